What follows belongs to an exercise in optimizing a design on an open flow for small area; a production flow would make more cautious choices. Only simulation tests tie the RTL to the original design; equivalence was not proved. Order is by start time. A run may have started before the one above it ended, and the first run may already hold edits. The series may have gaps, and a smaller design here may also do less where the tests do not look. No activity file was given, so power comes from the tool's default toggle rates.

==> config.mk <==
export PLATFORM = sky130hd
export DESIGN_NAME = reg_file_mp
export DESIGN_NICKNAME = reg_file_mp
export VERILOG_FILES = /design/flow/design.v
export SDC_FILE = /design/flow/constraint.sdc
export NUM_CORES = 8
export LEC_CHECK = 0
export CAP_MARGIN = 20
export CORE_MARGIN = 2
export CORE_UTILIZATION = 40
export SLEW_MARGIN = 20
==> constraint.sdc <==
create_clock -name core_clock -period 8.0 [get_ports {clk}]
set_input_delay 1.6000 -clock core_clock [delete_from_list [all_inputs] [get_ports {clk}]]
set_output_delay 1.6000 -clock core_clock [all_outputs]
set_load 0.01 [all_outputs]
==> design.v <==
package reg_file_pkg;
    localparam int DATA_W_DEF = 32;
    localparam int ADDR_W_DEF = 5;
    localparam int ZERO_ADDR  = 0;
    function automatic integer lo(input integer idx, input integer w);
        lo = idx * w;
    endfunction
endpackage
module reg_file_wr_select
#(
    parameter int DATA_W = reg_file_pkg::DATA_W_DEF,
    parameter int ADDR_W = reg_file_pkg::ADDR_W_DEF,
    parameter int NUM_WR = 2
) (
    input  logic [NUM_WR-1:0]        wr_en_i,
    input  logic [NUM_WR*ADDR_W-1:0] wr_addr_i,
    input  logic [NUM_WR*DATA_W-1:0] wr_data_i,
    input  logic [ADDR_W-1:0]        addr_i,
    output logic                     hit_o,
    output logic [DATA_W-1:0]        data_o
);
    always_comb begin
        hit_o  = 1'b0;
        data_o = '0;
        for (int p = 0; p < NUM_WR; p++)
            if (wr_en_i[p] && wr_addr_i[reg_file_pkg::lo(p, ADDR_W) +: ADDR_W] == addr_i) begin
                hit_o  = 1'b1;
                data_o = wr_data_i[reg_file_pkg::lo(p, DATA_W) +: DATA_W];
            end
    end
endmodule
module reg_file_mp
#(
    parameter int DATA_W   = reg_file_pkg::DATA_W_DEF,
    parameter int ADDR_W   = reg_file_pkg::ADDR_W_DEF,
    parameter int NUM_RD   = 2,
    parameter int NUM_WR   = 2,
    parameter int ZERO_REG = 1,
    parameter int BYPASS   = 1
) (
    input  logic                     clk,
    input  logic                     reset,
    input  logic [NUM_RD-1:0]        rd_en,
    input  logic [NUM_RD*ADDR_W-1:0] rd_addr,
    output logic [NUM_RD*DATA_W-1:0] rd_data,
    output logic [NUM_RD-1:0]        rd_busy,
    input  logic [NUM_WR-1:0]        wr_en,
    input  logic [NUM_WR*ADDR_W-1:0] wr_addr,
    input  logic [NUM_WR*DATA_W-1:0] wr_data,
    input  logic                     res_en,
    input  logic [ADDR_W-1:0]        res_addr,
    output logic [2**ADDR_W-1:0]     busy_vec
);
    localparam int DEPTH = 2**ADDR_W;
    logic [DEPTH-1:0][DATA_W-1:0] mem_q;
    logic [DEPTH-1:0][DATA_W-1:0] mem_d;
    logic [DEPTH-1:0][DATA_W-1:0] w_data;
    logic [DEPTH-1:0]         w_hit;
    logic [DEPTH-1:0]         busy_q, busy_d;
    logic [ADDR_W-1:0]        ra [NUM_RD];
    logic [NUM_RD*DATA_W-1:0] rd_data_q, rd_data_d;
    logic [NUM_RD-1:0]        rd_busy_q, rd_busy_d;
    for (genvar a = 0; a < DEPTH; a++) begin : g_addr
        localparam bit ZA = ZERO_REG != 0 && a == reg_file_pkg::ZERO_ADDR;
        logic hit_raw;
        reg_file_wr_select #(.DATA_W(DATA_W), .ADDR_W(ADDR_W), .NUM_WR(NUM_WR)) u_sel (
            .wr_en_i  (wr_en),
            .wr_addr_i(wr_addr),
            .wr_data_i(wr_data),
            .addr_i   (ADDR_W'(a)),
            .hit_o    (hit_raw),
            .data_o   (w_data[a])
        );
        assign w_hit[a]  = hit_raw && !ZA;
        assign mem_d[a]  = w_hit[a] ? w_data[a] : mem_q[a];
        assign busy_d[a] = (res_en && res_addr == ADDR_W'(a) && !ZA) ? 1'b1 :
                           w_hit[a] ? 1'b0 : busy_q[a];
    end
    for (genvar i = 0; i < NUM_RD; i++) begin : g_ra
        assign ra[i] = rd_addr[reg_file_pkg::lo(i, ADDR_W) +: ADDR_W];
    end
    always_comb begin
        rd_data_d = rd_data_q;
        rd_busy_d = rd_busy_q;
        for (int i = 0; i < NUM_RD; i++)
            if (rd_en[i]) begin
                rd_data_d[reg_file_pkg::lo(i, DATA_W) +: DATA_W] = (BYPASS != 0 && w_hit[ra[i]]) ? w_data[ra[i]] : mem_q[ra[i]];
                rd_busy_d[i] = (BYPASS != 0) ? busy_d[ra[i]] : busy_q[ra[i]];
            end
    end
    always_ff @(posedge clk or posedge reset)
        if (reset) begin
            mem_q     <= '0;
            busy_q    <= '0;
            rd_data_q <= '0;
            rd_busy_q <= '0;
        end else begin
            mem_q     <= mem_d;
            busy_q    <= busy_d;
            rd_data_q <= rd_data_d;
            rd_busy_q <= rd_busy_d;
        end
    assign rd_data  = rd_data_q;
    assign rd_busy  = rd_busy_q;
    assign busy_vec = busy_q;
endmodule
==> run.sh <==
#!/bin/bash
# synth_recipe.tcl (not shown) runs the flow's synth.tcl, then flattens the netlist and writes it again
# the make line also repeats each setting of config.mk as NAME=value (left out here)
make -C /OpenROAD-flow-scripts/flow DESIGN_CONFIG=/design/flow/config.mk WORK_HOME=/design/flow/orfs CLKGATE_MAP_FILE= SYNTH_SCRIPT=/design/flow/synth_recipe.tcl finish
==> impl_metrics.toml, run 1 <==
[clock_tree]
cts_resized = 0
cts_tree = "done"
post_cts_buffers = 0
cts_root_buffer = "clkbuf_16"
htreeDepth = 4
cts_hold_buffers = 0
cts_made_buffers = 141
cts.path.max_buffers = 3
clock_sinks = 1089
insertion_delay_ns = 0.86
clk_pin_slew_ns = 0.06

[power_and_ir_drop]
vdd_drop_max_mv = 0.258
p_leak_uw = 0.0415
power_density_mw_per_mm2 = 222

[timing]
rsz0062_at_grt = "no"
tightest_slew_ns = 1.36
post-route-min-period_ns = 7.11
worst_clock_skew_ns = 0.0411
setup_ws_ns = 0.886
slew_viol_final = 0
fmax_mhz = 141
report.final.setup_viol = 0
max_slew_margin_pct = 8.62
min_period_over_period_pct = 88.9
hold_violations = 0

[global_route]
grt_pass1_wl_um = 722000
grt_overflow = 0
grt_pass1_vias = 87900
antenna_found_initial = 80
grt_max_degree = 142
grt_usage_pct = 47.8

[floorplanning]
rows = 168
die-area_mm2 = 0.216
coreArea_mm2 = 0.210
fp.dieW_um = 464
die_h_um = 464
ioPinCount = 194
start_util_pct = 40.3

[yosys]
ys_types = 96
synthCells = 9202
synth-edff-count = 0
ys_ff_latch = 1089
seq_area_frac_synth_pct = 32.2
ys.flop_type = "dfrtp_1"
syn_area_per_cell_um2 = 9.21
synth_area_mm2 = 0.0847
synth.area.top_cells = "dfrtp_1, mux4_2, a22o_1"
synthTopCellsByCount = "nand2_1, dfrtp_1, nor2_1"
yosys.area.top_type = "dfrtp_1"
yosysMostFrequentCell = "nand2_1"
yosysWarnings = 3
synth_top_area_share_pct = 32.2
async_flop_share_pct = 100

[placement]
dp_slack_ns = 0.413
io_buffers = 192
routabilityCongestion = 1.07
place_hpwl_um = 330000
place_area_mm2 = 0.0910
placed_cells = 11600

[drt]
route.detailed.drc = 0
vias = 97300
drt_iter0_drc = 19800
ant_nets = 0
viasPerCell = 8.10
finalWirelength_um = 534000
routedWlPerCell_um = 44.5
firstDrtPassIters = 11

[worst_hold_path]
hold_depth = 1
hold_path_class = "register to register"
hold-path-endpoint = "mem_q[67]"
hold_start = "mem_q[67]"

[worst_setup_path]
cp.arrival_ns = 7.90
r2r_slack_ns = 5.30
cp_max_fo = 61
r2r-start = "mem_q[906]"
crit_required_ns = 8.79
reg2reg_to = "rd_data_q[10]"
cp-end-kind = "register"
r2r_cells = 7
crit_type = "primary input to register"
crit_start = "wr_addr[1]"
crit_path_start_kind = "primary input"

[finish]
stdcell_count = 12000
drive_gt1_share_pct = 17.4
area_growth_syn_to_layout_pct = 13.5
finalInstanceArea_mm2 = 0.0962
final_core_util_pct = 45.8
nNetsFinal = 9081

[run_status]
outcome = "no timing/DRC/antenna violations"

[flow_run]
maxCapViolCount = 0
-- cell families (layout without fill, tap and decap cells) --
family / Yosys count / after routing / share of synthesized area [%]
multiplexers: 1024 / 1024 / 20.6
flip-flops: 1089 / 1089 / 32.2
other: 1 / 119 / 0.00443
AO/OA/AOI/OAI: 3244 / 3244 / 27.9
AND/OR/NAND/NOR: 2648 / 2648 / 13.3
buffers and inverters: 1196 / 1085 / 6.01
-- cell usage in the layout (no fill, tap or decap), types with 131 or more instances in the layout --
cell	n
buf_4	506
mux4_2	572
mux2i_1	433
clkbuf_16	146
a22o_1	646
clkdlybuf4s50_1	153
nand3_1	206
a21o_1	612
o21ai_0	520
nor2_1	800
o22ai_1	131
nand2_1	1084
nor3_1	191
a22oi_1	229
dfrtp_1	1089
a211oi_1	153
o211ai_1	138
a21oi_1	239
-- sequential cells by signal, summed over array words and instances (netlist names) --
register and cells:
busy_q 31, mem_q 992, rd_busy_q 2, rd_data_q 64
-- worst max-delay path by stage --
stage | to | slack, ns | cells past startpoint
after global placement | rd_data_q[59] | 0.44 | 12
after floorplan | busy_q[10] | -8.62 | 1
final | rd_data_q[63] | 0.89 | 14
after detailed placement | rd_data_q[63] | 0.41 | 14
after CTS | rd_data_q[63] | 1.28 | 14
after global routing | rd_data_q[63] | 0.88 | 15
-- per-layer routing --
layer  track usage (%)  up-vias  part of all wire [%]
met2              59.7    11400                    36
li1                  -    35000                     -
met3              30.0     3547                    20
met5              3.07        -                  0.24
met4              40.3       83                    11
met1              55.9    47300                    33
-- worst max-delay path: stages --
cell and delay [ns]:
clkdlybuf4s50_1 0.85, nand4b_2 0.56, o22ai_1 0.31, mux2i_1 0.14, a311oi_2 0.68, a32o_4 0.62
buf_12 0.36, buf_4 0.56, mux4_2 0.31, mux2_2 0.15, o21ai_0 0.08, o31ai_1 1.13
buf_4 0.26, o2111a_1 0.18
-- report_power, final --
| part | switching [uW] | internal (uW) |
|---|---|---|
| registers | 1160 | 6820 |
| clock network | 2920 | 4030 |
| logic | 3680 | 2770 |
-- per-stage QoR --
step                setup TNS, ns  total power, uW  hold slack, ns
floorplan                -9390.58            11800           0.447
global placement                0            13900           0.461
detailed placement              0            14100           0.484
CTS                             0            20900           0.497
global route                    0            21800           0.508
finish                          0            21400           0.498
-- area by class of cell --
type / count / area [um^2]
fill: 19800 / 114000
antenna: 118 / 295
clock buffer: 216 / 4270
tap: 2805 / 3510
inverter: 81 / 327
multi-input combinational: 6917 / 53300
timing repair buffer: 755 / 6720
sequential: 1089 / 27300
clock inverter: 33 / 556
==> run 2: changes to the inputs <==
==> design.v (replaced) <==
package reg_file_pkg;
    localparam int DATA_W_DEF = 32;
    localparam int ADDR_W_DEF = 5;
    localparam int ZERO_ADDR  = 0;
    function automatic integer lo(input integer idx, input integer w);
        lo = idx * w;
    endfunction
endpackage
module reg_file_wr_select
#(
    parameter int ADDR_W = reg_file_pkg::ADDR_W_DEF
) (
    input  logic [1:0]        wr_en_i,
    input  logic [2*ADDR_W-1:0] wr_addr_i,
    input  logic [ADDR_W-1:0] addr_i,
    output logic              s1_o,
    output logic              s0_o,
    output logic              sh_o
);
    logic h0, h1;
    assign h0   = wr_en_i[0] && wr_addr_i[0 +: ADDR_W] == addr_i;
    assign h1   = wr_en_i[1] && wr_addr_i[ADDR_W +: ADDR_W] == addr_i;
    assign s1_o = h1;
    assign s0_o = h0 && !h1;
    assign sh_o = !(h0 || h1);
endmodule
module reg_file_mp
#(
    parameter int DATA_W   = reg_file_pkg::DATA_W_DEF,
    parameter int ADDR_W   = reg_file_pkg::ADDR_W_DEF,
    parameter int NUM_RD   = 2,
    parameter int NUM_WR   = 2,
    parameter int ZERO_REG = 1,
    parameter int BYPASS   = 1
) (
    input  logic                     clk,
    input  logic                     reset,
    input  logic [NUM_RD-1:0]        rd_en,
    input  logic [NUM_RD*ADDR_W-1:0] rd_addr,
    output logic [NUM_RD*DATA_W-1:0] rd_data,
    output logic [NUM_RD-1:0]        rd_busy,
    input  logic [NUM_WR-1:0]        wr_en,
    input  logic [NUM_WR*ADDR_W-1:0] wr_addr,
    input  logic [NUM_WR*DATA_W-1:0] wr_data,
    input  logic                     res_en,
    input  logic [ADDR_W-1:0]        res_addr,
    output logic [2**ADDR_W-1:0]     busy_vec
);
    localparam int DEPTH = 2**ADDR_W;
    logic [DEPTH-1:1][DATA_W-1:0] mem_q;
    logic [DEPTH-1:1]             valid_q;
    logic [DEPTH-1:1]             busy_q;
    logic                         par_q;
    logic [DEPTH-1:1]             s1, s0, sh;
    logic [DATA_W-1:0]            wd0, wd1, a0, a1;
    logic [NUM_RD*DATA_W-1:0]     rd_data_q, rd_data_d;
    logic [NUM_RD-1:0]            rd_busy_q, rd_busy_d;
    assign wd0 = wr_data[0 +: DATA_W];
    assign wd1 = wr_data[DATA_W +: DATA_W];
    assign a0  = wd0 ^ {DATA_W{par_q}};
    assign a1  = wd1 ^ {DATA_W{par_q}};
    for (genvar a = 1; a < DEPTH; a++) begin : g_addr
        reg_file_wr_select #(.ADDR_W(ADDR_W)) u_sel (
            .wr_en_i  (wr_en),
            .wr_addr_i(wr_addr),
            .addr_i   (ADDR_W'(a)),
            .s1_o     (s1[a]),
            .s0_o     (s0[a]),
            .sh_o     (sh[a])
        );
        always_ff @(posedge clk)
            mem_q[a] <= ~(({DATA_W{s1[a]}} & a1) | ({DATA_W{s0[a]}} & a0) |
                          ({DATA_W{sh[a]}} & mem_q[a]));
    end
    for (genvar i = 0; i < NUM_RD; i++) begin : g_rd
        logic [ADDR_W-1:0] ra;
        logic              nz, b1, b0, en_m, en_1, en_0, hold, busy_r, res_hit;
        logic [DEPTH-1:1]  msel;
        logic [DATA_W-1:0] m;
        assign ra  = rd_addr[i*ADDR_W +: ADDR_W];
        assign nz  = ra != '0;
        assign b1  = nz && wr_en[1] && wr_addr[ADDR_W +: ADDR_W] == ra;
        assign b0  = nz && wr_en[0] && wr_addr[0 +: ADDR_W] == ra && !b1;
        for (genvar a = 1; a < DEPTH; a++) begin : g_sel
            assign msel[a] = ra == ADDR_W'(a) && valid_q[a];
        end
        always_comb begin
            m = '0;
            for (int a = 1; a < DEPTH; a++)
                m = m | ({DATA_W{msel[a]}} & mem_q[a]);
        end
        assign en_m = rd_en[i] && |msel && !b1 && !b0;
        assign en_1 = rd_en[i] && b1;
        assign en_0 = rd_en[i] && b0;
        assign hold = !rd_en[i];
        assign rd_data_d[i*DATA_W +: DATA_W] =
            ({DATA_W{en_m}} & (m ^ {DATA_W{par_q}})) | ({DATA_W{en_1}} & wd1) |
            ({DATA_W{en_0}} & wd0) | ({DATA_W{hold}} & rd_data_q[i*DATA_W +: DATA_W]);
        assign res_hit = nz && res_en && res_addr == ra;
        assign busy_r  = res_hit || (!b1 && !b0 && busy_vec[ra]);
        assign rd_busy_d[i] = rd_en[i] ? busy_r : rd_busy_q[i];
    end
    always_ff @(posedge clk or posedge reset)
        if (reset) begin
            valid_q   <= '0;
            busy_q    <= '0;
            par_q     <= 1'b0;
            rd_data_q <= '0;
            rd_busy_q <= '0;
        end else begin
            valid_q   <= valid_q | ~sh;
            for (int a = 1; a < DEPTH; a++)
                busy_q[a] <= (res_en && res_addr == ADDR_W'(a)) || (sh[a] && busy_q[a]);
            par_q     <= !par_q;
            rd_data_q <= rd_data_d;
            rd_busy_q <= rd_busy_d;
        end
    assign rd_data  = rd_data_q;
    assign rd_busy  = rd_busy_q;
    assign busy_vec = {busy_q, 1'b0};
endmodule
==> run 2 against run 1 <==
  * The layout now fails its checks (antenna rules)
  * Synthesized cell count fell by 16%
  * Global-route usage rose by 11 points
  * Clock skew fell by 0.0097 ns
  * Die area fell by 28%
  * Total power rose by 2.6%
  * Non-clock buffer count fell by 185
  * Flip-flop and latch count rose by 32
  * Sequential share of layout area rose by 4.4 points
  * Sequential power rose by 22%
  * Design area fell by 27%
  * Highest routed layer unchanged
==> impl_metrics.toml, run 2 <==
[worst_setup_path]
r2r_cells = 9
reg2reg_to = "rd_data_q[47]"
r2r_slack_ns = 3.47
crit_required_ns = 8.70
cp_max_fo = 21
crit_type = "primary input to register"
crit_chain = "buf_2, nor2b_2, buf_4, and3_2, buf_4, a22oi_1, nand4_1, or3_1, mux2i_1, o21ai_0"
crit_path_start_kind = "primary input"
slowest_delay_ns = 1.11
critical-path-top-delay-family = "simple AND/OR/NAND/NOR gates"
cpMaxStageDelayCell = "nor2b_2"
cp.arrival_ns = 6.65
cp.buffers_inverters = 3
cp-end-kind = "register"
r2r-start = "valid_q[13]"
path_common_cell = "buf_4"

[drt]
drt_iter0_drc = 18700
route.detailed.drc = 0
viasPerCell = 8.06
firstDrtPassIters = 14
ant_nets = 1
routedWlPerCell_um = 49.6
vias = 77800
finalWirelength_um = 479000

[timing]
setup_tns_ns = 0
fmax_mhz = 168
worst_clock_skew_ns = 0.0313
rsz0062_at_grt = "no"
hold_violations = 0
min_period_over_period_pct = 74.3
post-route-min-period_ns = 5.95
tightest_slew_ns = 1.42
max_slew_margin_pct = 4.75
slew_viol_final = 0
report.final.setup_viol = 0

[finish]
final_common_cell = "nor2_1"
final_core_util_pct = 47.0
top_register = "mem_q"
largest_reg_flops = 992
area_growth_syn_to_layout_pct = 16.5
drive_gt1_share_pct = 11.5
nNetsFinal = 7538
reg_top3 = "mem_q (992), rd_data_q (64)"
nFillCells = 14700
layout_common_cells = "nor2_1, a21oi_1, a211oi_1"
stdcell_count = 9658

[global_route]
grt_overflow = 0
grt_pass1_vias = 66100
grt_max_degree = 72
antenna_found_initial = 76
grt_usage_pct = 58.7
grt_pass1_wl_um = 620000

[yosys]
ys_types = 75
synth-edff-count = 0
synth_area_mm2 = 0.0606
yosysWarnings = 1
synth_top_area_share_pct = 32.8
ys.flop_type = "dfxtp_1"
ys_ff_latch = 1121
synthCells = 7732
async_flop_share_pct = 11.5
synth.area.top_cells = "dfxtp_1, a211oi_1, a21oi_1"
synthTopCellsByCount = "nor2_1, a21oi_1, a211oi_1"
syn_area_per_cell_um2 = 7.84
seq_area_frac_synth_pct = 38.1
yosysMostFrequentCell = "nor2_1"
yosys.area.top_type = "dfxtp_1"

[placement]
place_hpwl_um = 303000
placed_cells = 9313
io_buffers = 192
routabilityCongestion = 1.10

[floorplanning]
rows = 142
fp.dieW_um = 393
start_util_pct = 40.4
coreArea_mm2 = 0.150
die-area_mm2 = 0.155
ioPinCount = 194
die_h_um = 393

[power_and_ir_drop]
swShare_pct = 39.0
p_comb_share_pct = 25.3
intPower_uw = 13400
p_leak_uw = 0.0256
p_total_uw = 21900
pwr-share-clk_pct = 30.2
power_density_mw_per_mm2 = 311
vdd_drop_max_mv = 0.256
power_switching_uw = 8560
seq_power_share_pct = 44.4

[clock_tree]
htreeDepth = 4
cts_resized = 0
cts_tree = "done"
post_cts_buffers = 0
cts_root_buffer = "clkbuf_16"
clk_pin_slew_ns = 0.07
cts_hold_buffers = 0
cts.path.max_buffers = 3
cts_made_buffers = 134
clock_sinks = 1121
insertion_delay_ns = 0.84

[flow_run]
maxCapViolCount = 0

[worst_hold_path]
hold-path-endpoint = "valid_q[3]"
hold_depth = 1
hold_path_class = "register to register"
hold_start = "valid_q[3]"

[run_status]
outcome = "failed layout checks"
failed_checks = "antenna rules"
==> run 2: cell types whose count changed after synthesis, moves of 403 or more <==
cell and delta:
a22o_1 -595, o21ai_0 -458, dfxtp_1 +992, a211oi_1 +844, nand2_1 -909, mux4_2 -556, a21o_1 -608, mux2i_1 -403
dfrtp_1 -960, a21oi_1 +778
==> run 2: layout make-up <==
cell class | instances | area, um^2 | area share, %
multi-input cells | 5574 | 35000 | 49.6
inverters | 41 | 159 | 0.225
repair buffers | 570 | 5010 | 7.09
well taps | 2016 | 2520 | 3.57
clock buffers | 195 | 4020 | 5.70
diodes | 101 | 253 | 0.358
flip-flops and latches | 1121 | 23100 | 32.7
clock inverters | 40 | 557 | 0.788
==> run 2: metal layers <==
layer | routed length [um] | share of wire, % | GRT usage [%] | up-vias
li1 | - | - | - | 28600
met1 | 170000 | 36 | 71.3 | 37200
met2 | 172000 | 36 | 73.9 | 9231
met3 | 89700 | 19 | 35.8 | 2775
met4 | 45400 | 9.5 | 42.1 | 42
met5 | 1250 | 0.26 | 3.82 | -
==> run 2: worst max path at each step <==
stage,start,slack (ns),to,depth (start not counted)
final,rd_addr[6],2.05,rd_data_q[45],10
after detailed placement,rd_addr[3],1.83,rd_data_q[18],9
after floorplan,reset,2.96,busy_q[10],1
after global placement,rd_addr[3],1.81,rd_data_q[18],9
after global routing,rd_addr[3],2.47,rd_data_q[4],9
after CTS,rd_addr[3],2.69,rd_data_q[18],9
==> run 2: power by group through the flow <==
stage / logic [uW] / registers, uW / clock network [uW]
floorplan: 3280 / 8370 / 0
global placement: 5020 / 9620 / 0
detailed placement: 5130 / 9580 / 0
CTS: 5160 / 9480 / 6550
global route: 5820 / 9670 / 6780
finish: 5560 / 9750 / 6630
==> run 2: cells by family after synthesis <==
kind of cell | after synthesis | synth area share (%)
compound gates | 3053 | 34.2
xor+xnor | 117 | 1.69
buf+inv | 1037 | 6.61
other cells | 1 | 0.00618
simple gates | 2355 | 18.3
flops | 1121 | 38.1
mux | 48 | 1.13
==> run 2: worst reg2reg max path, stage by stage (launching register included) <==
cell and delay, ns:
dfrtp_1 0.35, buf_4 0.24, and3b_1 0.60, and2_2 0.72, buf_4 0.44, a2111oi_0 0.49, nor4bb_1 0.55, nand4_1 0.56
mux2i_1 0.33, o21ai_0 0.12
==> run 2: per-stage QoR <==
stage / instance area [um^2] / worst slack (ns) / hold WS, ns
floorplan: 60600 / 2.96 / 0.465
global placement: 65500 / 1.81 / 0.486
detailed placement: 65600 / 1.83 / 0.498
CTS: 70200 / 2.69 / 0.512
global route: 70400 / 2.47 / 0.547
finish: 70600 / 2.05 / 0.513
==> run 3: changes to the inputs <==
==> flow/run.sh (new file) <==
#!/bin/bash
# Layout flow: the standard flow (standard.sh) with these changes:
#  - synthesis: ABC maps with an area-oriented script (flow/abc_area.script) instead of
#    ORFS's delay-oriented one; every other synthesis step is the standard flow's own;
#  - port buffers use the smallest buffer cell;
#  - clock tree synthesis adds no dummy loads and drives larger clusters of registers;
#  - up to 10 rounds of antenna repair after detailed routing (5 in ORFS).
set -euo pipefail
HERE=$PWD
export FLOW_ABC_SCRIPT=$HERE/flow/abc_area.script
export FLOW_SYNTH_TCL=$HERE/synth_recipe.tcl
bash standard.sh SYNTH_SCRIPT=$HERE/flow/synth.tcl synth > $HERE/synth.log 2>&1
bash standard.sh \
  "BUFFER_PORTS_ARGS=-buffer_cell sky130_fd_sc_hd__buf_1" \
  MAX_REPAIR_ANTENNAS_ITER_DRT=10 \
  "CTS_ARGS=-sink_clustering_enable -repair_clock_nets -dont_use_dummy_load -buf_list {sky130_fd_sc_hd__clkbuf_16} -sink_clustering_size 25 -sink_clustering_max_diameter 100" \
  > $HERE/layout.log 2>&1
==> flow/abc_area.script (new file) <==
&get -n
&st
&dch -f
&nf -R 1000 -F 8 -C 32
&st
&dch -f
&nf -R 1000 -F 8 -C 32
&put
==> flow/synth.tcl (new file) <==
# The standard flow's synthesis script (synth_recipe.tcl) with ABC run on flow/abc_area.script
proc abc {args} {
  set i [lsearch -exact $args -script]
  lset args [expr {$i + 1}] $::env(FLOW_ABC_SCRIPT)
  yosys abc {*}$args
}
source $::env(FLOW_SYNTH_TCL)
==> standard.sh (new file) <==
#!/bin/bash
# synth_recipe.tcl (not shown) runs the flow's synth.tcl, then flattens the netlist and writes it again
# the make line also repeats each setting of config.mk as NAME=value (left out here)
make -C /OpenROAD-flow-scripts/flow DESIGN_CONFIG=/design/flow/config.mk WORK_HOME=/design/flow/orfs CLKGATE_MAP_FILE= SYNTH_SCRIPT=/design/flow/synth_recipe.tcl "${@:-finish}"
removed: run.sh
==> run 3 against run 2 <==
  * The run now finishes clean
  * First-iteration DRC count down 3.6%
  * Critical path depth unchanged
  * Wire length fell by 42%
  * Hold slack worse by 0.040 ns
  * Total power fell by 34%
  * Design area down 22%
  * Flip-flop and latch count did not move
  * Critical path type unchanged
  * Critical endpoint is now rd_data_q[37]
  * Largest cell class unchanged
==> impl_metrics.toml, run 3 <==
[global_route]
grt_pass1_vias = 50700
grt_pass1_wl_um = 388000
grt_max_degree = 75
grt_usage_pct = 43.6
antenna_found_initial = 13
grt_overflow = 0

[timing]
rsz0062_at_grt = "no"
min_period_over_period_pct = 65.3
worst_clock_skew_ns = 0.0437
post-route-min-period_ns = 5.23
hold_slack_ns = 0.473
hold_violations = 0
setup_tns_ns = 0
report.final.setup_viol = 0
tightest_slew_ns = 1.24
slew_viol_final = 0
max_slew_margin_pct = 17.2
fmax_mhz = 191

[worst_setup_path]
cp.arrival_ns = 5.84
cp.buffers_inverters = 3
crit_required_ns = 8.61
cp_max_fo = 32
cp-end-kind = "register"
r2r_slack_ns = 4.60
cpMaxStageDelayCell = "clkbuf_2"
critical_path_depth = 10
critical-path-top-delay-family = "compound AO/OA/AOI/OAI gates"
crit_chain = "clkbuf_2, clkinv_1, a221oi_1, nand3b_1, a2111oi_0, nand2_1, nor2_4, buf_4, a222oi_1, o21ai_0"
r2r_cells = 8
slowest_delay_ns = 0.71
crit_type = "primary input to register"
crit_path_start_kind = "primary input"

[floorplanning]
coreArea_mm2 = 0.118
fp.dieW_um = 348
ioPinCount = 194
die_h_um = 348
die-area_mm2 = 0.121
start_util_pct = 40.1
rows = 126

[yosys]
synthTopCellsByCount = "a222oi_1, dfxtp_1, a22oi_1"
seq_area_frac_synth_pct = 48.9
yosysMostFrequentCell = "a222oi_1"
synth_area_mm2 = 0.0472
async_flop_share_pct = 11.5
synthCells = 4165
synth.area.top_cells = "dfxtp_1, a222oi_1, a22oi_1"
yosys.area.top_type = "dfxtp_1"
ys_types = 37
ys_ff_latch = 1121
yosysWarnings = 1
synth-edff-count = 0
ys.flop_type = "dfxtp_1"
syn_area_per_cell_um2 = 11.3
synth_top_area_share_pct = 42.1

[clock_tree]
cts_tree = "done"
cts_resized = 0
htreeDepth = 2
cts_root_buffer = "clkbuf_16"
clk_pin_slew_ns = 0.10
cts_hold_buffers = 0
cts.path.max_buffers = 3
post_cts_buffers = 0
insertion_delay_ns = 0.72
clock_sinks = 1121
cts_made_buffers = 51

[power_and_ir_drop]
power_density_mw_per_mm2 = 266
p_comb_share_pct = 18.8
power_switching_uw = 4960
seq_power_share_pct = 60.2
p_leak_uw = 0.0199
swShare_pct = 34.0
p_total_uw = 14600
intPower_uw = 9610
vdd_drop_max_mv = 0.178
pwr-share-clk_pct = 21.1

[placement]
place_hpwl_um = 163000
io_buffers = 192
routabilityCongestion = 1.04

[finish]
largest_reg_flops = 992
top_register = "mem_q"
area_growth_syn_to_layout_pct = 16.1
final_common_cell = "a222oi_1"
drive_gt1_share_pct = 11.6
nNetsFinal = 4763
regArea_mm2 = 0.0231
final_core_util_pct = 46.6
reg_top3 = "mem_q (992), rd_data_q (64)"
multi_input_area_mm2 = 0.0256
layout_common_cells = "a222oi_1, dfxtp_1, a22oi_1"
nFillCells = 11000

[drt]
route.detailed.drc = 0
viasPerCell = 8.90
firstDrtPassIters = 22
routedWlPerCell_um = 44.8
drt_iter0_drc = 18000
vias = 55200
ant_nets = 0
finalWirelength_um = 278000

[worst_hold_path]
hold_path_class = "register to register"
hold_depth = 1

[run_status]
outcome = "no timing/DRC/antenna violations"

[flow_run]
maxCapViolCount = 0
run 3: cell types whose count changed after synthesis, moves of 312 or more:
| cell | change |
|---|---|
| a22oi_1 | +312 |
| a222oi_1 | +1094 |
| nor2_1 | -1141 |
| a21oi_1 | -1004 |
| clkbuf_1 | -816 |
| a211oi_1 | -997 |
run 3: power groups by stage:
stage,clock network [uW],logic (uW),registers [uW]
after floorplan,0,1620,8440
after global placement,0,2530,8750
after detailed placement,0,2630,8740
after CTS,3030,2610,8650
after global routing,3220,2880,8920
final,3070,2730,8760
run 3: logic make-up (layout without fill, tap and decap cells):
group / Yosys count / in the layout / synth area share (%)
AND/OR/NAND/NOR: 662 / 662 / 7.72
XOR/XNOR: 135 / 135 / 2.51
flip-flops: 1121 / 1121 / 48.9
buffers and inverters: 31 / 531 / 0.254
other: 1 / 5 / 0.00795
AO/OA/AOI/OAI: 2215 / 2215 / 40.6
run 3: layout make-up:
| class | count | area share [%] |
|---|---|---|
| diodes | 4 | 0.0183 |
| clock buffers | 51 | 2.33 |
| inverters | 30 | 0.219 |
| multi-input cells | 3013 | 46.8 |
| flip-flops and latches | 1121 | 42.1 |
| well taps | 1536 | 3.51 |
| repair buffers | 450 | 4.98 |
run 3: metal layers:
metal	share of wire [%]	global-route usage (%)	up-vias
met1	34	54.2	26800
met3	18	18.0	1323
met4	9.7	35.9	20
met2	39	58.4	6065
li1	-	-	21000
met5	0.061	0.640	-
run 3: path summary, 6_finish.rpt:
check,from,to
hold reg to reg,mem_q[952],mem_q[952]
max in group asynchronous,reset,busy_q[21]
setup reg to reg,valid_q[14],rd_data_q[23]
hold / removal,mem_q[952],mem_q[952]
setup / recovery,rd_addr[9],rd_data_q[37]
min in group asynchronous,reset,rd_data_q[12]
run 3: metrics by stage:
stage | setup slack [ns] | instance area, um^2 | std cells
finish | 2.77 | 54800 | 6205
global route | 2.89 | 54800 | 6201
CTS | 3.13 | 54700 | 6200
detailed placement | 2.39 | 53500 | 6149
global placement | 1.88 | 53400 | 6144
floorplan | 1.78 | 47200 | 4165
==> run 4: changes to the inputs <==
==> design.v (replaced) <==
package reg_file_pkg;
    localparam int DATA_W_DEF = 32;
    localparam int ADDR_W_DEF = 5;
    localparam int ZERO_ADDR  = 0;
    function automatic integer lo(input integer idx, input integer w);
        lo = idx * w;
    endfunction
endpackage
module reg_file_wr_select
#(
    parameter int ADDR_W = reg_file_pkg::ADDR_W_DEF
) (
    input  logic [1:0]        wr_en_i,
    input  logic [2*ADDR_W-1:0] wr_addr_i,
    input  logic [ADDR_W-1:0] addr_i,
    output logic              s1_o,
    output logic              s0_o,
    output logic              sh_o
);
    logic h0, h1;
    assign h0   = wr_en_i[0] && wr_addr_i[0 +: ADDR_W] == addr_i;
    assign h1   = wr_en_i[1] && wr_addr_i[ADDR_W +: ADDR_W] == addr_i;
    assign s1_o = h1;
    assign s0_o = h0 && !h1;
    assign sh_o = !(h0 || h1);
endmodule
module reg_file_aoi3 (
    input  logic A1, A2, B1, B2, C1, C2,
    output logic Y
);
    assign Y = ~((A1 && A2) || (B1 && B2) || (C1 && C2));
endmodule
module reg_file_mp
#(
    parameter int DATA_W   = reg_file_pkg::DATA_W_DEF,
    parameter int ADDR_W   = reg_file_pkg::ADDR_W_DEF,
    parameter int NUM_RD   = 2,
    parameter int NUM_WR   = 2,
    parameter int ZERO_REG = 1,
    parameter int BYPASS   = 1
) (
    input  logic                     clk,
    input  logic                     reset,
    input  logic [NUM_RD-1:0]        rd_en,
    input  logic [NUM_RD*ADDR_W-1:0] rd_addr,
    output logic [NUM_RD*DATA_W-1:0] rd_data,
    output logic [NUM_RD-1:0]        rd_busy,
    input  logic [NUM_WR-1:0]        wr_en,
    input  logic [NUM_WR*ADDR_W-1:0] wr_addr,
    input  logic [NUM_WR*DATA_W-1:0] wr_data,
    input  logic                     res_en,
    input  logic [ADDR_W-1:0]        res_addr,
    output logic [2**ADDR_W-1:0]     busy_vec
);
    localparam int DEPTH = 2**ADDR_W;
    logic [DEPTH-1:1][DATA_W-1:0] mem_q;       
    logic [DEPTH-1:1][DATA_W-1:0] mem_d;       
    logic [DEPTH-1:1]             valid_q, valid_d;
    logic [DEPTH-1:1]             busy_q, busy_d;
    logic [DEPTH-1:0]             busy_all_d;        
    logic                         par_q;
    logic [DEPTH-1:1]             s1, s0, sh;
    logic [DATA_W-1:0]            a0, a1;
    logic [NUM_RD*DATA_W-1:0]     rd_data_q, rd_data_d;
    logic [NUM_RD-1:0]            rd_busy_q, rd_busy_d;
    assign a0 = wr_data[0 +: DATA_W] ^ {DATA_W{par_q}};
    assign a1 = wr_data[DATA_W +: DATA_W] ^ {DATA_W{par_q}};
    for (genvar a = 1; a < DEPTH; a++) begin : g_addr
        reg_file_wr_select #(.ADDR_W(ADDR_W)) u_sel (
            .wr_en_i  (wr_en),
            .wr_addr_i(wr_addr),
            .addr_i   (ADDR_W'(a)),
            .s1_o     (s1[a]),
            .s0_o     (s0[a]),
            .sh_o     (sh[a])
        );
        for (genvar b = 0; b < DATA_W; b++) begin : g_bit
            reg_file_aoi3 u_nx (
                .A1(s1[a]), .A2(a1[b]), .B1(s0[a]), .B2(a0[b]), .C1(sh[a]), .C2(mem_q[a][b]),
                .Y (mem_d[a][b])
            );
        end
        assign valid_d[a] = valid_q[a] || !sh[a];
        assign busy_d[a]  = (res_en && res_addr == ADDR_W'(a)) || (sh[a] && busy_q[a]);
    end
    assign busy_all_d = {busy_d, 1'b0};
    for (genvar i = 0; i < NUM_RD; i++) begin : g_rd
        logic [ADDR_W-1:0] ra;
        logic              x;
        logic [DEPTH-1:1]  msel;
        logic [DATA_W-1:0] m;
        assign ra = rd_addr[i*ADDR_W +: ADDR_W];
        for (genvar a = 1; a < DEPTH; a++) begin : g_sel
            assign msel[a] = ra == ADDR_W'(a) && valid_d[a];
        end
        for (genvar b = 0; b < DATA_W; b++) begin : g_bit
            logic [10:0] y;
            for (genvar k = 0; k < 10; k++) begin : g_t
                reg_file_aoi3 u_t (
                    .A1(msel[3*k+1]), .A2(mem_d[3*k+1][b]),
                    .B1(msel[3*k+2]), .B2(mem_d[3*k+2][b]),
                    .C1(msel[3*k+3]), .C2(mem_d[3*k+3][b]),
                    .Y (y[k])
                );
            end
            assign y[10] = !(msel[31] && mem_d[31][b]);
            assign m[b] = !(&y);
        end
        assign x = !par_q && |msel;
        assign rd_data_d[i*DATA_W +: DATA_W] = rd_en[i] ? (m ^ {DATA_W{x}}) :
                                                rd_data_q[i*DATA_W +: DATA_W];
        assign rd_busy_d[i] = rd_en[i] ? busy_all_d[ra] : rd_busy_q[i];
    end
    always_ff @(posedge clk)
        mem_q <= mem_d;
    always_ff @(posedge clk or posedge reset)
        if (reset) begin
            valid_q   <= '0;
            busy_q    <= '0;
            par_q     <= 1'b0;
            rd_data_q <= '0;
            rd_busy_q <= '0;
        end else begin
            valid_q   <= valid_d;
            busy_q    <= busy_d;
            par_q     <= !par_q;
            rd_data_q <= rd_data_d;
            rd_busy_q <= rd_busy_d;
        end
    assign rd_data  = rd_data_q;
    assign rd_busy  = rd_busy_q;
    assign busy_vec = {busy_q, 1'b0};
endmodule
==> flow/run.sh (replaced) <==
#!/bin/bash
# Layout flow: the standard flow (standard.sh) with these changes:
#  - synthesis (flow/synth.tcl): ABC maps with an area-oriented script
#    (flow/abc_area.script) instead of ORFS's delay-oriented one, and the RTL's
#    reg_file_aoi3 instances are mapped to the a222oi cell; every other synthesis
#    step is the standard flow's own;
#  - port buffers use the smallest buffer cell;
#  - clock tree synthesis adds no dummy loads and drives larger clusters of registers;
#  - up to 10 rounds of antenna repair after detailed routing (5 in ORFS);
#  - global routing derates met1 more (flow/fastroute.tcl), leaving it for pin access.
set -euo pipefail
HERE=$PWD
export FLOW_ABC_SCRIPT=$HERE/flow/abc_area.script
export FLOW_SYNTH_TCL=$HERE/synth_recipe.tcl
bash standard.sh SYNTH_SCRIPT=$HERE/flow/synth.tcl synth > $HERE/synth.log 2>&1
bash standard.sh \
  "BUFFER_PORTS_ARGS=-buffer_cell sky130_fd_sc_hd__buf_1" \
  MAX_REPAIR_ANTENNAS_ITER_DRT=10 \
  FASTROUTE_TCL=$HERE/flow/fastroute.tcl \
  "CTS_ARGS=-sink_clustering_enable -repair_clock_nets -dont_use_dummy_load -buf_list {sky130_fd_sc_hd__clkbuf_16} -sink_clustering_size 25 -sink_clustering_max_diameter 100" \
  > $HERE/layout.log 2>&1
==> flow/fastroute.tcl (new file) <==
# Global routing setup: the platform's (sky130hd fastroute.tcl) with met1 derated
# more (70% instead of 20%), so that global routing leaves met1 free for pin access
# and the detailed router has fewer conflicts to resolve.
set_global_routing_layer_adjustment $::env(MIN_ROUTING_LAYER)-$::env(MAX_ROUTING_LAYER) 0.2
set_global_routing_layer_adjustment met1 0.7

set_routing_layers -clock $::env(MIN_CLK_ROUTING_LAYER)-$::env(MAX_ROUTING_LAYER)
set_routing_layers -signal $::env(MIN_ROUTING_LAYER)-$::env(MAX_ROUTING_LAYER)
==> flow/synth.tcl (replaced) <==
# The standard flow's synthesis script (synth_recipe.tcl) with two changes: ABC runs on
# flow/abc_area.script, and each reg_file_aoi3 instance becomes the library's
# a222oi cell (same function) right after the first hierarchy pass, before the
# design is flattened.
set ::my_mapped_aoi 0
proc hierarchy {args} {
  yosys hierarchy {*}$args
  if { !$::my_mapped_aoi } {
    set ::my_mapped_aoi 1
    yosys chtype -map reg_file_aoi3 sky130_fd_sc_hd__a222oi_1
    yosys hierarchy {*}$args
  }
}
proc abc {args} {
  set i [lsearch -exact $args -script]
  lset args [expr {$i + 1}] $::env(FLOW_ABC_SCRIPT)
  yosys abc {*}$args
}
source $::env(FLOW_SYNTH_TCL)
==> run 4 against run 3 <==
  * Still clean
  * Clock power is essentially flat
  * Via count shrank 9.6%
  * Die area shrank 4.2%
  * Wire length shrank 9.2%
  * Core utilization grew 1.0 points
  * Non-clock buffer count grew 27
  * Flip-flop and latch count is the same
  * Design area shrank 2.4%
  * Register-to-register slack lost 1.4 ns
  * Combinational power grew 35%
  * Global-route usage grew 10 points
  * Critical path type unchanged
  * Critical endpoint is now rd_data_q[28]
  * Largest cell class unchanged
  * Largest power group unchanged
==> impl_metrics.toml, run 4 <==
[run_status]
outcome = "no timing/DRC/antenna violations"

[finish]
final_common_cell = "a222oi_1"
nNetsFinal = 4311
layout_common_cells = "a222oi_1, dfxtp_1, buf_4"
stdcell_count = 5732
reg_top3 = "mem_q (992), rd_data_q (64)"
largest_reg_flops = 992
finalInstanceArea_mm2 = 0.0535
area_growth_syn_to_layout_pct = 18.3
drive_gt1_share_pct = 13.3
top_register = "mem_q"

[yosys]
synthTopCellsByCount = "a222oi_1, dfxtp_1, nand4_1"
synth_area_mm2 = 0.0452
synthCells = 3685
synth_top_area_share_pct = 43.9
async_flop_share_pct = 11.5
ys.flop_type = "dfxtp_1"
seq_area_frac_synth_pct = 51.1
synth-edff-count = 0
yosysWarnings = 1
syn_area_per_cell_um2 = 12.3
yosys.area.top_type = "dfxtp_1"
ys_types = 36
synth.area.top_cells = "dfxtp_1, a222oi_1, dfrtp_1"
yosysMostFrequentCell = "a222oi_1"
ys_ff_latch = 1121

[drt]
ant_nets = 0
viasPerCell = 8.71
drt_iter0_drc = 10400
finalWirelength_um = 252000
routedWlPerCell_um = 44.0
firstDrtPassIters = 17
vias = 49900
route.detailed.drc = 0

[clock_tree]
htreeDepth = 2
insertion_delay_ns = 0.71
post_cts_buffers = 0
cts_tree = "done"
clock_sinks = 1121
cts_hold_buffers = 0
cts_made_buffers = 52
cts_resized = 0
cts.path.max_buffers = 3
cts_root_buffer = "clkbuf_16"
clk_pin_slew_ns = 0.08

[floorplanning]
die-area_mm2 = 0.116
ioPinCount = 194
start_util_pct = 40.2
fp.dieW_um = 340
rows = 123
coreArea_mm2 = 0.112
die_h_um = 340

[worst_setup_path]
crit_chain = "buf_1, nand2_1, nor3_4, nor2b_4, nand2b_1, and3_2, or4_1, nor4_1, a41oi_4, buf_4, xor2_1, a21oi_1"
cp_max_fo = 33
slowest_delay_ns = 1.07
crit_type = "primary input to register"
cpMaxStageDelayCell = "nor3_4"
crit_required_ns = 8.49
cp.arrival_ns = 6.81
critical-path-top-delay-family = "simple AND/OR/NAND/NOR gates"
cp-end-kind = "register"
cp.buffers_inverters = 2
crit_path_start_kind = "primary input"

[placement]
io_buffers = 192
placed_cells = 5661
routabilityCongestion = 1.04
place_area_mm2 = 0.0521
dp_slack_ns = 1.42
place_hpwl_um = 149000

[timing]
fmax_mhz = 158
min_period_over_period_pct = 79.1
hold_violations = 0
post-route-min-period_ns = 6.33
hold_slack_ns = 0.457
report.final.setup_viol = 0
slew_viol_final = 0
worst_clock_skew_ns = 0.0703
setup_ws_ns = 1.67
max_slew_margin_pct = 14.8
rsz0062_at_grt = "no"
tightest_slew_ns = 1.27

[power_and_ir_drop]
vdd_drop_max_mv = 0.192
pwr-share-clk_pct = 20.8
power_switching_uw = 4990
p_comb_share_pct = 25.0
seq_power_share_pct = 54.2
intPower_uw = 9720
p_leak_uw = 0.0210
power_density_mw_per_mm2 = 275
swShare_pct = 33.9

[global_route]
grt_overflow = 0
grt_usage_pct = 53.7
antenna_found_initial = 42
grt_pass1_vias = 55200
grt_pass1_wl_um = 360000
grt_max_degree = 78

[flow_run]
maxCapViolCount = 0

[worst_hold_path]
hold_path_class = "register to register"
run 4: cell count changes after synthesis, sizes merged, moves of 59 or more:
cell     previous run  this run
a22oi             896         2
a222oi           1120      1636
nor4              142        50
o21ai              94         4
nor2               51       119
xnor2              66         0
a2111oi             2        65
nand4             198       137
xor2               69       128
run 4: cell type report:
class / count / area [um^2]
fill: 10200 / 58900
multi-input combinational: 2529 / 24100
sequential: 1121 / 23100
timing repair buffer: 477 / 2960
tap: 1500 / 1880
clock buffer: 52 / 1300
inverter: 34 / 133
antenna: 19 / 47.5
run 4: through the flow:
stage	setup TNS [ns]	total power [uW]	utilization (%)
after detailed placement	0	11600	46.4
after global routing	0	15300	47.6
after global placement	0	11400	46.4
after CTS	0	14500	47.5
final	0	14700	47.6
after floorplan	-2.86	10200	-
run 4: logic make-up (layout without fill, tap and decap cells):
kind of cell    Yosys count  in the layout  synth area share, %
other cells               1             20              0.00830
xor+xnor                128            128                 2.48
simple gates            561            561                 6.58
buf+inv                  35            563                0.299
compound gates         1839           1839                 39.6
flops                  1121           1121                 51.1
run 4: path summary, 6_finish.rpt:
check	cells past startpoint	endpoint	slack [ns]	startpoint
worst max-delay path	12	rd_data_q[28]	1.67	wr_addr[8]
worst min-delay path	1	mem_q[558]	0.46	mem_q[558]
worst max register to register	9	rd_data_q[21]	3.24	par_q
worst min register to register	1	mem_q[558]	0.46	mem_q[558]
max in group asynchronous	3	par_q	5.32	reset
min in group asynchronous	2	busy_q[30]	1.05	reset
run 4: worst register-to-register path, delay by kind of cell (launching register included):
| family | cells | cell delay [ns] |
|---|---|---|
| AOI/OAI and AO/OA | 4 | 1.99 |
| buffers and inverters | 2 | 0.89 |
| DFF | 1 | 0.83 |
| xor gates and xnor gates | 2 | 0.52 |
| and+or+nand+nor | 1 | 0.38 |
run 4: power by group through the flow:
stage          sequential [uW]  clock, uW  combinational (uW)
6_report                  7970       3060                3680
5_1_grt                   8120       3200                3970
4_1_cts                   7930       3040                3520
3_5_place_dp              8050          0                3510
3_3_place_gp              8030          0                3410
2_1_floorplan             7920          0                2300
run 4: per-layer routing:
metal,wire [um],GRT usage (%),vias up
met1,73100,70.1,23400
met3,52900,52.5,1421
met2,103000,62.0,5341
met5,2920,22.6,-
li1,-,-,19700
met4,20400,30.0,104
==> run 5: changes to the inputs <==
--- a/flow/run.sh
+++ b/flow/run.sh
@@ -4,6 +4,8 @@
 #    (flow/abc_area.script) instead of ORFS's delay-oriented one, and the RTL's
 #    reg_file_aoi3 instances are mapped to the a222oi cell; every other synthesis
 #    step is the standard flow's own;
+#  - floorplan skips ORFS's pre-placement setup repair (it sizes cells up against
+#    wire-load-model delays that placement does not bear out);
 #  - port buffers use the smallest buffer cell;
 #  - clock tree synthesis adds no dummy loads and drives larger clusters of registers;
 #  - up to 10 rounds of antenna repair after detailed routing (5 in ORFS);
@@ -16,6 +18,7 @@
 bash standard.sh \
   "BUFFER_PORTS_ARGS=-buffer_cell sky130_fd_sc_hd__buf_1" \
   MAX_REPAIR_ANTENNAS_ITER_DRT=10 \
+  REMOVE_ABC_BUFFERS=1 \
   FASTROUTE_TCL=$HERE/flow/fastroute.tcl \
   "CTS_ARGS=-sink_clustering_enable -repair_clock_nets -dont_use_dummy_load -buf_list {sky130_fd_sc_hd__clkbuf_16} -sink_clustering_size 25 -sink_clustering_max_diameter 100" \
   > $HERE/layout.log 2>&1
==> run 5 against run 4 <==
  * Hold slack better by 0.0019 ns
  * Largest cell class unchanged
  * Still clean
  * Die area unchanged
  * Global-route usage up 1.0 points
  * Clock power down 2%
  * Worst setup slack better by 0.15 ns
  * Fmax up 2.4%
  * Combinational power about the same
==> impl_metrics.toml, run 5 <==
[drt]
routedWlPerCell_um = 44.8
drt_iter0_drc = 10400
vias = 50400
viasPerCell = 8.77
route.detailed.drc = 0
ant_nets = 0
finalWirelength_um = 258000
firstDrtPassIters = 17

[yosys]
yosys.area_share.simple_pct = 6.58
syn_area_per_cell_um2 = 12.3
synth_compound_area_share_pct = 39.6
synthAdderAreaFrac_pct = 0
synth.area.top_cells = "dfxtp_1, a222oi_1, dfrtp_1"
synthCells = 3685
seq_area_frac_synth_pct = 51.1
synth-edff-count = 0
ys.flop_type = "dfxtp_1"
ys_types = 36
yosysMostFrequentCell = "a222oi_1"
yosys.area.top_type = "dfxtp_1"
synth_comb_area_leader = "compound AO/OA/AOI/OAI gates"
async_flop_share_pct = 11.5
synth-xor-area-share_pct = 2.48
yosysWarnings = 1
synthTopCellsByCount = "a222oi_1, dfxtp_1, nand4_1"
synth_area_mm2 = 0.0452
synth.area.mux_share_pct = 0
synth_top_area_share_pct = 43.9
ys_ff_latch = 1121

[placement]
routabilityCongestion = 1.10
place_area_mm2 = 0.0517
place_hpwl_um = 154000
io_buffers = 192

[timing]
post-route-min-period_ns = 6.18
setup_tns_ns = 0
min_period_over_period_pct = 77.2
fmax_mhz = 162
slew_viol_final = 0
report.final.setup_viol = 0
hold_slack_ns = 0.459
rsz0062_at_grt = "no"
tightest_slew_ns = 1.11
worst_clock_skew_ns = 0.0867
hold_violations = 0
max_slew_margin_pct = 23.9

[worst_hold_path]
hold-path-endpoint = "mem_q[672]"
hold_path_class = "register to register"
hold_depth = 1
hold_start = "mem_q[672]"

[floorplanning]
start_util_pct = 40.2
ioPinCount = 194
fp.dieW_um = 340
coreArea_mm2 = 0.112
die_h_um = 340
die-area_mm2 = 0.116
rows = 123

[worst_setup_path]
cp_max_fo = 19
reg2reg_to = "rd_data_q[60]"
r2r_cells = 10
crit_type = "primary input to register"
crit_path_start_kind = "primary input"
r2r_slack_ns = 3.06
crit_required_ns = 8.55
cp.arrival_ns = 6.72
r2r-start = "par_q"
cp-end-kind = "register"

[global_route]
grt_pass1_wl_um = 365000
grt_max_degree = 73
antenna_found_initial = 38
grt_usage_pct = 54.7
grt_pass1_vias = 55800
grt_overflow = 0

[clock_tree]
cts.path.max_buffers = 3
clock_sinks = 1121
post_cts_buffers = 0
clk_pin_slew_ns = 0.10
cts_made_buffers = 51
cts_hold_buffers = 0
insertion_delay_ns = 0.72
cts_resized = 0
cts_root_buffer = "clkbuf_16"
htreeDepth = 2
cts_tree = "done"

[power_and_ir_drop]
vdd_drop_max_mv = 0.189
p_total_uw = 14700
p_leak_uw = 0.0208
power_density_mw_per_mm2 = 277

[finish]
layout_common_cells = "a222oi_1, dfxtp_1, buf_4"
final_core_util_pct = 47.2
reg_top3 = "mem_q (992), rd_data_q (64)"
area_growth_syn_to_layout_pct = 17.2
top_register = "mem_q"
nFillCells = 10300
drive_gt1_share_pct = 13.5
final_common_cell = "a222oi_1"
largest_reg_flops = 992
finalInstanceArea_mm2 = 0.0530
nNetsFinal = 4323

[run_status]
outcome = "no timing/DRC/antenna violations"

[flow_run]
maxCapViolCount = 0
run 5: cell counts after synthesis:
No cell type changed its count.
run 5: worst max path at each step:
stage | from | endpoint | slack [ns] | cells past startpoint
2_1_floorplan | wr_en[1] | rd_data_q[32] | -2.49 | 10
3_3_place_gp | wr_addr[8] | rd_data_q[62] | 1.57 | 12
3_5_place_dp | wr_addr[8] | rd_data_q[62] | 1.49 | 12
4_1_cts | wr_addr[8] | rd_data_q[62] | 2.24 | 12
5_1_grt | wr_addr[0] | rd_data_q[15] | 1.55 | 10
6_report | wr_addr[0] | rd_data_q[60] | 1.82 | 11
run 5: critical path, stage by stage:
cell and delay, ns:
buf_1 0.54, nor2b_1 0.92, nand3_1 0.33, nor2_4 0.79, a222oi_1 0.27, a222oi_1 0.37
nand4_1 0.76, a2111oi_0 0.67, buf_4 0.23, xor2_1 0.14, a21oi_1 0.08
run 5: final cells by class:
type	count	area [um^2]	share of cell area, %
Antenna cell	22	55.1	0.104
Sequential cell	1121	23100	43.6
Timing Repair Buffer	490	3100	5.85
Multi-Input combinational cell	2529	23500	44.3
Clock buffer	51	1280	2.41
Tap cell	1500	1880	3.54
Inverter	34	133	0.250
run 5: kinds of logic after synthesis:
| logic type | Yosys count |
|---|---|
| buf+inv | 35 |
| compound gates | 1839 |
| other cells | 1 |
| xor+xnor | 128 |
| flops | 1121 |
| simple gates | 561 |
run 5: per-layer routing:
metal,track usage [%],vias up,wire [um]
li1,-,19800,-
met3,54.9,1438,55000
met2,61.8,5602,104000
met5,26.2,-,3440
met1,69.3,23500,73900
met4,32.6,118,21600
run 5: stage by stage:
stage          setup WS, ns  cells
3_3_place_gp           1.57   5673
2_1_floorplan         -2.49   3684
4_1_cts                2.24   5724
5_1_grt                1.55   5740
6_report               1.82   5747
3_5_place_dp           1.49   5673
run 5: power by group:
group | leakage [uW] | internal [uW] | switching, uW
logic | 0.0103 | 1220 | 2460
registers | 0.00988 | 7330 | 686
clock network | 0.000629 | 1140 | 1870
total | 0.0208 | 9690 | 5010
==> run 6: changes to the inputs <==
--- a/design.v
+++ b/design.v
@@ -29,6 +29,12 @@
     output logic Y
 );
     assign Y = ~((A1 && A2) || (B1 && B2) || (C1 && C2));
+endmodule
+module reg_file_inv (
+    input  logic A,
+    output logic Y
+);
+    assign Y = !A;
 endmodule
 module reg_file_mp
 #(
@@ -63,17 +69,23 @@
     logic [DATA_W-1:0]            a0, a1;
     logic [NUM_RD*DATA_W-1:0]     rd_data_q, rd_data_d;
     logic [NUM_RD-1:0]            rd_busy_q, rd_busy_d;
-    assign a0 = wr_data[0 +: DATA_W] ^ {DATA_W{par_q}};
-    assign a1 = wr_data[DATA_W +: DATA_W] ^ {DATA_W{par_q}};
+    for (genvar b = 0; b < DATA_W; b++) begin : g_wd
+        reg_file_inv u_a0 (.A(!(wr_data[b] ^ par_q)),          .Y(a0[b]));
+        reg_file_inv u_a1 (.A(!(wr_data[DATA_W + b] ^ par_q)), .Y(a1[b]));
+    end
     for (genvar a = 1; a < DEPTH; a++) begin : g_addr
+        logic s1_r, s0_r, sh_r;
         reg_file_wr_select #(.ADDR_W(ADDR_W)) u_sel (
             .wr_en_i  (wr_en),
             .wr_addr_i(wr_addr),
             .addr_i   (ADDR_W'(a)),
-            .s1_o     (s1[a]),
-            .s0_o     (s0[a]),
-            .sh_o     (sh[a])
+            .s1_o     (s1_r),
+            .s0_o     (s0_r),
+            .sh_o     (sh_r)
         );
+        reg_file_inv u_s1 (.A(!s1_r), .Y(s1[a]));
+        reg_file_inv u_s0 (.A(!s0_r), .Y(s0[a]));
+        reg_file_inv u_sh (.A(!sh_r), .Y(sh[a]));
         for (genvar b = 0; b < DATA_W; b++) begin : g_bit
             reg_file_aoi3 u_nx (
                 .A1(s1[a]), .A2(a1[b]), .B1(s0[a]), .B2(a0[b]), .C1(sh[a]), .C2(mem_q[a][b]),
@@ -91,7 +103,7 @@
         logic [DATA_W-1:0] m;
         assign ra = rd_addr[i*ADDR_W +: ADDR_W];
         for (genvar a = 1; a < DEPTH; a++) begin : g_sel
-            assign msel[a] = ra == ADDR_W'(a) && valid_d[a];
+            reg_file_inv u_ms (.A(!(ra == ADDR_W'(a) && valid_d[a])), .Y(msel[a]));
         end
         for (genvar b = 0; b < DATA_W; b++) begin : g_bit
             logic [10:0] y;
--- a/flow/run.sh
+++ b/flow/run.sh
@@ -2,8 +2,8 @@
 # Layout flow: the standard flow (standard.sh) with these changes:
 #  - synthesis (flow/synth.tcl): ABC maps with an area-oriented script
 #    (flow/abc_area.script) instead of ORFS's delay-oriented one, and the RTL's
-#    reg_file_aoi3 instances are mapped to the a222oi cell; every other synthesis
-#    step is the standard flow's own;
+#    reg_file_aoi3 / reg_file_inv instances are mapped to the a222oi / inv cells;
+#    every other synthesis step is the standard flow's own;
 #  - floorplan skips ORFS's pre-placement setup repair (it sizes cells up against
 #    wire-load-model delays that placement does not bear out);
 #  - port buffers use the smallest buffer cell;
==> flow/synth.tcl (replaced) <==
# The standard flow's synthesis script (synth_recipe.tcl) with two changes: ABC runs on
# flow/abc_area.script, and each reg_file_aoi3 / reg_file_inv instance becomes the
# library's a222oi / inv cell (same function) right after the first hierarchy
# pass, before the design is flattened.
set ::my_mapped_aoi 0
proc hierarchy {args} {
  yosys hierarchy {*}$args
  if { !$::my_mapped_aoi } {
    set ::my_mapped_aoi 1
    yosys chtype -map reg_file_aoi3 sky130_fd_sc_hd__a222oi_1
    yosys chtype -map reg_file_inv sky130_fd_sc_hd__inv_2
    yosys hierarchy {*}$args
  }
}
proc abc {args} {
  set i [lsearch -exact $args -script]
  lset args [expr {$i + 1}] $::env(FLOW_ABC_SCRIPT)
  yosys abc {*}$args
}
source $::env(FLOW_SYNTH_TCL)
==> run 6 against run 5 <==
  * Clock-buffer cell count unchanged
  * Combinational power decreased by 2%
  * Sequential power decreased by 1%
  * Critical endpoint is now rd_data_q[57]
==> impl_metrics.toml, run 6 <==
[drt]
drt_iter0_drc = 10200
met1_length_um = 77300
topRoutingLayerUsed = "met5"
viasPerCell = 8.63
route.detailed.drc = 0
routedWlPerCell_um = 43.9
vias = 50200
finalWirelength_um = 255000
ant_nets = 0
wl_met3_um = 55000
firstDrtPassIters = 15
wl_met2_um = 98600

[clock_tree]
post_cts_buffers = 0
cts_tree = "done"
cts_root_buffer = "clkbuf_16"
clk_pin_slew_ns = 0.10
cts_hold_buffers = 0
cts_made_buffers = 51
cts_resized = 0
insertion_delay_ns = 0.72
cts.path.max_buffers = 3
clock_sinks = 1121
htreeDepth = 2

[yosys]
seq_area_frac_synth_pct = 50.2
synth_area_mm2 = 0.0460
ys.flop_type = "dfxtp_1"
synth.area.top_cells = "dfxtp_1, a222oi_1, dfrtp_1"
synthCells = 3918
synth_top_area_share_pct = 43.2
ys_ff_latch = 1121
syn_area_per_cell_um2 = 11.7
yosys.area.top_type = "dfxtp_1"
ys_types = 34
yosysMostFrequentCell = "a222oi_1"
synthTopCellsByCount = "a222oi_1, dfxtp_1, inv_2"
synth-edff-count = 0
async_flop_share_pct = 11.5
yosysWarnings = 1

[global_route]
grt_overflow = 0
antenna_found_initial = 21
grt_pass1_wl_um = 362000
grt_pass1_vias = 54900
grt_usage_pct = 53.5
grt_max_degree = 67

[floorplanning]
coreArea_mm2 = 0.114
die-area_mm2 = 0.118
start_util_pct = 40.3
fp.dieW_um = 343
rows = 124
ioPinCount = 194
die_h_um = 343

[worst_setup_path]
crit_path_start_kind = "primary input"
cp.arrival_ns = 6.58
crit_required_ns = 8.52
cp-end-kind = "register"
crit_type = "primary input to register"
cp_max_fo = 21

[power_and_ir_drop]
power_switching_uw = 4900
swShare_pct = 33.6
intPower_uw = 9670
power_density_mw_per_mm2 = 286
p_leak_uw = 0.0205
seq_power_share_pct = 54.5
vdd_drop_max_mv = 0.162
p_comb_share_pct = 24.6
pwr-share-clk_pct = 20.9

[finish]
top_register = "mem_q"
nFillCells = 10800
largest_reg_flops = 992
area_growth_syn_to_layout_pct = 10.8
reg_top3 = "mem_q (992), rd_data_q (64)"
nNetsFinal = 4384
final_common_cell = "a222oi_1"
layout_common_cells = "a222oi_1, dfxtp_1, inv_2"
drive_gt1_share_pct = 9.66
stdcell_count = 5822

[placement]
io_buffers = 192
placed_cells = 5747
place_hpwl_um = 153000
routabilityCongestion = 1.04
dp_slack_ns = 1.57

[timing]
tightest_slew_ns = 1.41
worst_clock_skew_ns = 0.0431
setup_tns_ns = 0
slew_viol_final = 0
hold_violations = 0
fmax_mhz = 165
max_slew_margin_pct = 5.17
min_period_over_period_pct = 75.7
report.final.setup_viol = 0
post-route-min-period_ns = 6.06
rsz0062_at_grt = "no"
setup_ws_ns = 1.94

[flow_run]
maxCapViolCount = 0

[worst_hold_path]
hold_path_class = "register to register"

[run_status]
outcome = "no timing/DRC/antenna violations"
==> run 6: worst max-delay path: stages <==
cell,delay [ns]
buf_1,0.31
nor2b_1,0.23
and2_0,0.25
nand3_1,0.25
o21ai_0,0.17
inv_2,0.42
nor2b_1,0.29
nor2_1,0.06
nand3_1,0.11
inv_2,0.21
buf_4,0.33
nor4_1,0.33
nand4_1,0.36
o21ai_4,0.76
buf_4,0.58
xnor2_1,0.19
a21oi_1,0.09
==> run 6: final timing paths <==
kind                             from       endpoint  slack (ns)  depth (start not counted)
min                        mem_q[966]     mem_q[966]        0.46                          1
max                        wr_addr[9]  rd_data_q[57]        1.94                         17
min reg2reg                mem_q[966]     mem_q[966]        0.46                          1
min in group asynchronous       reset      busy_q[4]        0.99                          2
max in group asynchronous       reset  rd_data_q[28]        5.31                          4
max reg2reg                     par_q  rd_data_q[12]        3.12                          8
==> run 6: layout make-up <==
| cell class | instances | area (um^2) | area share [%] |
|---|---|---|---|
| multi-input combinational | 2556 | 22000 | 43.3 |
| inverter | 240 | 906 | 1.78 |
| sequential | 1121 | 23100 | 45.3 |
| timing repair buffer | 318 | 1680 | 3.29 |
| clock buffer | 51 | 1280 | 2.51 |
| antenna | 24 | 60.1 | 0.118 |
| tap | 1512 | 1890 | 3.71 |
==> run 6: metrics by stage <==
stage	instance area (um^2)	power (uW)	hold slack (ns)	util [%]
2_1_floorplan	46000	10200	0.415	-
3_3_place_gp	49600	11400	0.426	43.4
3_5_place_dp	49600	11500	0.437	43.4
4_1_cts	50900	14400	0.459	44.5
5_1_grt	50900	15100	0.474	44.6
6_report	50900	14600	0.459	44.6
==> run 6: kinds of logic (layout without fill, tap and decap cells) <==
logic type	Yosys count	count (layout)	share of synthesized area (%)
buffers and inverters	241	609	1.98
XOR/XNOR	128	128	2.44
AND/OR/NAND/NOR	572	572	6.37
flip-flops	1121	1121	50.2
AO/OA/AOI/OAI	1855	1855	39.0
other	1	25	0.00816
==> run 6: metal layers <==
metal | track usage, % | vias to the layer above
li1 | - | 19900
met1 | 71.8 | 23400
met2 | 57.1 | 5642
met3 | 54.4 | 1160
met4 | 34.3 | 65
met5 | 23.8 | -
==> run 6: power groups by stage <==
stage / Combinational, uW / Clock [uW] / Sequential [uW]
CTS: 3440 / 3020 / 7910
detailed placement: 3430 / 0 / 8040
finish: 3590 / 3040 / 7940
global route: 3840 / 3190 / 8080
global placement: 3340 / 0 / 8020
floorplan: 2260 / 0 / 7910
==> run 7: changes to the inputs <==
--- a/design.v
+++ b/design.v
@@ -103,7 +103,7 @@
         logic [DATA_W-1:0] m;
         assign ra = rd_addr[i*ADDR_W +: ADDR_W];
         for (genvar a = 1; a < DEPTH; a++) begin : g_sel
-            reg_file_inv u_ms (.A(!(ra == ADDR_W'(a) && valid_d[a])), .Y(msel[a]));
+            reg_file_inv u_ms (.A(!(rd_en[i] && ra == ADDR_W'(a) && valid_d[a])), .Y(msel[a]));
         end
         for (genvar b = 0; b < DATA_W; b++) begin : g_bit
             logic [10:0] y;
@@ -119,8 +119,8 @@
             assign m[b] = !(&y);
         end
         assign x = !par_q && |msel;
-        assign rd_data_d[i*DATA_W +: DATA_W] = rd_en[i] ? (m ^ {DATA_W{x}}) :
-                                                rd_data_q[i*DATA_W +: DATA_W];
+        assign rd_data_d[i*DATA_W +: DATA_W] = (m ^ {DATA_W{x}}) |
+                                               ({DATA_W{!rd_en[i]}} & rd_data_q[i*DATA_W +: DATA_W]);
         assign rd_busy_d[i] = rd_en[i] ? busy_all_d[ra] : rd_busy_q[i];
     end
     always_ff @(posedge clk)
--- a/config.mk
+++ b/config.mk
@@ -7,5 +7,6 @@
 export LEC_CHECK = 0
 export CAP_MARGIN = 20
 export CORE_MARGIN = 2
-export CORE_UTILIZATION = 40
+export CORE_UTILIZATION = 50
+export GPL_TIMING_DRIVEN = 0
 export SLEW_MARGIN = 20
==> run 7 against run 6 <==
  * Still clean
  * Global-route usage is 11 points higher
  * Clock skew is 0.0014 ns lower
  * Hold slack worse by 0.0012 ns
  * Combinational power is 8.1% lower
  * Flip-flop and latch count stayed put
  * Sequential power hardly changed
  * Clock-buffer cell count stayed put
  * Synthesized area hardly changed
  * Critical endpoint is now rd_data_q[27]
  * Largest cell class unchanged
==> impl_metrics.toml, run 7 <==
[run_status]
outcome = "no timing/DRC/antenna violations"

[clock_tree]
clock_sinks = 1121
cts_made_buffers = 51
cts_resized = 0
cts.path.max_buffers = 3
insertion_delay_ns = 0.72
clk_pin_slew_ns = 0.11
cts_hold_buffers = 0
post_cts_buffers = 0
cts_tree = "done"
htreeDepth = 2
cts_root_buffer = "clkbuf_16"

[timing]
fmax_mhz = 140
report.final.setup_viol = 0
worst_clock_skew_ns = 0.0417
max_slew_margin_pct = 13.4
hold_violations = 0
rsz0062_at_grt = "no"
min_period_over_period_pct = 89.3
tightest_slew_ns = 1.30
slew_viol_final = 0
post-route-min-period_ns = 7.15
hold_slack_ns = 0.458

[yosys]
syn_area_per_cell_um2 = 11.7
yosys.area.top_type = "dfxtp_1"
ys.flop_type = "dfxtp_1"
async_flop_share_pct = 11.5
synthCells = 3940
ys_ff_latch = 1121
synth_top_area_share_pct = 43.2
yosysMostFrequentCell = "a222oi_1"
yosysWarnings = 1
synth_area_mm2 = 0.0460
ys_types = 33
seq_area_frac_synth_pct = 50.2
synth-edff-count = 0
synth.area.top_cells = "dfxtp_1, a222oi_1, dfrtp_1"
synthTopCellsByCount = "a222oi_1, dfxtp_1, inv_2"

[floorplanning]
fp.dieW_um = 307
die_h_um = 307
die-area_mm2 = 0.0944
ioPinCount = 194
coreArea_mm2 = 0.0914
start_util_pct = 50.3
rows = 111

[worst_setup_path]
crit_required_ns = 8.57
slowest_delay_ns = 1.06
r2r_cells = 9
cpMaxStageDelayCell = "nor4_1"
critical_path_depth = 14
cp.buffers_inverters = 4
cp.arrival_ns = 7.72
cp_max_fo = 34
cp-end-kind = "register"
crit_chain = "buf_1, nor2_1, nand4_1, o21ai_0, inv_2, nand2b_1, nand3_1, clkinv_2, nor4_1, nand4_1, o21ai_4, buf_16, xnor2_1, o21ai_0"
crit_type = "primary input to register"
critical-path-top-delay-family = "simple AND/OR/NAND/NOR gates"
r2r_slack_ns = 3.32
crit_path_start_kind = "primary input"

[global_route]
grt_pass1_wl_um = 348000
antenna_found_initial = 12
grt_overflow = 0
grt_usage_pct = 64.3
grt_max_degree = 73
grt_pass1_vias = 53400

[finish]
nFillCells = 8207
top_register = "mem_q"
layout_common_cells = "a222oi_1, dfxtp_1, inv_2"
final_common_cell = "a222oi_1"
reg_top3 = "mem_q (992), rd_data_q (64)"
drive_gt1_share_pct = 7.01
final_core_util_pct = 54.5
nNetsFinal = 4290
largest_reg_flops = 992
area_growth_syn_to_layout_pct = 8.25

[drt]
route.detailed.drc = 0
vias = 49100
ant_nets = 0
firstDrtPassIters = 17
routedWlPerCell_um = 45.7
drt_iter0_drc = 10100
finalWirelength_um = 246000
viasPerCell = 9.10

[power_and_ir_drop]
p_leak_uw = 0.0200
p_total_uw = 14200
vdd_drop_max_mv = 0.194
power_density_mw_per_mm2 = 286

[placement]
place_hpwl_um = 133000
routabilityCongestion = 1.11
io_buffers = 192

[worst_hold_path]
hold_path_class = "register to register"
hold_depth = 1

[flow_run]
maxCapViolCount = 0
-- run 7: cell count changes in the layout (fill, tap and decap cells not counted), moves of 11 or more --
cell	previous run	this run
diode_2	24	11
nand4_1	166	144
a2111oi_0	57	39
o22ai_1	5	16
nor4_1	14	28
nor2_1	97	37
a22oi_1	13	0
nand3_1	75	102
buf_4	126	0
a21oi_1	65	3
a32oi_1	4	18
o21ai_0	32	99
clkinv_1	20	101
nand2b_1	30	49
-- run 7: cells by family (layout without fill, tap and decap cells) --
family,Yosys count,count (layout),synth area share [%]
flops,1121,1121,50.2
compound gates,1846,1846,38.7
simple gates,521,521,5.97
xor+xnor,128,128,2.44
mux,1,1,0.0490
buf+inv,322,574,2.64
other cells,1,12,0.00815
-- run 7: report_power, final --
group | switching [uW] | internal, uW
clock | 1880 | 1140
sequential | 557 | 7370
combinational | 2190 | 1110
-- run 7: per-layer routing --
metal / routed length [um] / GRT usage, % / up-vias
li1: - / - / 19700
met2: 99200 / 72.1 / 5310
met3: 50300 / 61.0 / 1262
met1: 72500 / 85.2 / 22800
met5: 1080 / 21.7 / -
met4: 23400 / 43.6 / 44
-- run 7: layout make-up --
cell class | instances | area, um^2 | area share, %
clock buffers | 51 | 1280 | 2.56
diodes | 11 | 27.5 | 0.0553
flip-flops and latches | 1121 | 23100 | 46.4
well taps | 1186 | 1480 | 2.98
inverters | 321 | 1210 | 2.44
repair buffers | 202 | 941 | 1.89
multi-input cells | 2497 | 21800 | 43.7
-- run 7: metrics by stage --
step                      setup TNS (ns)  area [um^2]  worst slack [ns]  cells
after floorplan                        0        46000              1.06   3939
after global placement           -271.86        48200             -5.19   5317
after detailed placement               0        48500              1.00   5327
after CTS                              0        49700              1.70   5378
after global routing                   0        49800             0.867   5387
final                                  0        49800             0.854   5389
-- run 7: worst register-to-register path, stage by stage, from the launching register on --
cell and delay [ns]:
dfrtp_1 0.37, nand2b_1 0.17, nand3_1 0.17, clkinv_2 0.80
nor4_1 1.07, nand4_1 0.55, o21ai_4 0.63, buf_16 0.25
xnor2_1 0.34, o21ai_0 0.18
-- run 7: final timing paths --
kind                              from             to
max                         wr_addr[6]  rd_data_q[27]
max in group asynchronous        reset          par_q
min                         mem_q[980]     mem_q[980]
max reg2reg                valid_q[20]  rd_data_q[27]
min reg2reg                 mem_q[980]     mem_q[980]
min in group asynchronous        reset  rd_data_q[35]
==> run 8: changes to the inputs <==
--- a/design.v
+++ b/design.v
@@ -17,12 +17,15 @@
     output logic              s0_o,
     output logic              sh_o
 );
-    logic h0, h1;
+    logic h0, h1, s1_n, s0_n, sh_n;
     assign h0   = wr_en_i[0] && wr_addr_i[0 +: ADDR_W] == addr_i;
     assign h1   = wr_en_i[1] && wr_addr_i[ADDR_W +: ADDR_W] == addr_i;
-    assign s1_o = h1;
-    assign s0_o = h0 && !h1;
-    assign sh_o = !(h0 || h1);
+    assign s1_n = !h1;
+    assign s0_n = !h0 || h1;
+    assign sh_n = h0 || h1;
+    reg_file_inv u_s1 (.A(s1_n), .Y(s1_o));
+    reg_file_inv u_s0 (.A(s0_n), .Y(s0_o));
+    reg_file_inv u_sh (.A(sh_n), .Y(sh_o));
 endmodule
 module reg_file_aoi3 (
     input  logic A1, A2, B1, B2, C1, C2,
@@ -70,22 +73,21 @@
     logic [NUM_RD*DATA_W-1:0]     rd_data_q, rd_data_d;
     logic [NUM_RD-1:0]            rd_busy_q, rd_busy_d;
     for (genvar b = 0; b < DATA_W; b++) begin : g_wd
-        reg_file_inv u_a0 (.A(!(wr_data[b] ^ par_q)),          .Y(a0[b]));
-        reg_file_inv u_a1 (.A(!(wr_data[DATA_W + b] ^ par_q)), .Y(a1[b]));
+        logic a0_n, a1_n;
+        assign a0_n = wr_data[b] ~^ par_q;
+        assign a1_n = wr_data[DATA_W + b] ~^ par_q;
+        reg_file_inv u_a0 (.A(a0_n), .Y(a0[b]));
+        reg_file_inv u_a1 (.A(a1_n), .Y(a1[b]));
     end
     for (genvar a = 1; a < DEPTH; a++) begin : g_addr
-        logic s1_r, s0_r, sh_r;
         reg_file_wr_select #(.ADDR_W(ADDR_W)) u_sel (
             .wr_en_i  (wr_en),
             .wr_addr_i(wr_addr),
             .addr_i   (ADDR_W'(a)),
-            .s1_o     (s1_r),
-            .s0_o     (s0_r),
-            .sh_o     (sh_r)
+            .s1_o     (s1[a]),
+            .s0_o     (s0[a]),
+            .sh_o     (sh[a])
         );
-        reg_file_inv u_s1 (.A(!s1_r), .Y(s1[a]));
-        reg_file_inv u_s0 (.A(!s0_r), .Y(s0[a]));
-        reg_file_inv u_sh (.A(!sh_r), .Y(sh[a]));
         for (genvar b = 0; b < DATA_W; b++) begin : g_bit
             reg_file_aoi3 u_nx (
                 .A1(s1[a]), .A2(a1[b]), .B1(s0[a]), .B2(a0[b]), .C1(sh[a]), .C2(mem_q[a][b]),
@@ -102,8 +104,18 @@
         logic [DEPTH-1:1]  msel;
         logic [DATA_W-1:0] m;
         assign ra = rd_addr[i*ADDR_W +: ADDR_W];
+        logic [3:0] lo;
+        logic [7:0] hi;
+        for (genvar j = 0; j < 4; j++) begin : g_lo
+            assign lo[j] = ra[1:0] == 2'(j);
+        end
+        for (genvar j = 0; j < 8; j++) begin : g_hi
+            assign hi[j] = rd_en[i] && ra[4:2] == 3'(j);
+        end
         for (genvar a = 1; a < DEPTH; a++) begin : g_sel
-            reg_file_inv u_ms (.A(!(rd_en[i] && ra == ADDR_W'(a) && valid_d[a])), .Y(msel[a]));
+            logic msel_n;
+            assign msel_n = !(lo[a % 4] && hi[a / 4] && valid_d[a]);
+            reg_file_inv u_ms (.A(msel_n), .Y(msel[a]));
         end
         for (genvar b = 0; b < DATA_W; b++) begin : g_bit
             logic [10:0] y;
==> flow/abc_area.script (replaced) <==
&get -n
&st
&dch -f
&nf -R 1000
&st
&dch -f
&nf -R 1000
&st
&dch -f
&nf -R 1000
&put
==> run 8 against run 7 <==
  * Combinational power about the same
  * Hold slack better by 0.0025 ns
  * Non-clock buffer count increased by 7
  * Clock power about the same
  * Global-route usage increased by 0.26 points
  * Flip-flop and latch count unchanged
  * Register-to-register slack improved by 0.18 ns
  * Worst setup slack better by 0.44 ns
==> impl_metrics.toml, run 8 <==
[run_status]
outcome = "no timing/DRC/antenna violations"

[clock_tree]
clk_pin_slew_ns = 0.10
cts_root_buffer = "clkbuf_16"
insertion_delay_ns = 0.68
clock_sinks = 1121
post_cts_buffers = 0
htreeDepth = 2
cts_made_buffers = 51
cts_hold_buffers = 0
cts.path.max_buffers = 3
cts_resized = 0
cts_tree = "done"

[drt]
viasPerCell = 9.25
vias = 49200
drt_iter0_drc = 10500
route.detailed.drc = 0
routedWlPerCell_um = 46.0
firstDrtPassIters = 17
finalWirelength_um = 245000
ant_nets = 0

[placement]
place_hpwl_um = 130000
dp_slack_ns = 1.25
routabilityCongestion = 1.04
io_buffers = 192
placed_cells = 5267

[timing]
min_period_over_period_pct = 83.8
hold_violations = 0
max_slew_margin_pct = 17.9
setup_ws_ns = 1.30
slew_viol_final = 0
tightest_slew_ns = 1.23
hold_slack_ns = 0.461
fmax_mhz = 149
worst_clock_skew_ns = 0.0511
post-route-min-period_ns = 6.70
report.final.setup_viol = 0
rsz0062_at_grt = "no"

[power_and_ir_drop]
seq_power_share_pct = 55.7
power_switching_uw = 4580
p_leak_uw = 0.0200
intPower_uw = 9620
vdd_drop_max_mv = 0.169
p_comb_share_pct = 23.1
swShare_pct = 32.2
pwr-share-clk_pct = 21.2
power_density_mw_per_mm2 = 286

[yosys]
syn_area_per_cell_um2 = 11.8
yosysWarnings = 1
async_flop_share_pct = 11.5
synth.area.top_cells = "dfxtp_1, a222oi_1, dfrtp_1"
synthTopCellsByCount = "a222oi_1, dfxtp_1, inv_2"
ys_types = 30
yosys.area.top_type = "dfxtp_1"
synthCells = 3883
ys.flop_type = "dfxtp_1"
synth_area_mm2 = 0.0457
synth-edff-count = 0
ys_ff_latch = 1121
synth_top_area_share_pct = 43.5
seq_area_frac_synth_pct = 50.5
yosysMostFrequentCell = "a222oi_1"

[worst_setup_path]
critical-path-top-delay-family = "simple AND/OR/NAND/NOR gates"
crit_chain = "buf_1, nor2_1, nand3_1, o21ai_0, clkinv_2, nand2b_1, nand3_1, inv_2, nor4_1, nand4_1, nor2_1, nor2_4, buf_12, o21ai_0"
cp.buffers_inverters = 4
crit_required_ns = 8.47
slowest_delay_ns = 0.91
cp_max_fo = 36
crit_path_start_kind = "primary input"
cp.arrival_ns = 7.18
cp-end-kind = "register"
r2r_slack_ns = 3.50
cpMaxStageDelayCell = "inv_2"
crit_type = "primary input to register"

[finish]
final_core_util_pct = 54.9
final_common_cell = "a222oi_1"
reg_top3 = "mem_q (992), rd_data_q (64)"
layout_common_cells = "a222oi_1, dfxtp_1, inv_2"
top_register = "mem_q"
largest_reg_flops = 992
nNetsFinal = 4240
stdcell_count = 5323
area_growth_syn_to_layout_pct = 8.48
drive_gt1_share_pct = 7.48

[floorplanning]
ioPinCount = 194
die-area_mm2 = 0.0938
die_h_um = 306
rows = 110
fp.dieW_um = 306
coreArea_mm2 = 0.0903
start_util_pct = 50.6

[global_route]
antenna_found_initial = 6
grt_overflow = 0
grt_usage_pct = 64.5
grt_max_degree = 66
grt_pass1_vias = 53900
grt_pass1_wl_um = 350000

[flow_run]
maxCapViolCount = 0

[worst_hold_path]
hold_path_class = "register to register"
run 8: worst reg2reg max path: cells and delay by family, from the launching register on:
family	cells	cell delay, ns
AO/OA/AOI/OAI	4	2.05
buffers and inverters	2	0.88
flip-flops	1	0.75
AND/OR/NAND/NOR	2	0.40
XOR/XNOR	1	0.29
run 8: metal layers:
metal	up-vias	global-route usage, %	wire length (um)
met2	5453	72.8	99100
met4	33	42.3	21600
met3	1197	62.6	50900
met5	-	19.5	884
li1	19700	-	-
met1	22900	84.2	72600
run 8: cell families after synthesis:
| kind of cell | Yosys count | synth area share, % |
|---|---|---|
| flops | 1121 | 50.5 |
| simple gates | 595 | 6.70 |
| compound gates | 1873 | 39.7 |
| other cells | 1 | 0.00821 |
| xor+xnor | 64 | 1.23 |
| buf+inv | 229 | 1.89 |
run 8: stage by stage:
step	instance area (um^2)	setup TNS [ns]	power, uW
2_1_floorplan	45700	0	10000
3_3_place_gp	47900	-123.05	11000
3_5_place_dp	48200	0	11100
4_1_cts	49500	0	14000
5_1_grt	49600	0	14700
6_report	49600	0	14200
run 8: layout make-up:
| cell class | count | area, um^2 |
|---|---|---|
| fill | 8037 | 40700 |
| sequential | 1121 | 23100 |
| multi-input combinational | 2533 | 21800 |
| tap | 1176 | 1470 |
| clock buffer | 51 | 1280 |
| timing repair buffer | 209 | 1000 |
| inverter | 228 | 865 |
| antenna | 5 | 12.5 |
run 8: path summary, 6_finish.rpt:
path,from,endpoint,cells after the start
max,wr_addr[1],rd_data_q[24],14
min,mem_q[965],mem_q[965],1
max reg2reg,par_q,rd_data_q[41],9
min reg2reg,mem_q[965],mem_q[965],1
max in group asynchronous,reset,rd_data_q[45],3
min in group asynchronous,reset,rd_data_q[62],2
run 8: power groups by stage:
stage	clock, uW	sequential (uW)	combinational, uW
finish	3010	7910	3280
global route	3150	8050	3540
CTS	2980	7870	3130
detailed placement	0	8000	3120
global placement	0	7970	3010
floorplan	0	7940	2110
==> run 9: changes to the inputs <==
--- a/config.mk
+++ b/config.mk
@@ -7,6 +7,6 @@
 export LEC_CHECK = 0
 export CAP_MARGIN = 20
 export CORE_MARGIN = 2
-export CORE_UTILIZATION = 50
+export CORE_UTILIZATION = 60
 export GPL_TIMING_DRIVEN = 0
 export SLEW_MARGIN = 20
==> run 9 against run 8 <==
  * Global-route usage is 9.0 points higher
  * Die area is 16% lower
  * Final cell count is 3.7% lower
  * Non-clock buffer count is 4 lower
  * Highest routed layer unchanged
==> impl_metrics.toml, run 9 <==
[yosys]
synthCells = 3883
yosysWarnings = 1
syn_area_per_cell_um2 = 11.8
synthTopCellsByCount = "a222oi_1, dfxtp_1, inv_2"
synth_top_area_share_pct = 43.5
synth-edff-count = 0
seq_area_frac_synth_pct = 50.5
synth_area_mm2 = 0.0457
ys_ff_latch = 1121
synth.area.top_cells = "dfxtp_1, a222oi_1, dfrtp_1"
ys.flop_type = "dfxtp_1"
yosysMostFrequentCell = "a222oi_1"
yosys.area.top_type = "dfxtp_1"
async_flop_share_pct = 11.5
ys_types = 30

[finish]
final_core_util_pct = 65.1
nNetsFinal = 4236
largest_reg_flops = 992
reg_top3 = "mem_q (992), rd_data_q (64)"
final_common_cell = "a222oi_1"
finalInstanceArea_mm2 = 0.0493
layout_common_cells = "a222oi_1, dfxtp_1, inv_2"
drive_gt1_share_pct = 7.27
area_growth_syn_to_layout_pct = 7.82
top_register = "mem_q"

[floorplanning]
die-area_mm2 = 0.0784
die_h_um = 280
rows = 101
ioPinCount = 194
coreArea_mm2 = 0.0757
start_util_pct = 60.4
fp.dieW_um = 280

[clock_tree]
cts.path.max_buffers = 3
cts_root_buffer = "clkbuf_16"
insertion_delay_ns = 0.70
cts_hold_buffers = 0
clk_pin_slew_ns = 0.08
cts_tree = "done"
cts_resized = 0
cts_made_buffers = 51
post_cts_buffers = 0
htreeDepth = 2
clock_sinks = 1121

[drt]
finalWirelength_um = 232000
viasPerCell = 9.94
vias = 51000
firstDrtPassIters = 28
route.detailed.drc = 0
drt_iter0_drc = 12500
routedWlPerCell_um = 45.4
ant_nets = 0

[placement]
io_buffers = 192
place_area_mm2 = 0.0479
dp_slack_ns = 1.43
place_hpwl_um = 122000
routabilityCongestion = 1.05

[global_route]
grt_max_degree = 68
grt_pass1_vias = 56000
grt_usage_pct = 73.6
antenna_found_initial = 9
busiest_layer = "met1"
use_met1_pct = 88.3
grt_overflow = 0
grt_pass1_wl_um = 338000
grt.met2_usage_pct = 80.1
grt_use_met3_pct = 71.9

[power_and_ir_drop]
p_leak_uw = 0.0200
power_density_mw_per_mm2 = 288
vdd_drop_max_mv = 0.224

[worst_setup_path]
crit_path_start_kind = "primary input"
cp_max_fo = 34
cp.buffers_inverters = 4
cp-end-kind = "register"
crit_type = "primary input to register"
cp.arrival_ns = 7.11
slowest_delay_ns = 1.10
crit_chain = "buf_1, nand2b_1, nor2_1, nand2_1, nand2_1, inv_2, nand2b_1, nand3_1, inv_2, nor4_1, nand4_1, nor2_1, nor2_4, buf_16, a21oi_1, o21ai_0"
cpMaxStageDelayCell = "nor4_1"
critical-path-top-delay-family = "simple AND/OR/NAND/NOR gates"
crit_required_ns = 8.50

[timing]
setup_ws_ns = 1.39
rsz0062_at_grt = "no"
worst_clock_skew_ns = 0.0500
tightest_slew_ns = 1.28
min_period_over_period_pct = 82.6
hold_violations = 0
slew_viol_final = 0
max_slew_margin_pct = 14.5
report.final.setup_viol = 0
fmax_mhz = 151
post-route-min-period_ns = 6.61

[flow_run]
maxCapViolCount = 0

[run_status]
outcome = "no timing/DRC/antenna violations"

[worst_hold_path]
hold_path_class = "register to register"
[run 9: cell counts after synthesis]
Identical to the previous run, type by type.
[run 9: through the flow]
step           std cells  total power (uW)  hold WS (ns)  TNS, ns
5_1_grt             5125             14600         0.472        0
3_3_place_gp        5052             10900         0.435  -106.30
6_report            5125             14200         0.462        0
2_1_floorplan       3882             10000         0.426        0
3_5_place_dp        5063             11100         0.445        0
4_1_cts             5114             13900         0.458        0
[run 9: power breakdown]
group	internal (uW)	leakage (uW)	switching [uW]
registers	7360	0.00993	600
logic	1110	0.00941	2140
clock network	1140	0.000629	1830
[run 9: cell type report]
cell class	count	area, um^2
fillers	6115	26400
flip-flops and latches	1121	23100
multi-input cells	2533	21800
clock buffers	51	1280
well taps	978	1220
repair buffers	205	973
inverters	228	862
diodes	9	22.5
[run 9: final timing paths]
check | start | to | slack, ns | depth (start not counted)
max | wr_addr[1] | rd_data_q[31] | 1.39 | 16
min | mem_q[991] | mem_q[991] | 0.46 | 1
max reg2reg | par_q | rd_data_q[56] | 3.44 | 9
min reg2reg | mem_q[991] | mem_q[991] | 0.46 | 1
max in group asynchronous | reset | rd_data_q[11] | 6.20 | 3
min in group asynchronous | reset | busy_q[12] | 0.98 | 2
[run 9: kinds of logic (layout without fill, tap and decap cells)]
| logic type | Yosys count | count (layout) | share of synthesized area (%) |
|---|---|---|---|
| compound gates | 1873 | 1873 | 39.7 |
| xor+xnor | 64 | 64 | 1.23 |
| buf+inv | 229 | 484 | 1.89 |
| flops | 1121 | 1121 | 50.5 |
| other cells | 1 | 10 | 0.00821 |
| simple gates | 595 | 595 | 6.70 |
[run 9: per-layer routing]
layer,vias to the layer above,share of wire [%]
met5,-,0.40
met4,30,11
met3,1673,21
met2,6314,38
met1,23300,29
li1,19600,-
[run 9: worst register-to-register path, cell delays in order (launching register included)]
cell and delay [ns]:
dfrtp_4 0.78, buf_16 0.35, xnor2_1 0.20, inv_2 0.50, a222oi_1 0.29, a222oi_1 0.49, nand4_1 0.34, a2111oi_1 1.12
nor2_1 0.07, a221o_1 0.29
==> run 10: changes to the inputs <==
--- a/design.v
+++ b/design.v
@@ -103,7 +103,10 @@
         logic              x;
         logic [DEPTH-1:1]  msel;
         logic [DATA_W-1:0] m;
+        logic              hold, hold_n;
         assign ra = rd_addr[i*ADDR_W +: ADDR_W];
+        assign hold_n = rd_en[i];
+        reg_file_inv u_hold (.A(hold_n), .Y(hold));
         logic [3:0] lo;
         logic [7:0] hi;
         for (genvar j = 0; j < 4; j++) begin : g_lo
@@ -127,12 +130,11 @@
                     .Y (y[k])
                 );
             end
-            assign y[10] = !(msel[31] && mem_d[31][b]);
+            assign y[10] = !((msel[31] && mem_d[31][b]) || (hold && rd_data_q[i*DATA_W + b]));
             assign m[b] = !(&y);
         end
         assign x = !par_q && |msel;
-        assign rd_data_d[i*DATA_W +: DATA_W] = (m ^ {DATA_W{x}}) |
-                                               ({DATA_W{!rd_en[i]}} & rd_data_q[i*DATA_W +: DATA_W]);
+        assign rd_data_d[i*DATA_W +: DATA_W] = m ^ {DATA_W{x}};
         assign rd_busy_d[i] = rd_en[i] ? busy_all_d[ra] : rd_busy_q[i];
     end
     always_ff @(posedge clk)
--- a/config.mk
+++ b/config.mk
@@ -7,6 +7,6 @@
 export LEC_CHECK = 0
 export CAP_MARGIN = 20
 export CORE_MARGIN = 2
-export CORE_UTILIZATION = 60
+export CORE_UTILIZATION = 50
 export GPL_TIMING_DRIVEN = 0
 export SLEW_MARGIN = 20
==> run 10 against run 9 <==
  * Synthesized area fell by 0.12%
  * Still clean on timing, DRC and antenna
  * Clock skew fell by 0.0061 ns
  * Register-to-register slack better by 0.34 ns
  * Synthesized cell count down 0.62%
  * Fmax rose by 0.50%
  * Via count is 2.9% lower
  * Sequential power rose by 0.8%
  * Total power up 0.92%
  * Flip-flop and latch count unchanged
==> impl_metrics.toml, run 10 <==
[run_status]
outcome = "no timing/DRC/antenna violations"

[worst_setup_path]
critical_path_depth = 14
r2r-start = "par_q"
crit_type = "primary input to register"
crit_chain = "buf_1, nand2b_1, nor2_1, nand2_1, nand2_1, inv_2, nand2b_1, nand3_1, inv_2, nor4_1, nand4_1, o21ai_4, buf_16, xor2_1"
crit_start = "wr_addr[0]"
r2r_slack_ns = 3.78
cp_max_fo = 34
slowest_delay_ns = 0.98
reg2reg_to = "rd_data_q[23]"
crit_path_start_kind = "primary input"
cp-end-kind = "register"
crit_end = "rd_data_q[9]"
crit_required_ns = 8.60
critical-path-top-delay-family = "simple AND/OR/NAND/NOR gates"
cp.buffers_inverters = 4
r2r_cells = 9
cpMaxStageDelayCell = "nor4_1"
cp.arrival_ns = 7.18

[clock_tree]
cts.path.max_buffers = 3
insertion_delay_ns = 0.69
htreeDepth = 2
cts_hold_buffers = 0
clk_pin_slew_ns = 0.10
cts_made_buffers = 51
post_cts_buffers = 0
cts_root_buffer = "clkbuf_16"
cts_resized = 0
clock_sinks = 1121
cts_tree = "done"

[floorplanning]
ioPinCount = 194
die-area_mm2 = 0.0937
rows = 110
coreArea_mm2 = 0.0903
start_util_pct = 50.5
fp.dieW_um = 306
die_h_um = 306

[global_route]
grt_usage_pct = 65.9
grt_max_degree = 67
grt_pass1_vias = 54500
grt_overflow = 0
grt_pass1_wl_um = 356000
antenna_found_initial = 7

[power_and_ir_drop]
seq_power_share_pct = 56.1
pwr-share-clk_pct = 21.2
swShare_pct = 32.9
power_density_mw_per_mm2 = 289
intPower_uw = 9600
p_leak_uw = 0.0198
p_comb_share_pct = 22.7
vdd_drop_max_mv = 0.197
power_switching_uw = 4710

[yosys]
synth.area.top_cells = "dfxtp_1, a222oi_1, dfrtp_1"
synth_area_mm2 = 0.0456
ys_ff_latch = 1121
synth-edff-count = 0
async_flop_share_pct = 11.5
syn_area_per_cell_um2 = 11.8
ys_types = 31
yosysWarnings = 1
yosys.area.top_type = "dfxtp_1"
synthTopCellsByCount = "a222oi_1, dfxtp_1, inv_2"
ys.flop_type = "dfxtp_1"
synthCells = 3859
seq_area_frac_synth_pct = 50.6
synth_top_area_share_pct = 43.5
yosysMostFrequentCell = "a222oi_1"

[timing]
max_slew_margin_pct = 13.7
slew_viol_final = 0
fmax_mhz = 152
hold_violations = 0
worst_clock_skew_ns = 0.0439
tightest_slew_ns = 1.29
rsz0062_at_grt = "no"
post-route-min-period_ns = 6.58
min_period_over_period_pct = 82.2
report.final.setup_viol = 0

[drt]
firstDrtPassIters = 21
vias = 49500
route.detailed.drc = 0
routedWlPerCell_um = 47.2
finalWirelength_um = 250000
viasPerCell = 9.35
drt_iter0_drc = 10300
ant_nets = 0

[placement]
routabilityCongestion = 1.04
place_area_mm2 = 0.0481
placed_cells = 5238
place_hpwl_um = 130000
io_buffers = 192

[finish]
area_growth_syn_to_layout_pct = 8.41
finalInstanceArea_mm2 = 0.0495
largest_reg_flops = 992
layout_common_cells = "a222oi_1, dfxtp_1, inv_2"
final_common_cell = "a222oi_1"
top_register = "mem_q"
drive_gt1_share_pct = 7.24
stdcell_count = 5295
reg_top3 = "mem_q (992), rd_data_q (64)"
final_core_util_pct = 54.8
nFillCells = 7953
nNetsFinal = 4214

[flow_run]
maxCapViolCount = 0

[worst_hold_path]
hold_path_class = "register to register"
run 10: changes by cell type in the layout (fill, tap and decap cells not counted), moves of 28 or more:
| cell | change |
|---|---|
| a21oi_1 | -33 |
| a221o_1 | -32 |
| nand3_1 | +39 |
| nor2_1 | -35 |
| nor2b_1 | -30 |
| o21ai_0 | -28 |
| xor2_1 | +64 |
run 10: kinds of logic (layout without fill, tap and decap cells):
group,Yosys count,after routing,share of synthesized area (%)
XOR/XNOR,128,128,2.46
AO/OA/AOI/OAI,1778,1778,38.2
AND/OR/NAND/NOR,595,595,6.73
other,1,4,0.00822
multiplexers,1,1,0.0493
buffers and inverters,235,492,1.94
flip-flops,1121,1121,50.6
run 10: how the worst min path moves through the flow:
stage,cells past startpoint,start,slack (ns),to
2_1_floorplan,1,mem_q[160],0.43,mem_q[160]
3_3_place_gp,1,mem_q[465],0.44,mem_q[465]
3_5_place_dp,1,mem_q[861],0.45,mem_q[861]
4_1_cts,1,mem_q[400],0.46,mem_q[400]
5_1_grt,1,mem_q[105],0.47,mem_q[105]
6_report,1,mem_q[400],0.46,mem_q[400]
run 10: power groups by stage:
stage | Combinational, uW | Clock (uW) | Sequential (uW)
floorplan | 2100 | 0 | 7970
global route | 3500 | 3160 | 8160
global placement | 3000 | 0 | 8060
finish | 3250 | 3030 | 8020
CTS | 3110 | 3000 | 7960
detailed placement | 3110 | 0 | 8090
run 10: metal layers:
| layer | global-route usage, % | up-vias | routed length (um) |
|---|---|---|---|
| met5 | 20.1 | - | 1010 |
| met4 | 44.2 | 45 | 22200 |
| met3 | 64.6 | 1293 | 53900 |
| met2 | 73.4 | 5863 | 99000 |
| met1 | 85.9 | 22800 | 73500 |
| li1 | - | 19500 | - |
run 10: layout make-up:
class	count	area, um^2	share of cell area (%)
sequential	1121	23100	46.7
multi-input combinational	2503	21700	43.9
tap	1176	1470	2.97
clock buffer	51	1280	2.58
timing repair buffer	207	1040	2.11
inverter	234	883	1.79
antenna	3	7.51	0.0152
run 10: through the flow:
step	worst slack (ns)	hold slack (ns)	total power, uW	TNS, ns
floorplan	1.26	0.432	10100	0
global placement	-4.24	0.438	11100	-262.97
detailed placement	1.04	0.446	11200	0
CTS	1.73	0.460	14100	0
global route	1.44	0.472	14800	0
finish	1.42	0.459	14300	0
==> run 11: changes to the inputs <==
--- a/flow/run.sh
+++ b/flow/run.sh
@@ -7,7 +7,8 @@
 #  - floorplan skips ORFS's pre-placement setup repair (it sizes cells up against
 #    wire-load-model delays that placement does not bear out);
 #  - port buffers use the smallest buffer cell;
-#  - clock tree synthesis adds no dummy loads and drives larger clusters of registers;
+#  - clock tree synthesis adds no dummy loads and builds the tree from clkbuf_8 cells,
+#    each driving a cluster of up to 15 registers;
 #  - up to 10 rounds of antenna repair after detailed routing (5 in ORFS);
 #  - global routing derates met1 more (flow/fastroute.tcl), leaving it for pin access.
 set -euo pipefail
@@ -20,5 +21,5 @@
   MAX_REPAIR_ANTENNAS_ITER_DRT=10 \
   REMOVE_ABC_BUFFERS=1 \
   FASTROUTE_TCL=$HERE/flow/fastroute.tcl \
-  "CTS_ARGS=-sink_clustering_enable -repair_clock_nets -dont_use_dummy_load -buf_list {sky130_fd_sc_hd__clkbuf_16} -sink_clustering_size 25 -sink_clustering_max_diameter 100" \
+  "CTS_ARGS=-sink_clustering_enable -repair_clock_nets -dont_use_dummy_load -buf_list {sky130_fd_sc_hd__clkbuf_8} -sink_clustering_size 15 -sink_clustering_max_diameter 80" \
   > $HERE/layout.log 2>&1
==> run 11 against run 10 <==
  * Sequential share of layout area grew 0.096 points
  * Wire length grew 0.52%
  * Combinational power is essentially flat
  * Final cell count grew 0.79%
  * Core utilization shrank 0.11 points
  * Highest routed layer unchanged
==> impl_metrics.toml, run 11 <==
[clock_tree]
cts.path.max_buffers = 3
cts_made_buffers = 85
cts_resized = 0
insertion_delay_ns = 0.83
clock_sinks = 1121
htreeDepth = 3
post_cts_buffers = 0
cts_root_buffer = "clkbuf_8"
cts_tree = "done"
cts_hold_buffers = 0
clk_pin_slew_ns = 0.10

[yosys]
yosysWarnings = 1
synthCells = 3859
synth.area.top_cells = "dfxtp_1, a222oi_1, dfrtp_1"
syn_area_per_cell_um2 = 11.8
ys.flop_type = "dfxtp_1"
async_flop_share_pct = 11.5
synth_top_area_share_pct = 43.5
yosysMostFrequentCell = "a222oi_1"
yosys.area.top_type = "dfxtp_1"
ys_ff_latch = 1121
synth-edff-count = 0
synthTopCellsByCount = "a222oi_1, dfxtp_1, inv_2"
ys_types = 31
synth_area_mm2 = 0.0456
seq_area_frac_synth_pct = 50.6

[worst_setup_path]
crit_path_start_kind = "primary input"
cp.arrival_ns = 7.27
r2r_slack_ns = 3.75
cp-end-kind = "register"
crit_required_ns = 8.69
cp_max_fo = 35
crit_type = "primary input to register"

[worst_hold_path]
hold_path_class = "register to register"

[finish]
nNetsFinal = 4247
multi_input_area_mm2 = 0.0217
nFillCells = 7978
reg_top3 = "mem_q (992), rd_data_q (64)"
area_growth_syn_to_layout_pct = 8.18
final_common_cell = "a222oi_1"
regArea_mm2 = 0.0231
largest_reg_flops = 992
stdcell_count = 5337
final_core_util_pct = 54.7
layout_common_cells = "a222oi_1, dfxtp_1, inv_2"
top_register = "mem_q"
drive_gt1_share_pct = 7.98

[global_route]
grt_pass1_wl_um = 357000
antenna_found_initial = 13
grt_usage_pct = 66.3
grt_overflow = 0
grt_max_degree = 67
grt_pass1_vias = 54900

[timing]
fmax_mhz = 152
slew_viol_final = 0
hold_violations = 0
post-route-min-period_ns = 6.58
tightest_slew_ns = 1.32
setup_tns_ns = 0
rsz0062_at_grt = "no"
min_period_over_period_pct = 82.2
worst_clock_skew_ns = 0.0663
hold_slack_ns = 0.457
setup_ws_ns = 1.42
max_slew_margin_pct = 12.0
report.final.setup_viol = 0

[floorplanning]
coreArea_mm2 = 0.0903
fp.dieW_um = 306
start_util_pct = 50.5
rows = 110
die_h_um = 306
die-area_mm2 = 0.0937
ioPinCount = 194

[drt]
drt_iter0_drc = 10400
finalWirelength_um = 251000
viasPerCell = 9.31
vias = 49700
ant_nets = 0
route.detailed.drc = 0
firstDrtPassIters = 15
routedWlPerCell_um = 47.0

[power_and_ir_drop]
vdd_drop_max_mv = 0.142
p_leak_uw = 0.0197
power_density_mw_per_mm2 = 287

[flow_run]
maxCapViolCount = 0

[placement]
placed_cells = 5238
dp_slack_ns = 1.04
io_buffers = 192
routabilityCongestion = 1.04
place_hpwl_um = 130000

[run_status]
outcome = "no timing/DRC/antenna violations"
==> run 11: layer usage <==
layer	vias to the layer above	track usage, %	routed length (um)
met3	1333	65.4	53600
met2	5774	73.8	101000
met5	-	20.3	1220
met4	41	44.4	21900
met1	23000	86.0	73700
li1	19500	-	-
==> run 11: final timing paths <==
check / end / start / depth (start not counted)
worst max-delay path: rd_data_q[23] / wr_addr[0] / 14
worst min-delay path: mem_q[511] / mem_q[511] / 1
worst max register to register: rd_data_q[23] / par_q / 9
worst min register to register: mem_q[511] / mem_q[511] / 1
max in group asynchronous: rd_data_q[29] / reset / 3
min in group asynchronous: valid_q[15] / reset / 2
==> run 11: cell type report <==
cell class                      count  area share, %
Antenna cell                       12         0.0608
Sequential cell                  1121           46.8
Clock buffer                       85           2.37
Multi-Input combinational cell   2503           44.0
Timing Repair Buffer              206           2.07
Inverter                          234           1.79
Tap cell                         1176           2.98
==> run 11: worst max-delay path, stage by stage <==
cell and delay (ns):
buf_1 0.43, nand2b_1 0.38, nor2_1 0.26, nand2_1 0.12
nand2_1 0.07, inv_2 0.86, nand2b_1 0.23, nand3_1 0.14
inv_2 0.35, nor4_1 1.03, nand4_1 0.47, o21ai_4 0.78
buf_16 0.25, xor2_1 0.18
==> run 11: metrics by stage <==
step	total power (uW)	instance area (um^2)
finish	14200	49400
global route	14700	49400
detailed placement	11200	48100
global placement	11100	47800
floorplan	10100	45600
CTS	13900	49300
==> run 11: where the power goes <==
part           switching (uW)  leakage [uW]  internal, uW
clock                    1930      0.000611           952
combinational            2170       0.00918          1090
sequential                656       0.00993          7370
==> run 11: kinds of logic after synthesis <==
| family | after synthesis | synth area share, % |
|---|---|---|
| AOI/OAI and AO/OA | 1778 | 38.2 |
| xor gates and xnor gates | 128 | 2.46 |
| buffers and inverters | 235 | 1.94 |
| DFF | 1121 | 50.6 |
| muxes | 1 | 0.0493 |
| other | 1 | 0.00822 |
| and+or+nand+nor | 595 | 6.73 |
==> run 12: changes to the inputs <==
--- a/design.v
+++ b/design.v
@@ -72,10 +72,13 @@
     logic [DATA_W-1:0]            a0, a1;
     logic [NUM_RD*DATA_W-1:0]     rd_data_q, rd_data_d;
     logic [NUM_RD-1:0]            rd_busy_q, rd_busy_d;
+    logic par0_n, par1_n;
+    reg_file_inv u_par0 (.A(par_q), .Y(par0_n));
+    reg_file_inv u_par1 (.A(par_q), .Y(par1_n));
     for (genvar b = 0; b < DATA_W; b++) begin : g_wd
         logic a0_n, a1_n;
-        assign a0_n = wr_data[b] ~^ par_q;
-        assign a1_n = wr_data[DATA_W + b] ~^ par_q;
+        assign a0_n = wr_data[b] ^ par0_n;
+        assign a1_n = wr_data[DATA_W + b] ^ par1_n;
         reg_file_inv u_a0 (.A(a0_n), .Y(a0[b]));
         reg_file_inv u_a1 (.A(a1_n), .Y(a1[b]));
     end
@@ -133,7 +136,9 @@
             assign y[10] = !((msel[31] && mem_d[31][b]) || (hold && rd_data_q[i*DATA_W + b]));
             assign m[b] = !(&y);
         end
-        assign x = !par_q && |msel;
+        logic x_n;
+        assign x_n = par_q || !(|msel);
+        reg_file_inv u_x (.A(x_n), .Y(x));
         assign rd_data_d[i*DATA_W +: DATA_W] = m ^ {DATA_W{x}};
         assign rd_busy_d[i] = rd_en[i] ? busy_all_d[ra] : rd_busy_q[i];
     end
==> run 12 against run 11 <==
  * Final cell count up 0.17%
  * Still clean on timing, DRC and antenna
  * Synthesized cell count down 0.10%
  * Critical endpoint is now rd_data_q[57]
  * Flip-flop and latch count unchanged
  * Combinational power about the same
  * Largest power group unchanged
  * First-iteration DRC count up 3.4%
  * Critical path depth unchanged
  * Largest cell class unchanged
==> impl_metrics.toml, run 12 <==
[yosys]
synthTopCellsByCount = "a222oi_1, dfxtp_1, inv_2"
ys.flop_type = "dfxtp_1"
yosys.area.top_type = "dfxtp_1"
yosysWarnings = 1
ys_types = 30
yosysMostFrequentCell = "a222oi_1"
async_flop_share_pct = 11.5
synth_top_area_share_pct = 43.5
synthCells = 3855
seq_area_frac_synth_pct = 50.6
ys_ff_latch = 1121
synth.area.top_cells = "dfxtp_1, a222oi_1, dfrtp_1"
synth_area_mm2 = 0.0456
syn_area_per_cell_um2 = 11.8
synth-edff-count = 0

[finish]
final_common_cell = "a222oi_1"
drive_gt1_share_pct = 7.90
finalInstanceArea_mm2 = 0.0493
stdcell_count = 5346
top_register = "mem_q"
nNetsFinal = 4237
layout_common_cells = "a222oi_1, dfxtp_1, buf_1"
reg_top3 = "mem_q (992), rd_data_q (64)"
nFillCells = 8063
area_growth_syn_to_layout_pct = 8.08
largest_reg_flops = 992

[drt]
route.detailed.drc = 0
vias = 50200
firstDrtPassIters = 21
drt_iter0_drc = 10700
viasPerCell = 9.39
finalWirelength_um = 260000
ant_nets = 0
routedWlPerCell_um = 48.7

[global_route]
antenna_found_initial = 28
grt_usage_pct = 68.5
grt_pass1_wl_um = 367000
grt_max_degree = 70
grt_overflow = 0
grt_pass1_vias = 55300

[power_and_ir_drop]
swShare_pct = 33.2
vdd_drop_max_mv = 0.181
p_comb_share_pct = 23.2
power_switching_uw = 4680
p_total_uw = 14100
pwr-share-clk_pct = 20.4
intPower_uw = 9430
seq_power_share_pct = 56.4
power_density_mw_per_mm2 = 286
p_leak_uw = 0.0199

[clock_tree]
clock_sinks = 1121
cts_hold_buffers = 0
post_cts_buffers = 0
cts_tree = "done"
cts_root_buffer = "clkbuf_8"
cts_made_buffers = 84
insertion_delay_ns = 0.80
cts_resized = 0
htreeDepth = 3
cts.path.max_buffers = 3
clk_pin_slew_ns = 0.09

[worst_setup_path]
crit_start = "wr_addr[8]"
reg2reg_to = "rd_data_q[40]"
cpMaxStageDelayCell = "inv_2"
crit_type = "primary input to register"
slowest_delay_ns = 0.95
crit_path_start_kind = "primary input"
cp_max_fo = 34
cp.arrival_ns = 7.02
crit_required_ns = 8.61
r2r-start = "par_q"
r2r_cells = 8
cp-end-kind = "register"
crit_chain = "buf_1, nor2b_1, nor2b_1, nand2_1, o21ai_0, clkinv_2, nand2b_1, nand3_1, inv_2, nor4_1, nand4_1, o21ai_0, inv_4, xnor2_1"
r2r_slack_ns = 3.22

[timing]
worst_clock_skew_ns = 0.0413
min_period_over_period_pct = 80.1
tightest_slew_ns = 1.33
fmax_mhz = 156
rsz0062_at_grt = "no"
post-route-min-period_ns = 6.41
slew_viol_final = 0
setup_tns_ns = 0
report.final.setup_viol = 0
max_slew_margin_pct = 11.1
hold_violations = 0

[run_status]
outcome = "no timing/DRC/antenna violations"

[placement]
routabilityCongestion = 1.10
placed_cells = 5225
place_hpwl_um = 130000
io_buffers = 192
place_area_mm2 = 0.0479

[flow_run]
maxCapViolCount = 0

[floorplanning]
start_util_pct = 50.5
coreArea_mm2 = 0.0903
die_h_um = 306
die-area_mm2 = 0.0937
fp.dieW_um = 306
ioPinCount = 194
rows = 110

[worst_hold_path]
hold_start = "mem_q[871]"
hold_path_class = "register to register"
hold_depth = 1
hold-path-endpoint = "mem_q[871]"
==> run 12: cell count changes in the layout (fill, tap and decap cells not counted), moves of 4 or more <==
cell       previous run  this run
a32oi_1              11         7
inv_2               219       190
nand3_1             152       156
a2111oi_0            51        57
nor3_1               26        19
nand4_1             154       149
o21ai_0              32        37
diode_2              12        31
clkinv_2              2        32
==> run 12: cell families (layout without fill, tap and decap cells) <==
kind of cell	Yosys count	after routing	share of synthesized area [%]
compound gates	1784	1784	38.3
flops	1121	1121	50.6
simple gates	583	583	6.57
buf+inv	236	520	1.95
xor+xnor	128	128	2.46
mux	2	2	0.0987
other cells	1	32	0.00822
==> run 12: area by class of cell <==
type	instances	area (um^2)	area share [%]
flip-flops and latches	1121	23100	46.8
multi-input cells	2498	21700	43.9
well taps	1176	1470	2.98
clock buffers	84	1160	2.34
inverters	235	935	1.89
repair buffers	201	923	1.87
diodes	31	77.6	0.157
==> run 12: worst max path at each step <==
stage	to
after floorplan	rd_data_q[32]
after global placement	rd_data_q[28]
after detailed placement	rd_data_q[57]
after CTS	rd_data_q[57]
after global routing	rd_data_q[54]
final	rd_data_q[57]
==> run 12: power by group through the flow <==
stage / sequential (uW) / clock, uW / combinational, uW
finish: 7960 / 2870 / 3270
global route: 8100 / 3020 / 3500
global placement: 8020 / 0 / 3010
detailed placement: 8040 / 0 / 3110
floorplan: 7970 / 0 / 2130
CTS: 7920 / 2830 / 3120
==> run 12: worst max-delay path: cells and delay by family <==
kind	cells	cell delay (ns)
buffers and inverters	4	2.85
xor gates and xnor gates	1	0.21
and+or+nand+nor	7	1.89
AOI/OAI and AO/OA	2	0.30
==> run 12: per-stage QoR <==
step	hold WS [ns]	util [%]	setup slack, ns
2_1_floorplan	0.432	-	3.86
3_3_place_gp	0.439	53.0	1.23
3_5_place_dp	0.448	53.1	1.74
4_1_cts	0.461	54.4	2.54
5_1_grt	0.472	54.6	1.71
6_report	0.461	54.6	1.59
==> run 12: layer usage <==
| metal | GRT usage, % | vias to the layer above | routed length [um] |
|---|---|---|---|
| met5 | 30.0 | - | 1420 |
| met4 | 49.8 | 51 | 25800 |
| met3 | 66.4 | 1580 | 55100 |
| met2 | 76.2 | 5842 | 104000 |
| met1 | 84.8 | 23200 | 74000 |
| li1 | - | 19500 | - |

-- static timing again, ports no longer ideal --
In the flow no input, the clock included, has a driving cell. The finished layouts below were timed again as built, in two steps. Step 1 (the two cells are an assumption about what drives the block):
set clk [get_ports {clk}]
set_driving_cell -lib_cell sky130_fd_sc_hd__clkbuf_16 $clk
set_driving_cell -lib_cell sky130_fd_sc_hd__buf_2 [delete_from_list [all_inputs] $clk]
Step 2 also shifts input and output timing later by t, the mid clock arrival at the registers, as if the neighbouring blocks saw the same clock. Three values: ideal, step 1, step 2; two values: the first two.
run | t, ns | setup WS [ns] | worst setup path at the end | clock arrival spread, ns | pins driven straight from the clock port
run 1 | 0.942 | 0.886 / 0.884 / -0.058 | input to register | 0.048 / 0.048 | 1
run 2 | 0.928 | 2.052 / 2.128 / 1.200 | input to register | 0.043 / 0.043 | 1
run 3 | 0.771 | 2.773 / 2.819 / 2.048 | input to register | 0.051 / 0.052 | 1
run 4 | 0.752 | 1.674 / 1.600 / 0.848 | input to register | 0.073 / 0.073 | 1
run 5 | 0.753 | 1.821 / 1.740 / 0.987 | input to register | 0.092 / 0.092 | 1
run 6 | 0.782 | 1.941 / 1.996 / 1.214 | input to register | 0.049 / 0.049 | 1
run 7 | 0.777 | 0.854 / 0.891 / 0.114 | input to register | 0.042 / 0.042 | 1
run 8 | 0.740 | 1.295 / 1.341 / 0.601 | input to register | 0.053 / 0.053 | 1
run 9 | 0.751 | 1.390 / 1.434 / 0.683 | input to register | 0.058 / 0.058 | 1
run 10 | 0.756 | 1.423 / 1.478 / 0.722 | input to register | 0.058 / 0.059 | 1
run 11 | 0.860 | 1.423 / 1.464 / 0.604 | input to register | 0.068 / 0.068 | 1
run 12 | 0.850 | 1.590 / 1.554 / 0.704 | input to register | 0.050 / 0.050 | 1
With both steps, setup timing fails in run 1, where it was met with ideal ports. For run 1, which loses most, drivers alone change the setup slack by -0.002 ns; drivers and shift together by -0.944 ns.
